This design comes from an exercise in tuning for small area on the open sky130 flow, not from production work.
Where RTL was checked, it was by simulation tests only, not by an equivalence proof against the original.
Order is by start time. A run may have started before the one above it ended, and the first run may already hold edits.
Some runs may be left out. An edit can pass the tests and still lose a function that they never use.
No functional check of the RTL was part of runs 12 to 15. No driver is modelled on the clock port, so clocking that relies on it looks cheaper here than on a real chip.

===== design/flow/config.mk =====
export PLATFORM = sky130hd
export DESIGN_NAME = qr_out_deskew
export DESIGN_NICKNAME = qr_out_deskew
export VERILOG_FILES = /design/flow/design.v
export SDC_FILE = /design/flow/constraint.sdc
export NUM_CORES = 4
export LEC_CHECK = 0
export CAP_MARGIN = 20
export CORE_MARGIN = 2
export CORE_UTILIZATION = 40
export SLEW_MARGIN = 20

===== design/flow/constraint.sdc =====
create_clock -name core_clock -period 5.0 [get_ports {Clk}]
set_input_delay 1.0000 -clock core_clock [delete_from_list [all_inputs] [get_ports {Clk}]]
set_output_delay 1.0000 -clock core_clock [all_outputs]
set_load 0.01 [all_outputs]

===== design/flow/design.v =====
package qr_pkg;
  localparam int DATA_W            = 20;
  localparam int CORDIC_PIPE_STAGE = 8;
  localparam int NUM_LANES         = 4;
  localparam int SKEW_D            = CORDIC_PIPE_STAGE + 1;
  typedef logic signed [DATA_W-1:0] sample_t;
  typedef sample_t                  row_t [NUM_LANES];
  function automatic int lane_len(input int lane, input int lanes, input int step);
    lane_len = (lanes - 1 - lane) * step;
  endfunction
endpackage
module lane_delay #(
  parameter int LEN = 0,
  parameter int W   = 20
) (
  input  logic         clk,
  input  logic         reset,
  input  logic         valid,
  input  logic [W-1:0] data,
  output logic         delayed_valid,
  output logic [W-1:0] delayed_data
);
  generate
    if (LEN == 0) begin : g_wire
      assign delayed_valid = valid;
      assign delayed_data  = data;
    end else begin : g_sr
      logic [W:0] sr [LEN];
      always_ff @(posedge clk) begin
        if (reset) begin
          for (int i = 0; i < LEN; i++) sr[i] <= '0;
        end else begin
          sr[0] <= {valid, data};
          for (int i = 1; i < LEN; i++) sr[i] <= sr[i-1];
        end
      end
      assign {delayed_valid, delayed_data} = sr[LEN-1];
    end
  endgenerate
endmodule
module qr_out_deskew #(
  parameter int CORDIC_PIPE_STAGE = qr_pkg::CORDIC_PIPE_STAGE,
  parameter int DATA_W            = qr_pkg::DATA_W,
  parameter int NUM_LANES         = qr_pkg::NUM_LANES,
  parameter int ROWS              = 4,
  parameter int FIFO_DEPTH        = 8
) (
  input  logic              Clk,
  input  logic              Reset,
  input  logic [3:0]        InValid,
  input  logic [DATA_W-1:0] InData1,
  input  logic [DATA_W-1:0] InData2,
  input  logic [DATA_W-1:0] InData3,
  input  logic [DATA_W-1:0] InData4,
  output logic              OutValid,
  input  logic              OutReady,
  output logic [DATA_W-1:0] OutData1,
  output logic [DATA_W-1:0] OutData2,
  output logic [DATA_W-1:0] OutData3,
  output logic [DATA_W-1:0] OutData4,
  output logic              OutLast,
  output logic              SkewErr,
  output logic              Overflow
);
  localparam int D    = CORDIC_PIPE_STAGE + 1;
  localparam int AW   = (FIFO_DEPTH > 1) ? $clog2(FIFO_DEPTH) : 1;
  localparam int CW   = $clog2(FIFO_DEPTH + 1);
  localparam int RW   = (ROWS > 1) ? $clog2(ROWS) : 1;
  localparam int ROWW = NUM_LANES * DATA_W;
  logic [NUM_LANES-1:0][DATA_W-1:0] lane_data;
  logic [NUM_LANES-1:0][DATA_W-1:0] dly_data;
  logic [NUM_LANES-1:0]             dly_valid;
  assign lane_data = {InData4, InData3, InData2, InData1};
  generate
    for (genvar k = 0; k < NUM_LANES; k++) begin : g_lane
      lane_delay #(
        .LEN (qr_pkg::lane_len(k, NUM_LANES, D)),
        .W   (DATA_W)
      ) u_lane (
        .clk           (Clk),
        .reset         (Reset),
        .valid         (InValid[k]),
        .data          (lane_data[k]),
        .delayed_valid (dly_valid[k]),
        .delayed_data  (dly_data[k])
      );
    end
  endgenerate
  logic            all_valid;
  logic            any_valid;
  logic            cand_valid;
  logic [ROWW-1:0] cand_row;
  logic            skew_err;
  assign all_valid = &dly_valid;
  assign any_valid = |dly_valid;
  always_ff @(posedge Clk) begin
    if (Reset) begin
      cand_valid <= 1'b0;
      cand_row   <= '0;
      skew_err   <= 1'b0;
    end else begin
      cand_valid <= all_valid;
      skew_err   <= any_valid & ~all_valid;
      if (all_valid) cand_row <= dly_data;
    end
  end
  logic [ROWW-1:0] mem [FIFO_DEPTH];
  logic [AW-1:0]   wr_ptr;
  logic [AW-1:0]   rd_ptr;
  logic [CW-1:0]   count;
  logic [RW-1:0]   row_cnt;
  logic            overflow;
  logic            full;
  logic            not_empty;
  logic            push;
  logic            pop;
  logic            drop;
  logic [ROWW-1:0] head;
  assign full      = (count == CW'(FIFO_DEPTH));
  assign not_empty = (count != '0);
  assign pop       = not_empty & OutReady;
  assign push      = cand_valid & (~full | pop);
  assign drop      = cand_valid & full & ~pop;
  always_ff @(posedge Clk) begin
    if (push) mem[wr_ptr] <= cand_row;
  end
  always_ff @(posedge Clk) begin
    if (Reset) begin
      wr_ptr   <= '0;
      rd_ptr   <= '0;
      count    <= '0;
      row_cnt  <= '0;
      overflow <= 1'b0;
    end else begin
      if (push) wr_ptr <= wr_ptr + 1'b1;
      if (pop)  rd_ptr <= rd_ptr + 1'b1;
      case ({push, pop})
        2'b10:   count <= count + 1'b1;
        2'b01:   count <= count - 1'b1;
        default: count <= count;
      endcase
      if (pop) row_cnt <= (row_cnt == RW'(ROWS - 1)) ? '0 : row_cnt + 1'b1;
      if (drop) overflow <= 1'b1;
    end
  end
  assign head     = not_empty ? mem[rd_ptr] : '0;
  assign OutValid = not_empty;
  assign OutData1 = head[0*DATA_W +: DATA_W];
  assign OutData2 = head[1*DATA_W +: DATA_W];
  assign OutData3 = head[2*DATA_W +: DATA_W];
  assign OutData4 = head[3*DATA_W +: DATA_W];
  assign OutLast  = not_empty && (row_cnt == RW'(ROWS - 1));
  assign SkewErr  = skew_err;
  assign Overflow = overflow;
endmodule

===== design/flow/run.sh =====
#!/bin/bash
# synth_recipe.tcl (not shown) runs the flow's synth.tcl, then flattens the netlist and writes it again
# the make line also repeats each setting of config.mk as NAME=value (left out here)
make -C /OpenROAD-flow-scripts/flow DESIGN_CONFIG=/design/flow/config.mk WORK_HOME=/design/flow/orfs CLKGATE_MAP_FILE= SYNTH_SCRIPT=/design/flow/synth_recipe.tcl finish

==> impl_metrics.ini, run 1 <==
[run_status]
run_status = complete, no violations

[route]
average_routed_wire_per_standard_cell_um = 15.0
drt-initial-drc-count = 1364
route.detailed.vias_per_inst = 4.34
vias = 25809
route.antenna.remaining_nets = 0
detail_route.first_pass.iterations = 5
drc = 0
drt_wl_total_mm = 88.9

[cells_and_area]
layout_commonest_cell = sky130_fd_sc_hd__dfxtp_1
layout-area-overhead-vs-synth_pct = 17.5
design_area_mm2 = 0.0679
final_layout_size_suffix_gt1_share_pct = 12.5
layout_common_cells = sky130_fd_sc_hd__dfxtp_1 (1229), sky130_fd_sc_hd__nor2b_1 (1134), sky130_fd_sc_hd__edfxtp_1 (640), sky130_fd_sc_hd__clkbuf_16 (187), sky130_fd_sc_hd__clkdlybuf4s50_1 (169)
final_core_density_pct = 47.3
fillerInstances = 12238
finalNetCount = 3980

[worst_hold_path]
hold_crit_depth = 1
worstHoldStart = g_lane[2].u_lane.g_sr.sr[1][1]
min_to = g_lane[2].u_lane.g_sr.sr[2][1]
timing.hold.worst.class = reg2reg

[critical_path]
worst_path_max_fanout = 42
timing.critical_path.from_type = flop
rr_endpoint = mem[1][5]
worst-r2r-setup-slack_ns = 2.42
worst_setup_path_end_kind = output port
path_class = reg2out
worst-endpoint-required_ns = 4.00
ff2ff_path_depth = 4
worstPathArrival_ns = 3.36
rr_startpoint = count[2]

[clocking]
number_of_buffers_created_by_cts = 182
number_of_instances_resized_during_post_cts_repair = 0
worst_setup_hold_path_clk_slew_ns = 0.06
cts_setup_buffers = 0
htree_num_levels = 4
worst_skew_pair.late_latency_ns = 0.77
cts_tree = done
root_buffer = sky130_fd_sc_hd__clkbuf_16
postCtsHoldBufs = 0
buffer_levels_on_the_longest_clock_path = 3
numClockSinks = 1872

[yosys]
synth_area_per_cell_um2 = 15.7
synth_warnings = 7
synth.cell_area_mm2 = 0.0578
distinct_cells_synth = 42
synth.yosys.seq_area_share_pct = 75.9
postSynthCellCount = 3690
mappedNetlistNets = 3781
ys_seq_elements = 1872

[timing]
layout_min_cycle_time_ns = 4.36
finalHoldViolCount = 0
maxSlewHeadroom_pct = 29.7
timing_worst_slew_pin_value_ns = 1.05
period_share_pct = 87.2
post-route-worst-setup-slack_ns = 0.640
fin_skew_ns = 0.0236
setup_viol_count_final = 0
max_freq_ghz = 0.229
final_max_slew_violation_count = 0
grt_setup_unrepaired = no

[die]
start_util_pct = 40.3
floorplan.die.width_um = 384
design.die.area_mm2 = 0.148
row_count = 139
core-area_mm2 = 0.143
floorplan.io_pins = 171
die_outline_height_um = 384

[global_route]
grt_pass1_vias = 25288
grt_max_degree = 254
first_pass_grt_wire_length_mm = 141
grt.total_usage_pct = 12.1
antenna_found_initial = 1
total_global_routing_overflow = 0

[placement]
dpl.hpwl_mm = 46.9
io_buffer_count = 170
dp_worst_slack_ns = 1.22
gpl.final_weighted_congestion = 0.723
place_area_mm2 = 0.0618

[flow_run]
max_cap_viol_count = 0
flip-flops by register name (all words and copies together) (netlist names), named ones only:
register / cells
wr_ptr: 3
cand_row: 80
cand_valid: 1
rd_ptr: 3
row_cnt: 2
mem: 640
overflow: 1
count: 4
skew_err: 1
g_lane.u_lane.g_sr.sr: 1134
cells by family after synthesis:
logic type / share of synthesized area [%]
flip-flops: 75.9
AND/OR/NAND/NOR: 13.2
multiplexers: 7.65
buffers and inverters: 1.58
AO/OA/AOI/OAI: 1.47
XOR/XNOR: 0.106
adder cells (fa/ha/maj): 0.0866
cells in the mapped netlist (all sizes together):
cell type | n | area share (%)
nand4 | 1 | 0.011
nor3b | 1 | 0.013
a211oi | 1 | 0.035
nand2 | 6 | 0.039
mux4 | 160 | 6.2
a41oi | 1 | 0.015
xnor2 | 4 | 0.061
o221ai | 1 | 0.015
a311oi | 1 | 0.015
mux2i | 82 | 1.4
o41a | 1 | 0.019
o311a | 1 | 0.017
dfxtp | 1232 | 43
or3 | 1 | 0.019
nand3 | 3 | 0.026
o41ai | 1 | 0.048
nor3 | 4 | 0.035
nand2b | 5 | 0.054
or2 | 2 | 0.022
ha | 4 | 0.087
o211ai | 2 | 0.026
buf | 50 | 0.56
nand4b | 1 | 0.015
nor4 | 1 | 0.011
o311ai | 1 | 0.015
o21ai | 1 | 0.0086
a21oi | 5 | 0.043
a22o | 80 | 1.2
nor2 | 100 | 0.66
edfxtp | 640 | 33
xor2 | 3 | 0.045
clkbuf | 154 | 1.0
and2 | 1 | 0.011
nor4bb | 1 | 0.017
nor2b | 1135 | 12
inv | 3 | 0.019
per-stage QoR:
| step | cells | hold slack, ns | TNS [ns] |
|---|---|---|---|
| after floorplan | 3690 | 0.414 | -121.05 |
| after global placement | 5607 | 0.416 | 0 |
| after detailed placement | 5607 | 0.420 | 0 |
| after CTS | 5944 | 0.414 | 0 |
| after global routing | 5946 | 0.433 | 0 |
| final | 5946 | 0.413 | 0 |
worst max-delay path, stage by stage (launching register included):
cell and delay, ns:
sky130_fd_sc_hd__dfxtp_4 0.88, sky130_fd_sc_hd__buf_12 0.32, sky130_fd_sc_hd__mux4_2 0.34, sky130_fd_sc_hd__mux2i_1 0.41, sky130_fd_sc_hd__nor2_1 0.10, sky130_fd_sc_hd__clkdlybuf4s50_1 0.50
final cells by class:
cell class                      count  area (um2)  share of cell area (%)
Clock buffer                      266        5290                    7.79
Sequential cell                  1872       43900                    64.6
Clock inverter                     71         759                    1.12
Antenna cell                        1        2.50                 0.00368
Tap cell                         1903        2380                    3.51
Timing Repair Buffer              219        2480                    3.65
Inverter                            3        11.3                  0.0166
Multi-Input combinational cell   1611       13100                    19.3
worst max path at each step:
stage                  start      endpoint  slack, ns  depth (start not counted)
detailed placement  OutReady     mem[1][5]       1.22                          5
finish                  flop  OutData2[15]       0.64                          5
floorplan           OutReady     mem[2][0]      -0.60                          5
CTS                     flop  OutData1[15]       0.49                          6
global placement    OutReady     mem[1][6]       1.24                          5
global route            flop  OutData1[15]       0.39                          6
per-layer routing:
layer	share of wire [%]	vias to the layer above	track usage, %
met2	46	438	19.4
met4	2.4	0	4.35
met5	0	-	0
met3	4.7	167	2.80
met1	47	12265	16.1
li1	-	12939	-
Power of run 1 is not shown: the default activity estimate is doubtful for this run.
==> inputs of run 2 (changes only) <==
--- a/design/flow/design.v
+++ b/design/flow/design.v
@@ -16,6 +16,3 @@
   input  logic         clk,
-  input  logic         reset,
-  input  logic         valid,
   input  logic [W-1:0] data,
-  output logic         delayed_valid,
   output logic [W-1:0] delayed_data
@@ -24,15 +21,11 @@
     if (LEN == 0) begin : g_wire
-      assign delayed_valid = valid;
-      assign delayed_data  = data;
+      assign delayed_data = data;
     end else begin : g_sr
-      logic [W:0] sr [LEN];
-      always_ff @(posedge clk) begin
-        if (reset) begin
-          for (int i = 0; i < LEN; i++) sr[i] <= '0;
-        end else begin
-          sr[0] <= {valid, data};
-          for (int i = 1; i < LEN; i++) sr[i] <= sr[i-1];
-        end
+      logic [LEN*W-1:0] sr;
+      if (LEN == 1) begin : g_one
+        always_ff @(posedge clk) sr <= data;
+      end else begin : g_many
+        always_ff @(posedge clk) sr <= {sr[(LEN-1)*W-1:0], data};
       end
-      assign {delayed_valid, delayed_data} = sr[LEN-1];
+      assign delayed_data = sr[(LEN-1)*W +: W];
     end
@@ -69,23 +62,32 @@
   localparam int ROWW = NUM_LANES * DATA_W;
-  logic [NUM_LANES-1:0][DATA_W-1:0] lane_data;
-  logic [NUM_LANES-1:0][DATA_W-1:0] dly_data;
-  logic [NUM_LANES-1:0]             dly_valid;
-  assign lane_data = {InData4, InData3, InData2, InData1};
-  generate
-    for (genvar k = 0; k < NUM_LANES; k++) begin : g_lane
-      lane_delay #(
-        .LEN (qr_pkg::lane_len(k, NUM_LANES, D)),
-        .W   (DATA_W)
-      ) u_lane (
-        .clk           (Clk),
-        .reset         (Reset),
-        .valid         (InValid[k]),
-        .data          (lane_data[k]),
-        .delayed_valid (dly_valid[k]),
-        .delayed_data  (dly_data[k])
-      );
+  logic [DATA_W-1:0] dly0, dly1, dly2;
+  lane_delay #(.LEN(qr_pkg::lane_len(0, NUM_LANES, D)), .W(DATA_W))
+    u_lane0 (.clk(Clk), .data(InData1), .delayed_data(dly0));
+  lane_delay #(.LEN(qr_pkg::lane_len(1, NUM_LANES, D)), .W(DATA_W))
+    u_lane1 (.clk(Clk), .data(InData2), .delayed_data(dly1));
+  lane_delay #(.LEN(qr_pkg::lane_len(2, NUM_LANES, D)), .W(DATA_W))
+    u_lane2 (.clk(Clk), .data(InData3), .delayed_data(dly2));
+  logic [D-1:0] v0, all1, any1, all2, any2;
+  logic         a1, o1, a2, o2, all_valid, any_valid;
+  assign a1        = v0[D-1]   & InValid[1];
+  assign o1        = v0[D-1]   | InValid[1];
+  assign a2        = all1[D-1] & InValid[2];
+  assign o2        = any1[D-1] | InValid[2];
+  assign all_valid = all2[D-1] & InValid[3];
+  assign any_valid = any2[D-1] | InValid[3];
+  always_ff @(posedge Clk) begin
+    if (Reset) begin
+      v0   <= '0;
+      all1 <= '0;
+      any1 <= '0;
+      all2 <= '0;
+      any2 <= '0;
+    end else begin
+      v0   <= {v0[D-2:0],   InValid[0]};
+      all1 <= {all1[D-2:0], a1};
+      any1 <= {any1[D-2:0], o1};
+      all2 <= {all2[D-2:0], a2};
+      any2 <= {any2[D-2:0], o2};
     end
-  endgenerate
-  logic            all_valid;
-  logic            any_valid;
+  end
   logic            cand_valid;
@@ -93,4 +95,2 @@
   logic            skew_err;
-  assign all_valid = &dly_valid;
-  assign any_valid = |dly_valid;
   always_ff @(posedge Clk) begin
@@ -98,3 +98,2 @@
       cand_valid <= 1'b0;
-      cand_row   <= '0;
       skew_err   <= 1'b0;
@@ -103,5 +102,5 @@
       skew_err   <= any_valid & ~all_valid;
-      if (all_valid) cand_row <= dly_data;
     end
   end
+  always_ff @(posedge Clk) cand_row <= {InData4, dly2, dly1, dly0};
   logic [ROWW-1:0] mem [FIFO_DEPTH];
@@ -145,3 +144,3 @@
   end
-  assign head     = not_empty ? mem[rd_ptr] : '0;
+  assign head     = mem[rd_ptr];
   assign OutValid = not_empty;
==> impl_metrics.ini, run 2 <==
[yosys]
synth_area_leader_cell = sky130_fd_sc_hd__dfxtp_1
ys_top_cells_by_count = sky130_fd_sc_hd__dfxtp_1 (1223), sky130_fd_sc_hd__edfxtp_1 (640), sky130_fd_sc_hd__mux4_2 (160), sky130_fd_sc_hd__mux2_2 (80), sky130_fd_sc_hd__nor2b_1 (43)
synth_top_area_share_pct = 49.6
ys_async_sr_fraction_pct = 0
netlist_top_cells_area = sky130_fd_sc_hd__dfxtp_1 (50%), sky130_fd_sc_hd__edfxtp_1 (39%), sky130_fd_sc_hd__mux4_2 (7.3%), sky130_fd_sc_hd__mux2_2 (1.8%), sky130_fd_sc_hd__nor2b_1 (0.55%)
distinct_cells_synth = 33
synth.yosys.seq_area_share_pct = 88.6
yosys.cell_count.top_type = sky130_fd_sc_hd__dfxtp_1
synth.cell_area_mm2 = 0.0493
postSynthCellCount = 2292
mappedNetlistNets = 2383
ys_seq_elements = 1863
synth_enable_flop_cells = 640
synth_ff_type = sky130_fd_sc_hd__dfxtp_1
synth_area_per_cell_um2 = 21.5
synth_warnings = 4

[cells_and_area]
layout_commonest_cell = sky130_fd_sc_hd__dfxtp_1
largest_register_ff_count = 640
design_area_mm2 = 0.0593
ff_latch_area_mm2 = 0.0437
final_layout_size_suffix_gt1_share_pct = 20.2
multi_input_area_mm2 = 0.00537
fillerInstances = 9897
finalNetCount = 2689
layout-area-overhead-vs-synth_pct = 20.1
layout_common_cells = sky130_fd_sc_hd__dfxtp_1 (1220), sky130_fd_sc_hd__edfxtp_1 (640), sky130_fd_sc_hd__clkbuf_16 (180), sky130_fd_sc_hd__clkdlybuf4s50_1 (169), sky130_fd_sc_hd__mux4_2 (160)

[critical_path]
critPathBufInv = 2
worst_path_max_fanout = 41
timing.critical_path.cells = buf_4 > mux4_2 > mux2_2 > clkdlybuf4s50_1
ff2ff_path_depth = 4
slowest_stage = sky130_fd_sc_hd__dfxtp_4
path_class = reg2out
critPathMaxStageDelay_ns = 0.77
rr_endpoint = mem[7][29]
critical_path.top_delay_family = buffers and inverters
worstPathArrival_ns = 3.25
worst_setup_path_end_kind = output port
worst-r2r-setup-slack_ns = 2.46
worst-endpoint-required_ns = 4.00
rr_startpoint = count[3]
timing.critical_path.from_type = flop

[clocking]
buffer_levels_on_the_longest_clock_path = 3
cts_setup_buffers = 0
cts_tree = done
number_of_instances_resized_during_post_cts_repair = 0
postCtsHoldBufs = 0
worst_skew_pair.late_latency_ns = 0.78
root_buffer = sky130_fd_sc_hd__clkbuf_16
htree_num_levels = 4
number_of_buffers_created_by_cts = 175
worst_setup_hold_path_clk_slew_ns = 0.06
numClockSinks = 1863

[die]
row_count = 128
floorplan.die.width_um = 355
floorplan.io_pins = 171
die_outline_height_um = 355
design.die.area_mm2 = 0.126
start_util_pct = 40.4
core-area_mm2 = 0.122

[placement]
dpl.hpwl_mm = 35.8
io_buffer_count = 170
gpl.final_weighted_congestion = 0.686
place_area_mm2 = 0.0531

[route]
route.detailed.vias_per_inst = 4.29
detail_route.first_pass.iterations = 4
drt_wl_total_mm = 71.9
average_routed_wire_per_standard_cell_um = 16.4
drc = 0
vias = 18747
route.antenna.remaining_nets = 0
drt-initial-drc-count = 1097

[global_route]
antenna_found_initial = 3
total_global_routing_overflow = 0
grt_pass1_vias = 19667
grt_max_degree = 81
grt.total_usage_pct = 11.7
first_pass_grt_wire_length_mm = 112

[timing]
layout_min_cycle_time_ns = 4.25
period_share_pct = 85.0
max_freq_ghz = 0.235
grt_setup_unrepaired = no
maxSlewHeadroom_pct = 33.8
fin_skew_ns = 0.0346
setup_viol_count_final = 0
final_max_slew_violation_count = 0
finalHoldViolCount = 0
timing_worst_slew_pin_value_ns = 0.993

[worst_hold_path]
timing.hold.worst.class = reg2reg
min_to = cand_row[38]
worstHoldStart = u_lane1.g_sr.sr[358]
hold_crit_depth = 0

[run_status]
run_status = complete, no violations

[flow_run]
max_cap_viol_count = 0
==> run 2: cell types whose count changed after synthesis, sizes merged, moves of 3 or more <==
cell	previous run	this run
mux2	0	81
dfxtp	1232	1223
a22o	80	0
buf	50	36
nor3	4	7
nor2	100	23
clkbuf	154	23
nor2b	1135	43
mux2i	82	4
nand2	6	11
==> run 2: how the worst max path moves through the flow <==
| stage | start | endpoint | slack (ns) | cells after the start |
|---|---|---|---|---|
| floorplan | OutReady | mem[7][0] | -0.49 | 3 |
| global placement | OutReady | mem[4][37] | 1.47 | 4 |
| global route | flop | OutData4[14] | 0.57 | 4 |
| CTS | flop | OutData4[14] | 0.62 | 4 |
| detailed placement | OutReady | mem[4][34] | 1.46 | 4 |
| finish | flop | OutData4[14] | 0.75 | 4 |
==> run 2: layer usage <==
metal	up-vias	wire, um	GRT usage (%)
met5	-	26	0
met4	4	1950	4.75
met1	9289	30800	14.4
met2	396	35000	19.3
met3	156	4090	3.52
li1	8902	-	-
==> run 2: kinds of logic (layout without fill, tap and decap cells) <==
family          after synthesis  count (layout)  share of synthesized area (%)
flops                      1863            1863                           88.6
mux                         245             245                           9.23
simple gates                100             100                           1.09
buf+inv                      61             515                          0.687
compound gates               13              13                          0.195
xor+xnor                      6               6                          0.107
fa+ha+maj                     4               4                          0.101
other cells                   0               1                              0
==> run 2: layout make-up <==
| class | instances | area share, % |
|---|---|---|
| diodes | 1 | 0.00422 |
| clock inverters | 86 | 1.91 |
| clock buffers | 239 | 8.40 |
| flip-flops and latches | 1863 | 73.8 |
| multi-input cells | 368 | 9.07 |
| well taps | 1625 | 3.43 |
| repair buffers | 188 | 3.41 |
| inverters | 2 | 0.0127 |
==> run 2: per-stage QoR <==
stage | instances | setup slack (ns) | hold WS (ns) | utilization [%] | TNS [ns]
final | 4372 | 0.750 | 0.310 | 48.6 | 0
after floorplan | 2292 | -0.491 | 0.310 | - | -164.18
after detailed placement | 4046 | 1.46 | 0.312 | 43.6 | 0
after global placement | 4046 | 1.47 | 0.310 | 43.6 | 0
after CTS | 4371 | 0.619 | 0.304 | 48.6 | 0
after global routing | 4372 | 0.568 | 0.308 | 48.6 | 0
Power of run 2 is not shown: the default activity estimate is doubtful for this run.
==> inputs of run 3 (changes only) <==
--- a/design/flow/config.mk
+++ b/design/flow/config.mk
@@ -9,3 +9,5 @@
 export CORE_MARGIN = 2
-export CORE_UTILIZATION = 40
+export CORE_UTILIZATION = 60
+export CTS_BUF_LIST = sky130_fd_sc_hd__clkbuf_8
+export CTS_CLUSTER_SIZE = 30
 export SLEW_MARGIN = 20
==> impl_metrics.ini, run 3 <==
[yosys]
mappedNetlistNets = 2383
synth.cell_area_mm2 = 0.0493
synth_area_leader_cell = sky130_fd_sc_hd__dfxtp_1
postSynthCellCount = 2292
synth_warnings = 4
distinct_cells_synth = 33
synth_ff_type = sky130_fd_sc_hd__dfxtp_1
synth_area_per_cell_um2 = 21.5
synth.yosys.seq_area_share_pct = 88.6
synth_enable_flop_cells = 640
yosys.cell_count.top_type = sky130_fd_sc_hd__dfxtp_1
ys_top_cells_by_count = sky130_fd_sc_hd__dfxtp_1 (1223), sky130_fd_sc_hd__edfxtp_1 (640), sky130_fd_sc_hd__mux4_2 (160), sky130_fd_sc_hd__mux2_2 (80), sky130_fd_sc_hd__nor2b_1 (43)
ys_seq_elements = 1863
netlist_top_cells_area = sky130_fd_sc_hd__dfxtp_1 (50%), sky130_fd_sc_hd__edfxtp_1 (39%), sky130_fd_sc_hd__mux4_2 (7.3%), sky130_fd_sc_hd__mux2_2 (1.8%), sky130_fd_sc_hd__nor2b_1 (0.55%)
synth_top_area_share_pct = 49.6
ys_async_sr_fraction_pct = 0

[route]
detail_route.first_pass.iterations = 5
route.detailed.vias_per_inst = 4.89
drc = 0
drt-initial-drc-count = 894
vias = 19575
average_routed_wire_per_standard_cell_um = 17.6
route.antenna.remaining_nets = 0
drt_wl_total_mm = 70.4

[clocking]
buffer_levels_on_the_longest_clock_path = 4
number_of_instances_resized_during_post_cts_repair = 0
cts_tree = done
worst_setup_hold_path_clk_slew_ns = 0.07
worst_skew_pair.late_latency_ns = 0.87
root_buffer = sky130_fd_sc_hd__clkbuf_8
htree_num_levels = 5
postCtsHoldBufs = 0
cts_setup_buffers = 0
number_of_buffers_created_by_cts = 288
numClockSinks = 1863

[worst_hold_path]
timing.hold.worst.class = reg2reg
worstHoldStart = u_lane1.g_sr.sr[293]

[global_route]
total_global_routing_overflow = 0
grt.total_usage_pct = 17.1
first_pass_grt_wire_length_mm = 111
grt_pass1_vias = 20793
antenna_found_initial = 2
grt_max_degree = 81

[critical_path]
critical_path.top_delay_family = buffers and inverters
worst-endpoint-required_ns = 4.00
timing.critical_path.cells = buf_4 > mux4_2 > mux2_2 > clkdlybuf4s50_1
critPathMaxStageDelay_ns = 0.75
slowest_stage = sky130_fd_sc_hd__dfxtp_4
worst-r2r-setup-slack_ns = 2.47
worst_path_max_fanout = 27
worst_setup_path_end_kind = output port
timing.critical_path.from_type = flop
path_class = reg2out
critPathBufInv = 2
rr_startpoint = count[0]
worstPathArrival_ns = 3.39

[placement]
io_buffer_count = 170
gpl.final_weighted_congestion = 0.703
dpl.hpwl_mm = 34.8
dp_worst_slack_ns = 1.37
place_area_mm2 = 0.0526

[timing]
grt_setup_unrepaired = no
maxSlewHeadroom_pct = 44.8
max_freq_ghz = 0.228
layout_min_cycle_time_ns = 4.39
timing_worst_slew_pin_value_ns = 0.825
setup_viol_count_final = 0
period_share_pct = 87.9
final_max_slew_violation_count = 0
final.setup.tns_ns = 0
fin_skew_ns = 0.0536
post-route-worst-setup-slack_ns = 0.607
finalHoldViolCount = 0

[flow_run]
max_cap_viol_count = 0

[run_status]
run_status = complete, no violations

[die]
start_util_pct = 60.4
floorplan.die.width_um = 291
core-area_mm2 = 0.0817
floorplan.io_pins = 171
die_outline_height_um = 291
row_count = 105
design.die.area_mm2 = 0.0845

[cells_and_area]
multi_input_area_mm2 = 0.00537
largest_register_ff_count = 640
layout_common_cells = sky130_fd_sc_hd__dfxtp_1 (1220), sky130_fd_sc_hd__edfxtp_1 (640), sky130_fd_sc_hd__clkbuf_8 (342), sky130_fd_sc_hd__clkdlybuf4s50_1 (169), sky130_fd_sc_hd__mux4_2 (160)
layout-area-overhead-vs-synth_pct = 17.7
finalNetCount = 2813
final_layout_size_suffix_gt1_share_pct = 22.4
ff_latch_area_mm2 = 0.0437
layout_commonest_cell = sky130_fd_sc_hd__dfxtp_1
design_area_mm2 = 0.0581
fillerInstances = 5084
==> run 3: worst paths after layout <==
| path | cells past startpoint | to |
|---|---|---|
| setup / recovery | 4 | OutData1[18] |
| hold / removal | 0 | u_lane1.g_sr.sr[313] |
| setup reg to reg | 4 | mem[6][37] |
| hold reg to reg | 0 | u_lane1.g_sr.sr[313] |
==> run 3: cell families (layout without fill, tap and decap cells) <==
family	count (synthesis)	in the layout	synth area share, %
AO/OA/AOI/OAI	13	13	0.195
other	0	1	0
multiplexers	245	245	9.23
buffers and inverters	61	700	0.687
flip-flops	1863	1863	88.6
XOR/XNOR	6	6	0.107
AND/OR/NAND/NOR	100	100	1.09
adder cells (fa/ha/maj)	4	4	0.101
==> run 3: worst reg2reg max path: cells and delay by family, from the launching register on <==
| family | cells | cell delay, ns |
|---|---|---|
| flip-flops | 1 | 0.40 |
| AO/OA/AOI/OAI | 1 | 0.69 |
| AND/OR/NAND/NOR | 2 | 0.71 |
| buffers and inverters | 1 | 0.29 |
==> run 3: layout make-up <==
type,count,area share (%)
multi-input cells,368,9.25
clock buffers,342,8.11
clock inverters,157,1.38
flip-flops and latches,1863,75.3
repair buffers,199,3.66
diodes,1,0.00431
well taps,1070,2.31
inverters,2,0.0129
==> run 3: per-stage QoR <==
step                util [%]  instances  hold WS, ns
global route            71.1       4002        0.279
detailed placement      64.3       3502        0.312
CTS                     71.1       4001        0.267
floorplan                  -       2292        0.310
global placement        64.3       3501        0.310
finish                  71.1       4002        0.277
==> run 3: metal layers <==
metal	track usage [%]	routed length [um]
met1	21.6	30400
met2	28.5	35300
met3	3.79	3000
met4	7.97	1680
met5	0	0
Power of run 3 is not shown: the default activity estimate is doubtful for this run.
==> inputs of run 4 (changes only) <==
--- a/design/flow/design.v
+++ b/design/flow/design.v
@@ -62,31 +62,34 @@
   localparam int ROWW = NUM_LANES * DATA_W;
-  logic [DATA_W-1:0] dly0, dly1, dly2;
+  logic [DATA_W-1:0] in1, in2, dly0, dly1, dly2;
+  logic [DATA_W-1:0] mid1, mid2;
   lane_delay #(.LEN(qr_pkg::lane_len(0, NUM_LANES, D)), .W(DATA_W))
     u_lane0 (.clk(Clk), .data(InData1), .delayed_data(dly0));
-  lane_delay #(.LEN(qr_pkg::lane_len(1, NUM_LANES, D)), .W(DATA_W))
-    u_lane1 (.clk(Clk), .data(InData2), .delayed_data(dly1));
-  lane_delay #(.LEN(qr_pkg::lane_len(2, NUM_LANES, D)), .W(DATA_W))
-    u_lane2 (.clk(Clk), .data(InData3), .delayed_data(dly2));
-  logic [D-1:0] v0, all1, any1, all2, any2;
+  lane_delay #(.LEN(D), .W(DATA_W))
+    u_lane1a (.clk(Clk), .data(in1), .delayed_data(mid1));
+  lane_delay #(.LEN(qr_pkg::lane_len(1, NUM_LANES, D) - D), .W(DATA_W))
+    u_lane1b (.clk(Clk), .data(mid1), .delayed_data(dly1));
+  lane_delay #(.LEN(D), .W(DATA_W))
+    u_lane2a (.clk(Clk), .data(in2), .delayed_data(mid2));
+  assign dly2 = mid2;
+  logic [D-1:0] v0, all1, all2;
+  logic [3:0]   rst_age;
+  logic         live;
   logic         a1, o1, a2, o2, all_valid, any_valid;
-  assign a1        = v0[D-1]   & InValid[1];
-  assign o1        = v0[D-1]   | InValid[1];
-  assign a2        = all1[D-1] & InValid[2];
-  assign o2        = any1[D-1] | InValid[2];
-  assign all_valid = all2[D-1] & InValid[3];
-  assign any_valid = any2[D-1] | InValid[3];
+  assign live      = (rst_age == 4'(D));
+  assign a1        = live & v0[D-1] & InValid[1];
+  assign o1        = (live & v0[D-1]) | InValid[1];
+  assign a2        = live & all1[D-1] & InValid[2];
+  assign o2        = (live & (all1[D-1] | mid1[0])) | InValid[2];
+  assign all_valid = live & all2[D-1] & InValid[3];
+  assign any_valid = (live & (all2[D-1] | mid2[0])) | InValid[3];
+  assign in1 = {InData2[DATA_W-1:1], a1 ? InData2[0] : o1};
+  assign in2 = {InData3[DATA_W-1:1], a2 ? InData3[0] : o2};
   always_ff @(posedge Clk) begin
-    if (Reset) begin
-      v0   <= '0;
-      all1 <= '0;
-      any1 <= '0;
-      all2 <= '0;
-      any2 <= '0;
-    end else begin
-      v0   <= {v0[D-2:0],   InValid[0]};
-      all1 <= {all1[D-2:0], a1};
-      any1 <= {any1[D-2:0], o1};
-      all2 <= {all2[D-2:0], a2};
-      any2 <= {any2[D-2:0], o2};
-    end
+    v0   <= {v0[D-2:0],   InValid[0]};
+    all1 <= {all1[D-2:0], a1};
+    all2 <= {all2[D-2:0], a2};
+  end
+  always_ff @(posedge Clk) begin
+    if (Reset)     rst_age <= '0;
+    else if (!live) rst_age <= rst_age + 1'b1;
   end
@@ -144,3 +147,10 @@
   end
-  assign head     = mem[rd_ptr];
+  logic [FIFO_DEPTH-1:0] rd_sel;
+  always_comb begin
+    head = '0;
+    for (int i = 0; i < FIFO_DEPTH; i++) begin
+      rd_sel[i] = (rd_ptr == AW'(i));
+      head      = head | ({ROWW{rd_sel[i]}} & mem[i]);
+    end
+  end
   assign OutValid = not_empty;
--- a/design/flow/config.mk
+++ b/design/flow/config.mk
@@ -10,3 +10,4 @@
 export CORE_UTILIZATION = 60
-export CTS_BUF_LIST = sky130_fd_sc_hd__clkbuf_8
+export CTS_BUF_LIST = sky130_fd_sc_hd__clkbuf_16
+export CTS_CLUSTER_DIAMETER = 100
 export CTS_CLUSTER_SIZE = 30
==> impl_metrics.ini, run 4 <==
[yosys]
synth.cell_area_mm2 = 0.0479
synth_enable_flop_cells = 640
synth-adder-area-share_pct = 0.287
synth.mux.area_fraction_pct = 0.523
mappedNetlistNets = 2636
synth_area_leader_cell = sky130_fd_sc_hd__dfxtp_1
synthesized_area_fraction_occupied_by_xor_and_xnor_cells_pct = 0.146
synth_comb_area_leader = compound AO/OA/AOI/OAI gates
netlist_top_cells_area = sky130_fd_sc_hd__dfxtp_1 (50%), sky130_fd_sc_hd__edfxtp_1 (40%), sky130_fd_sc_hd__a221oi_1 (2.2%), sky130_fd_sc_hd__a222oi_1 (1.7%), sky130_fd_sc_hd__nand2_1 (1.1%)
ys_async_sr_fraction_pct = 0
distinct_cells_synth = 46
synth_area_per_cell_um2 = 18.9
synth.yosys.seq_area_share_pct = 90.6
ys_top_cells_by_count = sky130_fd_sc_hd__dfxtp_1 (1206), sky130_fd_sc_hd__edfxtp_1 (640), sky130_fd_sc_hd__nand2_1 (135), sky130_fd_sc_hd__a221oi_1 (122), sky130_fd_sc_hd__a222oi_1 (81)
synth_ff_type = sky130_fd_sc_hd__dfxtp_1
synth_warnings = 3
ys_seq_elements = 1846
postSynthCellCount = 2538
yosys.cell_count.top_type = sky130_fd_sc_hd__dfxtp_1
yosys.area_share.simple_pct = 1.98
synth_compound_gate_area_share_pct = 5.58
synth_top_area_share_pct = 50.4

[die]
core-area_mm2 = 0.0790
floorplan.die.width_um = 286
design.die.area_mm2 = 0.0821
floorplan.io_pins = 171
row_count = 103
die_outline_height_um = 286
start_util_pct = 60.6

[placement]
gpl.final_weighted_congestion = 0.719
dpl.hpwl_mm = 39.1
io_buffer_count = 170

[cells_and_area]
ff_latch_area_mm2 = 0.0434
layout-area-overhead-vs-synth_pct = 11.0
final_layout_size_suffix_gt1_share_pct = 5.40
largest_register_ff_count = 640
finalNetCount = 2811
multi_input_area_mm2 = 0.00424
final_core_density_pct = 67.3
fillerInstances = 5298
layout_commonest_cell = sky130_fd_sc_hd__dfxtp_1
layout_common_cells = sky130_fd_sc_hd__dfxtp_1 (1205), sky130_fd_sc_hd__edfxtp_1 (640), sky130_fd_sc_hd__clkdlybuf4s50_1 (170), sky130_fd_sc_hd__nand2_1 (135), sky130_fd_sc_hd__a221oi_1 (122)

[critical_path]
worst_setup_path_end_kind = output port
worstPathArrival_ns = 3.60
worst_path_max_fanout = 25
ff2ff_path_depth = 4
path_class = reg2out
timing.critical_path.from_type = flop
worst-endpoint-required_ns = 4.00

[route]
detail_route.first_pass.iterations = 7
route.detailed.vias_per_inst = 5.30
route.antenna.remaining_nets = 0
drt-initial-drc-count = 1762
drc = 0
drt_wl_total_mm = 75.3
vias = 20213
average_routed_wire_per_standard_cell_um = 19.7

[clocking]
worst_setup_hold_path_clk_slew_ns = 0.10
cts_tree = done
numClockSinks = 1846
worst_skew_pair.late_latency_ns = 0.65
number_of_buffers_created_by_cts = 71
postCtsHoldBufs = 0
cts_setup_buffers = 0
number_of_instances_resized_during_post_cts_repair = 0
htree_num_levels = 3
root_buffer = sky130_fd_sc_hd__clkbuf_16
buffer_levels_on_the_longest_clock_path = 3

[global_route]
grt_pass1_vias = 20261
total_global_routing_overflow = 0
grt.total_usage_pct = 18.4
grt_max_degree = 134
antenna_found_initial = 2
first_pass_grt_wire_length_mm = 115

[timing]
setup_viol_count_final = 0
period_share_pct = 92.0
timing_worst_slew_pin_value_ns = 0.911
fin_skew_ns = 0.0248
final_max_slew_violation_count = 0
finalHoldViolCount = 0
max_freq_ghz = 0.217
layout_min_cycle_time_ns = 4.60
grt_setup_unrepaired = no
maxSlewHeadroom_pct = 39.1

[worst_hold_path]
hold_crit_depth = 0
timing.hold.worst.class = reg2reg

[run_status]
run_status = complete, no violations

[flow_run]
max_cap_viol_count = 0
-- run 4: cell types whose count changed after synthesis, moves of 17 or more --
cell / before / now
sky130_fd_sc_hd__dfxtp_1: 1223 / 1206
sky130_fd_sc_hd__nand2_1: 10 / 135
sky130_fd_sc_hd__mux2_2: 80 / 16
sky130_fd_sc_hd__a21oi_1: 4 / 23
sky130_fd_sc_hd__mux4_2: 160 / 0
sky130_fd_sc_hd__a222oi_1: 0 / 81
sky130_fd_sc_hd__clkbuf_1: 23 / 54
sky130_fd_sc_hd__a221oi_1: 2 / 122
sky130_fd_sc_hd__o21ai_0: 0 / 60
sky130_fd_sc_hd__nor2b_1: 43 / 6
-- run 4: path summary, 6_finish.rpt --
kind | from | endpoint | slack (ns)
worst max register to register | count[1] | mem[5][70] | 2.34
worst max-delay path | rd_ptr[1] | OutData1[13] | 0.40
worst min-delay path | u_lane1b.g_sr.sr[50] | u_lane1b.g_sr.sr[70] | 0.32
worst min register to register | u_lane1b.g_sr.sr[50] | u_lane1b.g_sr.sr[70] | 0.32
-- run 4: cell type report --
| type | count | share of cell area [%] |
|---|---|---|
| clock buffer | 73 | 3.44 |
| multi-input combinational | 589 | 7.98 |
| sequential | 1846 | 81.6 |
| tap | 1050 | 2.47 |
| timing repair buffer | 199 | 3.97 |
| antenna | 2 | 0.00942 |
| inverter | 6 | 0.0424 |
| clock inverter | 48 | 0.485 |
-- run 4: through the flow --
stage / instance area, um2 / cells / setup slack, ns / hold slack (ns) / TNS [ns]
after floorplan: 47900 / 2538 / -0.428 / 0.310 / -134.02
after global placement: 51000 / 3690 / 1.09 / 0.309 / 0
after detailed placement: 51000 / 3690 / 1.03 / 0.312 / 0
after CTS: 53100 / 3811 / 0.302 / 0.319 / 0
after global routing: 53100 / 3813 / 0.273 / 0.319 / 0
final: 53100 / 3813 / 0.398 / 0.321 / 0
-- run 4: kinds of logic (layout without fill, tap and decap cells) --
group / Yosys count / in the layout
compound gates: 326 / 326
flops: 1846 / 1846
mux: 23 / 23
simple gates: 221 / 221
buf+inv: 103 / 326
xor+xnor: 8 / 8
other cells: 0 / 2
fa+ha+maj: 11 / 11
-- run 4: critical path: stages (launching register included) --
cell and delay (ns):
sky130_fd_sc_hd__dfxtp_1 0.38, sky130_fd_sc_hd__inv_1 0.16, sky130_fd_sc_hd__ha_4 0.38, sky130_fd_sc_hd__nor2b_4 0.74, sky130_fd_sc_hd__buf_12 0.29, sky130_fd_sc_hd__a222oi_1 0.10
sky130_fd_sc_hd__o21ai_0 0.25, sky130_fd_sc_hd__clkdlybuf4s50_1 0.63
-- run 4: per-layer routing --
metal / part of all wire, % / GRT usage [%] / wire (um)
met1: 44 / 25.5 / 33400
met2: 48 / 30.6 / 36300
met3: 5.4 / 2.69 / 4070
met4: 2.0 / 5.34 / 1490
met5: 0 / 0 / 0
Power of run 4 is not shown: the default activity estimate is doubtful for this run.
==> inputs of run 5 (changes only) <==
==> design/flow/flow/run.sh (new file) <==
#!/bin/bash
# Standard ORFS layout, with two changes:
#  - the port buffers are the smallest buffer cell (buf_1) instead of the
#    resizer's default choice;
#  - clock tree synthesis inserts no dummy loads.
# Every tool's output goes to standard.log in this folder.
set -euo pipefail
export BUFFER_PORTS_ARGS="-buffer_cell sky130_fd_sc_hd__buf_1"
export CTS_ARGS="-sink_clustering_enable -repair_clock_nets -buf_list sky130_fd_sc_hd__clkbuf_16 -sink_clustering_size 30 -sink_clustering_max_diameter 100 -dont_use_dummy_load"
bash standard.sh finish "BUFFER_PORTS_ARGS=$BUFFER_PORTS_ARGS" "CTS_ARGS=$CTS_ARGS" > standard.log 2>&1
==> design/flow/standard.sh (new file) <==
#!/bin/bash
# synth_recipe.tcl (not shown) runs the flow's synth.tcl, then flattens the netlist and writes it again
# the make line also repeats each setting of config.mk as NAME=value (left out here)
make -C /OpenROAD-flow-scripts/flow DESIGN_CONFIG=/design/flow/config.mk WORK_HOME=/design/flow/orfs CLKGATE_MAP_FILE= SYNTH_SCRIPT=/design/flow/synth_recipe.tcl "${@:-finish}"
--- a/design/flow/config.mk
+++ b/design/flow/config.mk
@@ -9,3 +9,3 @@
 export CORE_MARGIN = 2
-export CORE_UTILIZATION = 60
+export CORE_UTILIZATION = 75
 export CTS_BUF_LIST = sky130_fd_sc_hd__clkbuf_16
removed: design/flow/run.sh
==> impl_metrics.ini, run 5 <==
[run_status]
run_status = complete, no violations

[timing]
finalHoldViolCount = 0
timing_worst_slew_pin_value_ns = 1.07
final_max_slew_violation_count = 0
post-route-worst-setup-slack_ns = 0.695
maxSlewHeadroom_pct = 28.6
layout_min_cycle_time_ns = 4.31
fin_skew_ns = 0.0504
period_share_pct = 86.1
grt_setup_unrepaired = no
setup_viol_count_final = 0
max_freq_ghz = 0.232
final.setup.tns_ns = 0

[placement]
io_buffer_count = 170
dp_worst_slack_ns = 1.35
dpl.hpwl_mm = 40.5
gpl.final_weighted_congestion = 0.732
place_area_mm2 = 0.0496
placed_cells_incl_taps = 3486

[route]
drc = 0
drt-initial-drc-count = 1954
detail_route.first_pass.iterations = 6
drt_wl_total_mm = 81.8
dr_wl_met2_mm = 43.0
vias = 20829
detail_route.wirelength.met1_mm = 32.0
route.top_layer_used = met4
route.detailed.vias_per_inst = 5.85
average_routed_wire_per_standard_cell_um = 23.0
met3_wire_len_mm = 5.03
route.antenna.remaining_nets = 0

[worst_hold_path]
timing.hold.worst.class = reg2reg

[global_route]
antenna_found_initial = 0
first_pass_grt_wire_length_mm = 124
grt_max_degree = 129
grt_pass1_vias = 21428
grt.total_usage_pct = 24.9
total_global_routing_overflow = 0

[cells_and_area]
largest_register_ff_count = 640
design_area_mm2 = 0.0514
layout-area-overhead-vs-synth_pct = 7.36
final_layout_size_suffix_gt1_share_pct = 5.20
fillerInstances = 2977
finalNetCount = 2811
layout_common_cells = sky130_fd_sc_hd__dfxtp_1 (1205), sky130_fd_sc_hd__edfxtp_1 (640), sky130_fd_sc_hd__buf_1 (170), sky130_fd_sc_hd__nand2_1 (135), sky130_fd_sc_hd__a221oi_1 (122)
layout_commonest_cell = sky130_fd_sc_hd__dfxtp_1
fin_cells = 3558

[yosys]
synth.cell_area_mm2 = 0.0479
distinct_cells_synth = 46
synth_area_per_cell_um2 = 18.9
synth_ff_type = sky130_fd_sc_hd__dfxtp_1
postSynthCellCount = 2538
ys_async_sr_fraction_pct = 0
mappedNetlistNets = 2636
synth_warnings = 3
synth_area_leader_cell = sky130_fd_sc_hd__dfxtp_1
netlist_top_cells_area = sky130_fd_sc_hd__dfxtp_1 (50%), sky130_fd_sc_hd__edfxtp_1 (40%), sky130_fd_sc_hd__a221oi_1 (2.2%), sky130_fd_sc_hd__a222oi_1 (1.7%), sky130_fd_sc_hd__nand2_1 (1.1%)
synth_enable_flop_cells = 640
ys_seq_elements = 1846
synth_top_area_share_pct = 50.4
yosys.cell_count.top_type = sky130_fd_sc_hd__dfxtp_1
synth.yosys.seq_area_share_pct = 90.6
ys_top_cells_by_count = sky130_fd_sc_hd__dfxtp_1 (1206), sky130_fd_sc_hd__edfxtp_1 (640), sky130_fd_sc_hd__nand2_1 (135), sky130_fd_sc_hd__a221oi_1 (122), sky130_fd_sc_hd__a222oi_1 (81)

[critical_path]
slowest_stage = sky130_fd_sc_hd__and2_1
worstPathArrival_ns = 3.31
critPathMaxStageDelay_ns = 0.85
worst_setup_path_end_kind = output port
worst-r2r-setup-slack_ns = 2.37
critical_path.top_delay_family = simple AND/OR/NAND/NOR gates
timing.critical_path.from_type = flop
path_class = reg2out
worst-endpoint-required_ns = 4.00
timing.critical_path.cells = buf_4 > and2_1 > a222oi_1 > o2111ai_1 > buf_1
critPathBufInv = 2
worst_path_max_fanout = 45

[clocking]
number_of_buffers_created_by_cts = 71
numClockSinks = 1846
number_of_instances_resized_during_post_cts_repair = 0
htree_num_levels = 3
postCtsHoldBufs = 0
root_buffer = sky130_fd_sc_hd__clkbuf_16
worst_skew_pair.late_latency_ns = 0.64
cts_setup_buffers = 0
cts_tree = done
worst_setup_hold_path_clk_slew_ns = 0.11
buffer_levels_on_the_longest_clock_path = 3

[flow_run]
max_cap_viol_count = 0

[die]
row_count = 92
core-area_mm2 = 0.0631
start_util_pct = 75.9
floorplan.die.width_um = 257
floorplan.io_pins = 171
design.die.area_mm2 = 0.0659
die_outline_height_um = 257
[run 5: cell counts after synthesis]
Identical to the previous run, type by type.
[run 5: metrics by stage]
stage	utilization [%]	hold slack (ns)
global placement	78.7	0.310
detailed placement	78.7	0.312
global route	81.5	0.300
floorplan	-	0.310
finish	81.5	0.303
CTS	81.5	0.306
[run 5: path summary, 6_finish.rpt]
kind / start / endpoint / depth (start not counted)
setup / recovery: rd_ptr[2] / OutData4[15] / 5
hold / removal: u_lane0.g_sr.sr[201] / u_lane0.g_sr.sr[221] / 0
setup reg to reg: count[2] / mem[5][79] / 4
hold reg to reg: u_lane0.g_sr.sr[201] / u_lane0.g_sr.sr[221] / 0
[run 5: worst register-to-register path: stages (launching register included)]
cell                       delay, ns
sky130_fd_sc_hd__dfxtp_1        0.62
sky130_fd_sc_hd__or3_4          0.23
sky130_fd_sc_hd__o211ai_1       0.33
sky130_fd_sc_hd__nor2_4         0.46
sky130_fd_sc_hd__buf_12         0.45
[run 5: per-layer routing]
layer  vias to the layer above  global-route usage, %
met5                         -                      0
met2                       762                   44.8
met3                       119                   3.13
met4                         0                   7.15
met1                     10458                   32.0
li1                       9490                      -
[run 5: cell type report]
cell class / instances / area, um2 / share of cell area, %
clock buffers: 71 / 1780 / 3.46
well taps: 846 / 1060 / 2.06
inverters: 6 / 22.5 / 0.0438
diodes: 1 / 2.50 / 0.00487
repair buffers: 199 / 943 / 1.84
multi-input cells: 589 / 4240 / 8.24
flip-flops and latches: 1846 / 43400 / 84.4
[run 5: kinds of logic (layout without fill, tap and decap cells)]
family                     Yosys count  in the layout  share of synthesized area (%)
AOI/OAI and AO/OA                  326            326                           5.58
xor gates and xnor gates             8              8                          0.146
adders and majority gates           11             11                          0.287
buffers and inverters              103            276                          0.922
DFF                               1846           1846                           90.6
muxes                               23             23                          0.523
other                                0              1                              0
and+or+nand+nor                    221            221                           1.98
Power of run 5 is not shown: the default activity estimate is doubtful for this run.
==> inputs of run 6 (changes only) <==
--- a/design/flow/config.mk
+++ b/design/flow/config.mk
@@ -9,3 +9,3 @@
 export CORE_MARGIN = 2
-export CORE_UTILIZATION = 75
+export CORE_UTILIZATION = 60
 export CTS_BUF_LIST = sky130_fd_sc_hd__clkbuf_16
==> impl_metrics.ini, run 6 <==
[run_status]
run_status = complete, no violations

[yosys]
ys_seq_elements = 1846
yosys.area_share.simple_pct = 1.98
synth_comb_area_leader = compound AO/OA/AOI/OAI gates
synth.cell_area_mm2 = 0.0479
ys_async_sr_fraction_pct = 0
ys_top_cells_by_count = sky130_fd_sc_hd__dfxtp_1 (1206), sky130_fd_sc_hd__edfxtp_1 (640), sky130_fd_sc_hd__nand2_1 (135), sky130_fd_sc_hd__a221oi_1 (122), sky130_fd_sc_hd__a222oi_1 (81)
synth-adder-area-share_pct = 0.287
synth.mux.area_fraction_pct = 0.523
yosys.cell_count.top_type = sky130_fd_sc_hd__dfxtp_1
synth_top_area_share_pct = 50.4
synth_ff_type = sky130_fd_sc_hd__dfxtp_1
distinct_cells_synth = 46
postSynthCellCount = 2538
netlist_top_cells_area = sky130_fd_sc_hd__dfxtp_1 (50%), sky130_fd_sc_hd__edfxtp_1 (40%), sky130_fd_sc_hd__a221oi_1 (2.2%), sky130_fd_sc_hd__a222oi_1 (1.7%), sky130_fd_sc_hd__nand2_1 (1.1%)
synth_area_leader_cell = sky130_fd_sc_hd__dfxtp_1
synth_area_per_cell_um2 = 18.9
synth.yosys.seq_area_share_pct = 90.6
synth_warnings = 3
synth_enable_flop_cells = 640
synthesized_area_fraction_occupied_by_xor_and_xnor_cells_pct = 0.146
mappedNetlistNets = 2636
synth_compound_gate_area_share_pct = 5.58

[clocking]
root_buffer = sky130_fd_sc_hd__clkbuf_16
worst_skew_pair.late_latency_ns = 0.66
number_of_instances_resized_during_post_cts_repair = 0
worst_setup_hold_path_clk_slew_ns = 0.10
postCtsHoldBufs = 0
number_of_buffers_created_by_cts = 71
cts_setup_buffers = 0
numClockSinks = 1846
buffer_levels_on_the_longest_clock_path = 3
cts_tree = done
htree_num_levels = 3

[route]
vias = 20292
average_routed_wire_per_standard_cell_um = 20.4
route.detailed.vias_per_inst = 5.39
drt-initial-drc-count = 1679
route.antenna.remaining_nets = 0
detail_route.first_pass.iterations = 6
drc = 0
drt_wl_total_mm = 76.7

[die]
floorplan.io_pins = 171
row_count = 103
design.die.area_mm2 = 0.0821
start_util_pct = 60.6
die_outline_height_um = 286
floorplan.die.width_um = 286
core-area_mm2 = 0.0790

[global_route]
grt.met2_usage_pct = 31.8
globalRoute.busiestLayer = met2
grt.total_usage_pct = 18.7
grt_util_met3_pct = 2.59
grt_pass1_vias = 20323
grt_max_degree = 105
antenna_found_initial = 2
global_route.usage.met1_pct = 25.6
total_global_routing_overflow = 0
first_pass_grt_wire_length_mm = 117

[cells_and_area]
finalNetCount = 2816
ff_latch_area_mm2 = 0.0434
multi_input_area_mm2 = 0.00425
fillerInstances = 5419
insertedDiodeCount = 0
fin_cells = 3766
design_area_mm2 = 0.0518
largest_register_ff_count = 640
final_layout_size_suffix_gt1_share_pct = 5.38
layout_commonest_cell = sky130_fd_sc_hd__dfxtp_1
layout-area-overhead-vs-synth_pct = 8.16
layout_common_cells = sky130_fd_sc_hd__dfxtp_1 (1205), sky130_fd_sc_hd__edfxtp_1 (640), sky130_fd_sc_hd__buf_1 (170), sky130_fd_sc_hd__nand2_1 (135), sky130_fd_sc_hd__a221oi_1 (122)

[critical_path]
timing.critical_path.from_type = flop
critical_path.top_delay_family = buffers and inverters
path_class = reg2out
timing.critical_path.cells = inv_1 > ha_4 > buf_4 > a22o_1 > a221oi_1 > o21ai_0 > buf_1
critPathMaxStageDelay_ns = 0.82
worst-endpoint-required_ns = 4.00
slowest_stage = sky130_fd_sc_hd__dfxtp_4
worst_setup_path_end_kind = output port
worst_path_max_fanout = 49
worstPathArrival_ns = 3.43
critPathBufInv = 3

[timing]
timing_worst_slew_pin_value_ns = 1.05
post-route-worst-setup-slack_ns = 0.571
layout_min_cycle_time_ns = 4.43
finalHoldViolCount = 0
final.setup.tns_ns = 0
grt_setup_unrepaired = no
final_max_slew_violation_count = 0
setup_viol_count_final = 0
period_share_pct = 88.6
fin_skew_ns = 0.0710
max_freq_ghz = 0.226
maxSlewHeadroom_pct = 29.7

[flow_run]
max_cap_viol_count = 0

[worst_hold_path]
timing.hold.worst.class = reg2reg

[placement]
dpl.hpwl_mm = 41.1
dp_worst_slack_ns = 1.23
gpl.final_weighted_congestion = 0.722
io_buffer_count = 170
placed_cells_incl_taps = 3695
place_area_mm2 = 0.0500
-- run 6: changes by cell type in the layout (fill, tap and decap cells not counted), sizes merged --
| cell | delta |
|---|---|
| diode | -1 |
| buf | +5 |
-- run 6: cells by family (layout without fill, tap and decap cells) --
family / Yosys count / after routing
flops: 1846 / 1846
compound gates: 326 / 326
simple gates: 221 / 221
buf+inv: 103 / 281
mux: 23 / 23
fa+ha+maj: 11 / 11
xor+xnor: 8 / 8
-- run 6: final cells by class --
cell class | instances | share of cell area (%)
multi-input cells | 589 | 8.20
well taps | 1050 | 2.54
inverters | 6 | 0.0435
clock buffers | 71 | 3.43
flip-flops and latches | 1846 | 83.7
repair buffers | 204 | 2.05
-- run 6: final timing paths --
kind,slack (ns),start,cells past startpoint,end
max reg2reg,2.32,count[1],4,mem[5][64]
min,0.29,u_lane0.g_sr.sr[24],0,u_lane0.g_sr.sr[44]
min reg2reg,0.29,u_lane0.g_sr.sr[24],0,u_lane0.g_sr.sr[44]
max,0.57,rd_ptr[2],7,OutData4[8]
-- run 6: metrics by stage --
step           util (%)  hold slack (ns)
2_1_floorplan         -            0.310
3_3_place_gp       63.3            0.309
3_5_place_dp       63.3            0.312
4_1_cts            65.6            0.292
5_1_grt            65.6            0.288
6_report           65.6            0.295
-- run 6: routing by layer --
layer / up-vias / part of all wire (%)
li1: 9502 / -
met2: 495 / 49
met1: 10179 / 44
met4: 0 / 2.1
met3: 116 / 5.5
met5: - / 0
Power of run 6 is not shown: the default activity estimate is doubtful for this run.
==> inputs of run 7 (changes only) <==
--- a/design/flow/flow/run.sh
+++ b/design/flow/flow/run.sh
@@ -8,3 +8,3 @@
 export BUFFER_PORTS_ARGS="-buffer_cell sky130_fd_sc_hd__buf_1"
-export CTS_ARGS="-sink_clustering_enable -repair_clock_nets -buf_list sky130_fd_sc_hd__clkbuf_16 -sink_clustering_size 30 -sink_clustering_max_diameter 100 -dont_use_dummy_load"
+export CTS_ARGS="-sink_clustering_enable -repair_clock_nets -buf_list sky130_fd_sc_hd__clkbuf_16 -sink_clustering_size 34 -sink_clustering_max_diameter 80 -dont_use_dummy_load"
 bash standard.sh finish "BUFFER_PORTS_ARGS=$BUFFER_PORTS_ARGS" "CTS_ARGS=$CTS_ARGS" > standard.log 2>&1
--- a/design/flow/config.mk
+++ b/design/flow/config.mk
@@ -9,3 +9,3 @@
 export CORE_MARGIN = 2
-export CORE_UTILIZATION = 60
+export CORE_UTILIZATION = 75
 export CTS_BUF_LIST = sky130_fd_sc_hd__clkbuf_16
==> impl_metrics.ini, run 7 <==
[run_status]
run_status = complete, no violations

[cells_and_area]
multi_input_area_mm2 = 0.00424
layout_common_cells = sky130_fd_sc_hd__dfxtp_1 (1205), sky130_fd_sc_hd__edfxtp_1 (640), sky130_fd_sc_hd__buf_1 (170), sky130_fd_sc_hd__nand2_1 (135), sky130_fd_sc_hd__a221oi_1 (122)
design_area_mm2 = 0.0511
finalNetCount = 2800
final_layout_size_suffix_gt1_share_pct = 4.81
layout-area-overhead-vs-synth_pct = 6.78
insertedDiodeCount = 0
fin_cells = 3546
ff_latch_area_mm2 = 0.0434
fillerInstances = 3046
layout_commonest_cell = sky130_fd_sc_hd__dfxtp_1
largest_register_ff_count = 640

[yosys]
distinct_cells_synth = 46
synth_area_leader_cell = sky130_fd_sc_hd__dfxtp_1
mappedNetlistNets = 2636
synth_warnings = 3
synth.yosys.seq_area_share_pct = 90.6
synth_top_area_share_pct = 50.4
synth_area_per_cell_um2 = 18.9
synth_ff_type = sky130_fd_sc_hd__dfxtp_1
synth.cell_area_mm2 = 0.0479
postSynthCellCount = 2538
ys_seq_elements = 1846
ys_async_sr_fraction_pct = 0
netlist_top_cells_area = sky130_fd_sc_hd__dfxtp_1 (50%), sky130_fd_sc_hd__edfxtp_1 (40%), sky130_fd_sc_hd__a221oi_1 (2.2%), sky130_fd_sc_hd__a222oi_1 (1.7%), sky130_fd_sc_hd__nand2_1 (1.1%)
synth_enable_flop_cells = 640
yosys.cell_count.top_type = sky130_fd_sc_hd__dfxtp_1
ys_top_cells_by_count = sky130_fd_sc_hd__dfxtp_1 (1206), sky130_fd_sc_hd__edfxtp_1 (640), sky130_fd_sc_hd__nand2_1 (135), sky130_fd_sc_hd__a221oi_1 (122), sky130_fd_sc_hd__a222oi_1 (81)

[placement]
placed_cells_incl_taps = 3486
io_buffer_count = 170
dpl.hpwl_mm = 40.5
gpl.final_weighted_congestion = 0.732
place_area_mm2 = 0.0496

[route]
drt-initial-drc-count = 1881
drc = 0
average_routed_wire_per_standard_cell_um = 23.1
route.detailed.vias_per_inst = 5.84
route.antenna.remaining_nets = 0
drt_wl_total_mm = 81.8
vias = 20696
detail_route.first_pass.iterations = 7

[clocking]
cts_setup_buffers = 0
worst_setup_hold_path_clk_slew_ns = 0.12
numClockSinks = 1846
worst_skew_pair.late_latency_ns = 0.69
root_buffer = sky130_fd_sc_hd__clkbuf_16
number_of_instances_resized_during_post_cts_repair = 0
buffer_levels_on_the_longest_clock_path = 3
cts_tree = done
number_of_buffers_created_by_cts = 60
postCtsHoldBufs = 0
htree_num_levels = 2

[critical_path]
worst_path_max_fanout = 45
critical_path.top_delay_family = buffers and inverters
worst-endpoint-required_ns = 4.00
timing.critical_path.from_type = flop
worstPathArrival_ns = 3.49
worst_setup_path_end_kind = output port
critPathBufInv = 3
critPathMaxStageDelay_ns = 0.71
timing.critical_path.cells = inv_1 > ha_4 > buf_4 > a221oi_1 > o21ai_0 > buf_1
path_class = reg2out
slowest_stage = sky130_fd_sc_hd__o21ai_0

[timing]
maxSlewHeadroom_pct = 27.4
finalHoldViolCount = 0
setup_viol_count_final = 0
final.setup.tns_ns = 0
grt_setup_unrepaired = no
fin_worst_hold_slack_ns = 0.299
max_freq_ghz = 0.223
layout_min_cycle_time_ns = 4.49
timing_worst_slew_pin_value_ns = 1.09
final_max_slew_violation_count = 0
fin_skew_ns = 0.0654
period_share_pct = 89.9

[die]
floorplan.io_pins = 171
design.die.area_mm2 = 0.0659
start_util_pct = 75.9
row_count = 92
floorplan.die.width_um = 257
core-area_mm2 = 0.0631
die_outline_height_um = 257

[global_route]
grt_max_degree = 129
total_global_routing_overflow = 0
grt_pass1_vias = 20988
antenna_found_initial = 0
grt.total_usage_pct = 24.7
first_pass_grt_wire_length_mm = 123

[worst_hold_path]
timing.hold.worst.class = reg2reg

[flow_run]
max_cap_viol_count = 0
[run 7: cell counts after synthesis]
Identical to the previous run, type by type.
[run 7: cell families after synthesis]
| group | synth area share (%) |
|---|---|
| DFF | 90.6 |
| AOI/OAI and AO/OA | 5.58 |
| and+or+nand+nor | 1.98 |
| buffers and inverters | 0.922 |
| muxes | 0.523 |
| adders and majority gates | 0.287 |
| xor gates and xnor gates | 0.146 |
[run 7: metrics by stage]
| step | worst slack, ns | utilization (%) |
|---|---|---|
| 5_1_grt | 0.451 | 81.0 |
| 2_1_floorplan | -0.428 | - |
| 3_3_place_gp | 1.44 | 78.7 |
| 4_1_cts | 0.517 | 81.0 |
| 3_5_place_dp | 1.35 | 78.7 |
| 6_report | 0.506 | 81.0 |
[run 7: layout make-up]
cell class / instances / share of cell area (%)
repair buffers: 199 / 1.85
flip-flops and latches: 1846 / 84.8
multi-input cells: 589 / 8.28
inverters: 6 / 0.0441
clock buffers: 60 / 2.94
well taps: 846 / 2.07
[run 7: per-layer routing]
layer / wire length, um / global-route usage, % / share of wire (%)
met1: 32600 / 32.6 / 40
met2: 42300 / 43.7 / 52
met3: 4710 / 3.21 / 5.8
met4: 2180 / 6.80 / 2.7
met5: 0 / 0 / 0
[run 7: final timing paths]
path              slack (ns)             endpoint  cells after the start                from
setup reg to reg        2.37           mem[7][28]                      4            count[2]
setup / recovery        0.51          OutData3[2]                      6           rd_ptr[0]
hold / removal          0.30  u_lane0.g_sr.sr[23]                      0  u_lane0.g_sr.sr[3]
hold reg to reg         0.30  u_lane0.g_sr.sr[23]                      0  u_lane0.g_sr.sr[3]
[run 7: worst register-to-register path: stages, from the launching register on]
cell,delay (ns)
sky130_fd_sc_hd__dfxtp_1,0.63
sky130_fd_sc_hd__or3_4,0.23
sky130_fd_sc_hd__o211ai_1,0.33
sky130_fd_sc_hd__nor2_4,0.21
sky130_fd_sc_hd__buf_4,0.72
Power of run 7 is not shown: the default activity estimate is doubtful for this run.
==> inputs of run 8 (changes only) <==
--- a/design/flow/flow/run.sh
+++ b/design/flow/flow/run.sh
@@ -8,3 +8,3 @@
 export BUFFER_PORTS_ARGS="-buffer_cell sky130_fd_sc_hd__buf_1"
-export CTS_ARGS="-sink_clustering_enable -repair_clock_nets -buf_list sky130_fd_sc_hd__clkbuf_16 -sink_clustering_size 34 -sink_clustering_max_diameter 80 -dont_use_dummy_load"
+export CTS_ARGS="-sink_clustering_enable -repair_clock_nets -buf_list sky130_fd_sc_hd__clkbuf_16 -sink_clustering_size 30 -sink_clustering_max_diameter 100 -dont_use_dummy_load"
 bash standard.sh finish "BUFFER_PORTS_ARGS=$BUFFER_PORTS_ARGS" "CTS_ARGS=$CTS_ARGS" > standard.log 2>&1
--- a/design/flow/config.mk
+++ b/design/flow/config.mk
@@ -7,3 +7,3 @@
 export LEC_CHECK = 0
-export CAP_MARGIN = 20
+export CAP_MARGIN = 0
 export CORE_MARGIN = 2
@@ -13,2 +13,2 @@
 export CTS_CLUSTER_SIZE = 30
-export SLEW_MARGIN = 20
+export SLEW_MARGIN = 0
==> impl_metrics.ini, run 8 <==
[global_route]
total_global_routing_overflow = 0
grt_pass1_vias = 21428
grt_max_degree = 129
grt.total_usage_pct = 24.9
antenna_found_initial = 0
first_pass_grt_wire_length_mm = 124

[placement]
gpl.final_weighted_congestion = 0.732
dp_worst_slack_ns = 1.35
io_buffer_count = 170
dpl.hpwl_mm = 40.5

[cells_and_area]
layout_commonest_cell = sky130_fd_sc_hd__dfxtp_1
layout_common_cells = sky130_fd_sc_hd__dfxtp_1 (1205), sky130_fd_sc_hd__edfxtp_1 (640), sky130_fd_sc_hd__buf_1 (170), sky130_fd_sc_hd__nand2_1 (135), sky130_fd_sc_hd__a221oi_1 (122)
layout-area-overhead-vs-synth_pct = 7.36
final_layout_size_suffix_gt1_share_pct = 5.20
largest_register_ff_count = 640
finalNetCount = 2811

[die]
core-area_mm2 = 0.0631
start_util_pct = 75.9
die_outline_height_um = 257
floorplan.die.width_um = 257
floorplan.io_pins = 171
design.die.area_mm2 = 0.0659
row_count = 92

[timing]
period_share_pct = 86.0
grt_setup_unrepaired = no
final_max_slew_violation_count = 0
fin_skew_ns = 0.0499
post-route-worst-setup-slack_ns = 0.698
layout_min_cycle_time_ns = 4.30
timing_worst_slew_pin_value_ns = 1.21
maxSlewHeadroom_pct = 19.6
finalHoldViolCount = 0
final.setup.tns_ns = 0
setup_viol_count_final = 0
max_freq_ghz = 0.232

[route]
drt-initial-drc-count = 1954
vias = 20798
detail_route.first_pass.iterations = 8
average_routed_wire_per_standard_cell_um = 23.0
route.detailed.vias_per_inst = 5.85
drc = 0
drt_wl_total_mm = 81.8
route.antenna.remaining_nets = 0

[yosys]
synth_area_per_cell_um2 = 18.9
ys_seq_elements = 1846
synth_warnings = 3
postSynthCellCount = 2538
ys_top_cells_by_count = sky130_fd_sc_hd__dfxtp_1 (1206), sky130_fd_sc_hd__edfxtp_1 (640), sky130_fd_sc_hd__nand2_1 (135), sky130_fd_sc_hd__a221oi_1 (122), sky130_fd_sc_hd__a222oi_1 (81)
ys_async_sr_fraction_pct = 0
mappedNetlistNets = 2636
yosys.cell_count.top_type = sky130_fd_sc_hd__dfxtp_1
synth.cell_area_mm2 = 0.0479
synth.yosys.seq_area_share_pct = 90.6
synth_enable_flop_cells = 640
netlist_top_cells_area = sky130_fd_sc_hd__dfxtp_1 (50%), sky130_fd_sc_hd__edfxtp_1 (40%), sky130_fd_sc_hd__a221oi_1 (2.2%), sky130_fd_sc_hd__a222oi_1 (1.7%), sky130_fd_sc_hd__nand2_1 (1.1%)
distinct_cells_synth = 46
synth_top_area_share_pct = 50.4
synth_area_leader_cell = sky130_fd_sc_hd__dfxtp_1
synth_ff_type = sky130_fd_sc_hd__dfxtp_1

[critical_path]
worst_path_max_fanout = 45
path_class = reg2out
timing.critical_path.mode_cell = sky130_fd_sc_hd__nand2_1
worst_setup_path_end_kind = output port
critPathMaxStageDelay_ns = 0.63
timing.critical_path.from_type = flop
timing.critical_path.cells = inv_1 > ha_4 > buf_4 > nand2_1 > nand2_1 > a221oi_1 > o21ai_0 > buf_1
slowest_stage = sky130_fd_sc_hd__buf_4
worst-endpoint-required_ns = 4.00
worstPathArrival_ns = 3.30

[worst_hold_path]
timing.hold.worst.class = reg2reg

[clocking]
cts_setup_buffers = 0
postCtsHoldBufs = 0
numClockSinks = 1846
number_of_instances_resized_during_post_cts_repair = 0
worst_skew_pair.late_latency_ns = 0.64
number_of_buffers_created_by_cts = 71
htree_num_levels = 3
root_buffer = sky130_fd_sc_hd__clkbuf_16
worst_setup_hold_path_clk_slew_ns = 0.10
buffer_levels_on_the_longest_clock_path = 3
cts_tree = done

[flow_run]
max_cap_viol_count = 0

[run_status]
run_status = complete, no violations
run 8: cell types whose count changed in the layout (fill, tap and decap cells not counted), sizes merged:
cell and change:
diode +1, clkbuf +11
run 8: layout make-up:
type                       count  area, um2
sequential                  1846      43400
multi-input combinational    589       4240
fill                        2977      11700
inverter                       6       22.5
antenna                        1       2.50
clock buffer                  71       1780
tap                          846       1060
timing repair buffer         199        943
run 8: path summary, 6_finish.rpt:
kind / to / cells past startpoint / slack (ns) / start
max: OutData3[1] / 8 / 0.70 / rd_ptr[0]
min: u_lane0.g_sr.sr[221] / 0 / 0.30 / u_lane0.g_sr.sr[201]
max reg2reg: mem[5][79] / 4 / 2.37 / count[2]
min reg2reg: u_lane0.g_sr.sr[221] / 0 / 0.30 / u_lane0.g_sr.sr[201]
run 8: kinds of logic (layout without fill, tap and decap cells):
| kind of cell | Yosys count | count (layout) | share of synthesized area (%) |
|---|---|---|---|
| compound gates | 326 | 326 | 5.58 |
| simple gates | 221 | 221 | 1.98 |
| flops | 1846 | 1846 | 90.6 |
| xor+xnor | 8 | 8 | 0.146 |
| fa+ha+maj | 11 | 11 | 0.287 |
| mux | 23 | 23 | 0.523 |
| other cells | 0 | 1 | 0 |
| buf+inv | 103 | 276 | 0.922 |
run 8: stage by stage:
step | hold slack, ns | cells | utilization, % | cell area (um2)
after global routing | 0.300 | 3557 | 81.5 | 51400
after detailed placement | 0.312 | 3486 | 78.7 | 49600
final | 0.303 | 3558 | 81.5 | 51400
after CTS | 0.306 | 3557 | 81.5 | 51400
after global placement | 0.310 | 3486 | 78.7 | 49600
after floorplan | 0.310 | 2538 | - | 47900
run 8: worst max-delay path, delay by kind of cell (launching register included):
| kind | cells | cell delay (ns) |
|---|---|---|
| adder cells (fa/ha/maj) | 1 | 0.43 |
| buffers and inverters | 3 | 1.07 |
| AND/OR/NAND/NOR | 2 | 0.24 |
| AO/OA/AOI/OAI | 2 | 0.57 |
| flip-flops | 1 | 0.37 |
run 8: layer usage:
layer | share of wire, % | vias up | GRT usage [%]
met5 | 0 | - | 0
met4 | 2.2 | 0 | 7.15
met3 | 6.0 | 116 | 3.13
met2 | 53 | 743 | 44.8
met1 | 39 | 10448 | 32.0
li1 | - | 9491 | -
Power of run 8 is not shown: the default activity estimate is doubtful for this run.
==> inputs of run 9 (changes only) <==
--- a/design/flow/design.v
+++ b/design/flow/design.v
@@ -109,5 +109,4 @@
   logic [ROWW-1:0] mem [FIFO_DEPTH];
-  logic [AW-1:0]   wr_ptr;
-  logic [AW-1:0]   rd_ptr;
-  logic [CW-1:0]   count;
+  logic [AW:0]     wr_ptr;
+  logic [AW:0]     rd_ptr;
   logic [RW-1:0]   row_cnt;
@@ -120,4 +119,4 @@
   logic [ROWW-1:0] head;
-  assign full      = (count == CW'(FIFO_DEPTH));
-  assign not_empty = (count != '0);
+  assign full      = (wr_ptr == (rd_ptr ^ {1'b1, {AW{1'b0}}}));
+  assign not_empty = (wr_ptr != rd_ptr);
   assign pop       = not_empty & OutReady;
@@ -126,3 +125,3 @@
   always_ff @(posedge Clk) begin
-    if (push) mem[wr_ptr] <= cand_row;
+    if (push) mem[wr_ptr[AW-1:0]] <= cand_row;
   end
@@ -132,3 +131,2 @@
       rd_ptr   <= '0;
-      count    <= '0;
       row_cnt  <= '0;
@@ -138,7 +136,2 @@
       if (pop)  rd_ptr <= rd_ptr + 1'b1;
-      case ({push, pop})
-        2'b10:   count <= count + 1'b1;
-        2'b01:   count <= count - 1'b1;
-        default: count <= count;
-      endcase
       if (pop) row_cnt <= (row_cnt == RW'(ROWS - 1)) ? '0 : row_cnt + 1'b1;
@@ -151,3 +144,3 @@
     for (int i = 0; i < FIFO_DEPTH; i++) begin
-      rd_sel[i] = (rd_ptr == AW'(i));
+      rd_sel[i] = (rd_ptr[AW-1:0] == AW'(i));
       head      = head | ({ROWW{rd_sel[i]}} & mem[i]);
--- a/design/flow/config.mk
+++ b/design/flow/config.mk
@@ -7,3 +7,3 @@
 export LEC_CHECK = 0
-export CAP_MARGIN = 0
+export CAP_MARGIN = 20
 export CORE_MARGIN = 2
@@ -13,2 +13,2 @@
 export CTS_CLUSTER_SIZE = 30
-export SLEW_MARGIN = 0
+export SLEW_MARGIN = 20
==> impl_metrics.ini, run 9 <==
[clocking]
worst_setup_hold_path_clk_slew_ns = 0.10
number_of_buffers_created_by_cts = 71
cts_setup_buffers = 0
root_buffer = sky130_fd_sc_hd__clkbuf_16
buffer_levels_on_the_longest_clock_path = 3
numClockSinks = 1844
htree_num_levels = 3
number_of_instances_resized_during_post_cts_repair = 0
postCtsHoldBufs = 0
cts_tree = done
worst_skew_pair.late_latency_ns = 0.63

[critical_path]
ff2ff_path_depth = 5
critical_path.startpoint = rd_ptr[0]
critical_path_cell_count = 7
rr_endpoint = mem[0][71]
path_class = reg2out
worstPathArrival_ns = 3.29
timing.critical_path.cells = inv_1 > ha_4 > buf_4 > a222oi_1 > mux2i_1 > a221o_1 > buf_1
slowest_stage = sky130_fd_sc_hd__buf_4
worst_setup_path_end_kind = output port
rr_startpoint = wr_ptr[0]
critPathMaxStageDelay_ns = 0.58
worst_path_max_fanout = 48
timing.critical_path.from_type = flop
worst-endpoint-required_ns = 4.00
worst-r2r-setup-slack_ns = 1.83
critical_path.top_delay_family = buffers and inverters
critPathBufInv = 3

[timing]
period_share_pct = 85.9
timing_worst_slew_pin_value_ns = 0.902
finalHoldViolCount = 0
setup_viol_count_final = 0
maxSlewHeadroom_pct = 39.2
final_max_slew_violation_count = 0
fin_skew_ns = 0.0460
max_freq_ghz = 0.233
grt_setup_unrepaired = no
layout_min_cycle_time_ns = 4.29

[yosys]
synth_ff_type = sky130_fd_sc_hd__dfxtp_1
synth_comb_area_leader = compound AO/OA/AOI/OAI gates
synth-adder-area-share_pct = 0.263
yosys.area_share.simple_pct = 0.715
ys_seq_elements = 1844
synthesized_area_fraction_occupied_by_xor_and_xnor_cells_pct = 0.181
mappedNetlistNets = 2462
synth_compound_gate_area_share_pct = 5.33
synth_area_leader_cell = sky130_fd_sc_hd__dfxtp_1
ys_top_cells_by_count = sky130_fd_sc_hd__dfxtp_1 (1204), sky130_fd_sc_hd__edfxtp_1 (640), sky130_fd_sc_hd__a222oi_1 (160), sky130_fd_sc_hd__mux2i_1 (82), sky130_fd_sc_hd__a221o_1 (80)
synth.mux.area_fraction_pct = 1.72
synth_top_area_share_pct = 50.6
distinct_cells_synth = 39
synth.cell_area_mm2 = 0.0476
synth_warnings = 3
ys_async_sr_fraction_pct = 0
synth.yosys.seq_area_share_pct = 91.0
synth_area_per_cell_um2 = 20.1
yosys.cell_count.top_type = sky130_fd_sc_hd__dfxtp_1
postSynthCellCount = 2365
synth_enable_flop_cells = 640
netlist_top_cells_area = sky130_fd_sc_hd__dfxtp_1 (51%), sky130_fd_sc_hd__edfxtp_1 (40%), sky130_fd_sc_hd__a222oi_1 (3.4%), sky130_fd_sc_hd__mux2i_1 (1.7%), sky130_fd_sc_hd__a221o_1 (1.7%)

[cells_and_area]
multi_input_area_mm2 = 0.00404
insertedDiodeCount = 0
fillerInstances = 3060
ff_latch_area_mm2 = 0.0433
finalNetCount = 2639
fin_cells = 3386
final_layout_size_suffix_gt1_share_pct = 4.45
largest_register_ff_count = 640
layout-area-overhead-vs-synth_pct = 7.49
layout_commonest_cell = sky130_fd_sc_hd__dfxtp_1
layout_common_cells = sky130_fd_sc_hd__dfxtp_1 (1204), sky130_fd_sc_hd__edfxtp_1 (640), sky130_fd_sc_hd__buf_1 (169), sky130_fd_sc_hd__a222oi_1 (160), sky130_fd_sc_hd__mux2i_1 (82)

[route]
vias = 19678
drc = 0
drt-initial-drc-count = 1967
drt_wl_total_mm = 72.8
route.detailed.vias_per_inst = 5.81
route.antenna.remaining_nets = 0
average_routed_wire_per_standard_cell_um = 21.5
detail_route.first_pass.iterations = 8

[die]
core-area_mm2 = 0.0630
floorplan.io_pins = 171
floorplan.die.width_um = 256
start_util_pct = 75.6
die_outline_height_um = 256
design.die.area_mm2 = 0.0655
row_count = 92

[worst_hold_path]
timing.hold.worst.class = reg2reg
min_to = u_lane0.g_sr.sr[83]
hold_crit_depth = 0
worstHoldStart = u_lane0.g_sr.sr[63]

[global_route]
total_global_routing_overflow = 0
antenna_found_initial = 0
grt_pass1_vias = 20163
grt_max_degree = 81
grt.total_usage_pct = 22.3
first_pass_grt_wire_length_mm = 112

[placement]
io_buffer_count = 170
dpl.hpwl_mm = 36.6
gpl.final_weighted_congestion = 0.710
placed_cells_incl_taps = 3315

[flow_run]
max_cap_viol_count = 0

[run_status]
run_status = complete, no violations
==> run 9: cell count changes after synthesis, moves of 16 or more <==
cell                       before  now
sky130_fd_sc_hd__a221o_1        5   80
sky130_fd_sc_hd__a221oi_1     122    0
sky130_fd_sc_hd__a222oi_1      81  160
sky130_fd_sc_hd__a22oi_1       16    0
sky130_fd_sc_hd__buf_2         32    0
sky130_fd_sc_hd__clkbuf_1      54   74
sky130_fd_sc_hd__mux2_2        16    0
sky130_fd_sc_hd__mux2i_1        7   82
sky130_fd_sc_hd__nand2_1      135   10
sky130_fd_sc_hd__nor2_1        33   17
sky130_fd_sc_hd__o21ai_0       60    1
==> run 9: worst max path at each step <==
stage and endpoint:
3_5_place_dp OutData1[2], 6_report OutData1[6], 2_1_floorplan mem[1][0], 3_3_place_gp OutData1[5]
4_1_cts OutData1[2], 5_1_grt OutData1[14]
==> run 9: cell type report <==
type,count,area share (%)
Multi-Input combinational cell,426,7.89
Inverter,7,0.0611
Clock buffer,71,3.47
Tap cell,846,2.07
Timing Repair Buffer,192,1.84
Sequential cell,1844,84.7
==> run 9: stage by stage <==
stage / hold slack [ns] / setup TNS [ns] / util, % / cell area (um2) / worst slack, ns
2_1_floorplan: 0.310 / -136.06 / - / 47600 / -0.388
5_1_grt: 0.288 / 0 / 81.3 / 51200 / 0.528
6_report: 0.289 / 0 / 81.3 / 51200 / 0.705
3_5_place_dp: 0.312 / 0 / 78.4 / 49400 / 1.43
3_3_place_gp: 0.309 / 0 / 78.4 / 49400 / 1.50
4_1_cts: 0.288 / 0 / 81.3 / 51200 / 0.728
==> run 9: layer usage <==
layer	vias to the layer above	part of all wire, %	wire length (um)	GRT usage, %
li1	9094	-	-	-
met3	106	7.0	5060	3.40
met4	0	2.2	1620	6.66
met5	-	0	0	0
met1	9742	40	29000	30.0
met2	736	51	37100	38.4
==> run 9: cells by family after synthesis <==
group,after synthesis
flops,1844
xor+xnor,9
fa+ha+maj,10
simple gates,64
compound gates,261
buf+inv,95
mux,82
Power of run 9 is not shown: the default activity estimate is doubtful for this run.
==> inputs of run 10 (changes only) <==
--- a/design/flow/flow/run.sh
+++ b/design/flow/flow/run.sh
@@ -8,3 +8,3 @@
 export BUFFER_PORTS_ARGS="-buffer_cell sky130_fd_sc_hd__buf_1"
-export CTS_ARGS="-sink_clustering_enable -repair_clock_nets -buf_list sky130_fd_sc_hd__clkbuf_16 -sink_clustering_size 30 -sink_clustering_max_diameter 100 -dont_use_dummy_load"
+export CTS_ARGS="-sink_clustering_enable -repair_clock_nets -buf_list sky130_fd_sc_hd__clkbuf_16 -sink_clustering_size 34 -sink_clustering_max_diameter 80 -dont_use_dummy_load"
 bash standard.sh finish "BUFFER_PORTS_ARGS=$BUFFER_PORTS_ARGS" "CTS_ARGS=$CTS_ARGS" > standard.log 2>&1
==> impl_metrics.ini, run 10 <==
[cells_and_area]
layout-area-overhead-vs-synth_pct = 6.94
fillerInstances = 3135
largest_register_ff_count = 640
fin_cells = 3376
insertedDiodeCount = 0
layout_common_cells = sky130_fd_sc_hd__dfxtp_1 (1204), sky130_fd_sc_hd__edfxtp_1 (640), sky130_fd_sc_hd__buf_1 (170), sky130_fd_sc_hd__a222oi_1 (160), sky130_fd_sc_hd__mux2i_1 (82)
ff_latch_area_mm2 = 0.0433
design_area_mm2 = 0.0509
multi_input_area_mm2 = 0.00404
final_layout_size_suffix_gt1_share_pct = 4.03
finalNetCount = 2629
layout_commonest_cell = sky130_fd_sc_hd__dfxtp_1

[global_route]
antenna_found_initial = 0
grt_pass1_vias = 19995
grt_max_degree = 81
grt.total_usage_pct = 22.0
total_global_routing_overflow = 0
first_pass_grt_wire_length_mm = 111

[route]
route.detailed.vias_per_inst = 5.82
average_routed_wire_per_standard_cell_um = 21.4
drc = 0
detail_route.first_pass.iterations = 6
drt-initial-drc-count = 2105
vias = 19633
route.antenna.remaining_nets = 0
drt_wl_total_mm = 72.4

[yosys]
ys_seq_elements = 1844
ys_top_cells_by_count = sky130_fd_sc_hd__dfxtp_1 (1204), sky130_fd_sc_hd__edfxtp_1 (640), sky130_fd_sc_hd__a222oi_1 (160), sky130_fd_sc_hd__mux2i_1 (82), sky130_fd_sc_hd__a221o_1 (80)
postSynthCellCount = 2365
synth_enable_flop_cells = 640
mappedNetlistNets = 2462
distinct_cells_synth = 39
synth_ff_type = sky130_fd_sc_hd__dfxtp_1
synth.yosys.seq_area_share_pct = 91.0
ys_async_sr_fraction_pct = 0
netlist_top_cells_area = sky130_fd_sc_hd__dfxtp_1 (51%), sky130_fd_sc_hd__edfxtp_1 (40%), sky130_fd_sc_hd__a222oi_1 (3.4%), sky130_fd_sc_hd__mux2i_1 (1.7%), sky130_fd_sc_hd__a221o_1 (1.7%)
synth_comb_area_leader = compound AO/OA/AOI/OAI gates
synth-adder-area-share_pct = 0.263
yosys.area_share.simple_pct = 0.715
synth_area_leader_cell = sky130_fd_sc_hd__dfxtp_1
synth_compound_gate_area_share_pct = 5.33
synth_area_per_cell_um2 = 20.1
synth.mux.area_fraction_pct = 1.72
yosys.cell_count.top_type = sky130_fd_sc_hd__dfxtp_1
synthesized_area_fraction_occupied_by_xor_and_xnor_cells_pct = 0.181
synth_warnings = 3
synth_top_area_share_pct = 50.6
synth.cell_area_mm2 = 0.0476

[timing]
maxSlewHeadroom_pct = 37.1
grt_setup_unrepaired = no
max_freq_ghz = 0.230
fin_skew_ns = 0.0452
post-route-worst-setup-slack_ns = 0.653
period_share_pct = 86.9
final.setup.tns_ns = 0
timing_worst_slew_pin_value_ns = 0.933
layout_min_cycle_time_ns = 4.35
setup_viol_count_final = 0
finalHoldViolCount = 0
final_max_slew_violation_count = 0

[critical_path]
ff2ff_path_depth = 5
worstPathArrival_ns = 3.35
timing.critical_path.from_type = flop
slowest_stage = sky130_fd_sc_hd__ha_4
worst-endpoint-required_ns = 4.00
timing.critical_path.cells = inv_1 > ha_4 > buf_4 > a222oi_1 > mux2i_1 > a221o_1 > buf_1
critPathMaxStageDelay_ns = 0.58
worst_path_max_fanout = 48
worst_setup_path_end_kind = output port
worst-r2r-setup-slack_ns = 1.82
path_class = reg2out

[worst_hold_path]
hold_crit_depth = 0
timing.hold.worst.class = reg2reg

[clocking]
cts_tree = done
htree_num_levels = 2
buffer_levels_on_the_longest_clock_path = 3
root_buffer = sky130_fd_sc_hd__clkbuf_16
worst_setup_hold_path_clk_slew_ns = 0.11
numClockSinks = 1844
number_of_instances_resized_during_post_cts_repair = 0
worst_skew_pair.late_latency_ns = 0.67
cts_setup_buffers = 0
postCtsHoldBufs = 0
number_of_buffers_created_by_cts = 60

[die]
die_outline_height_um = 256
row_count = 92
core-area_mm2 = 0.0630
floorplan.die.width_um = 256
start_util_pct = 75.6
floorplan.io_pins = 171
design.die.area_mm2 = 0.0655

[placement]
placed_cells_incl_taps = 3315
place_area_mm2 = 0.0494
gpl.final_weighted_congestion = 0.710
dp_worst_slack_ns = 1.43
dpl.hpwl_mm = 36.6
io_buffer_count = 170

[run_status]
run_status = complete, no violations

[flow_run]
max_cap_viol_count = 0
==> run 10: cell counts after synthesis <==
Identical to the previous run, type by type.
==> run 10: through the flow <==
stage	util (%)	hold WS [ns]
final	80.8	0.286
after global routing	80.8	0.285
after CTS	80.8	0.288
after detailed placement	78.4	0.312
after global placement	78.4	0.309
after floorplan	-	0.310
==> run 10: cell families after synthesis <==
kind of cell,count (synthesis)
DFF,1844
AOI/OAI and AO/OA,261
buffers and inverters,95
muxes,82
and+or+nand+nor,64
adders and majority gates,10
xor gates and xnor gates,9
==> run 10: per-layer routing <==
| layer | wire, um | up-vias | global-route usage, % |
|---|---|---|---|
| met3 | 4750 | 109 | 3.37 |
| met2 | 36800 | 681 | 37.4 |
| li1 | - | 9057 | - |
| met1 | 29400 | 9786 | 30.5 |
| met4 | 1510 | 0 | 5.72 |
| met5 | 0 | - | 0 |
==> run 10: path summary, 6_finish.rpt <==
kind	start	endpoint
worst max register to register	wr_ptr[0]	mem[0][67]
worst min-delay path	u_lane0.g_sr.sr[144]	u_lane0.g_sr.sr[164]
worst max-delay path	rd_ptr[0]	OutData1[6]
worst min register to register	u_lane0.g_sr.sr[144]	u_lane0.g_sr.sr[164]
==> run 10: cell type report <==
cell class              count  area share, %
multi-input cells         426           7.93
repair buffers            193           1.87
well taps                 846           2.08
clock buffers              60           2.95
flip-flops and latches   1844           85.1
inverters                   7         0.0614
==> run 10: critical path: cells and delay by family (launching register included) <==
kind | cells | cell delay (ns)
fa+ha+maj | 1 | 0.58
flops | 1 | 0.41
compound gates | 2 | 0.42
buf+inv | 3 | 0.99
mux | 1 | 0.25
Power of run 10 is not shown: the default activity estimate is doubtful for this run.
==> inputs of run 11 (changes only) <==
--- a/design/flow/config.mk
+++ b/design/flow/config.mk
@@ -9,6 +9,3 @@
 export CORE_MARGIN = 2
-export CORE_UTILIZATION = 75
-export CTS_BUF_LIST = sky130_fd_sc_hd__clkbuf_16
-export CTS_CLUSTER_DIAMETER = 100
-export CTS_CLUSTER_SIZE = 30
+export CORE_UTILIZATION = 85
 export SLEW_MARGIN = 20
==> impl_metrics.ini, run 11 <==
[yosys]
ys_seq_elements = 1844
distinct_cells_synth = 39
synth.yosys.seq_area_share_pct = 91.0
synth_area_per_cell_um2 = 20.1
postSynthCellCount = 2365
netlist_top_cells_area = sky130_fd_sc_hd__dfxtp_1 (51%), sky130_fd_sc_hd__edfxtp_1 (40%), sky130_fd_sc_hd__a222oi_1 (3.4%), sky130_fd_sc_hd__mux2i_1 (1.7%), sky130_fd_sc_hd__a221o_1 (1.7%)
ys_async_sr_fraction_pct = 0
synth_enable_flop_cells = 640
yosys.area_share.simple_pct = 0.715
synth_warnings = 3
synth-adder-area-share_pct = 0.263
synth.mux.area_fraction_pct = 1.72
synth.cell_area_mm2 = 0.0476
mappedNetlistNets = 2462
yosys.cell_count.top_type = sky130_fd_sc_hd__dfxtp_1
synth_compound_gate_area_share_pct = 5.33
synth_area_leader_cell = sky130_fd_sc_hd__dfxtp_1
synth_comb_area_leader = compound AO/OA/AOI/OAI gates
synth_ff_type = sky130_fd_sc_hd__dfxtp_1
ys_top_cells_by_count = sky130_fd_sc_hd__dfxtp_1 (1204), sky130_fd_sc_hd__edfxtp_1 (640), sky130_fd_sc_hd__a222oi_1 (160), sky130_fd_sc_hd__mux2i_1 (82), sky130_fd_sc_hd__a221o_1 (80)
synthesized_area_fraction_occupied_by_xor_and_xnor_cells_pct = 0.181
synth_top_area_share_pct = 50.6

[die]
die_outline_height_um = 241
floorplan.io_pins = 171
row_count = 86
floorplan.die.width_um = 241
start_util_pct = 86.2

[clocking]
number_of_buffers_created_by_cts = 60
postCtsHoldBufs = 0
numClockSinks = 1844
number_of_instances_resized_during_post_cts_repair = 0
cts_setup_buffers = 0
root_buffer = sky130_fd_sc_hd__clkbuf_16
buffer_levels_on_the_longest_clock_path = 3
htree_num_levels = 2

[run_status]
flow.stopped_at = clock tree synthesis
run_status = aborted with a tool error
stop_error = [ERROR DPL-0033] detailed placement checks failed during check placement.

[placement]
io_buffer_count = 170
gpl.final_weighted_congestion = 0.729
dp_worst_slack_ns = 1.22
dpl.hpwl_mm = 51.1
place_area_mm2 = 0.0494
placed_cells_incl_taps = 3220
## run 11: cell counts after synthesis
No cell type changed its count.
## run 11: cells by family after synthesis
family	count (synthesis)
AOI/OAI and AO/OA	261
xor gates and xnor gates	9
adders and majority gates	10
buffers and inverters	95
DFF	1844
muxes	82
and+or+nand+nor	64
## run 11: worst max-delay path by stage
stage | to | from | cells past startpoint | slack, ns
after floorplan | mem[1][0] | OutReady | 4 | -0.39
after global placement | OutData1[5] | rd_ptr[0] | 7 | 1.47
after detailed placement | OutData1[14] | rd_ptr[0] | 7 | 1.22
## run 11: stage by stage
stage / TNS [ns] / utilization (%)
after floorplan: -136.06 / -
after global placement: 0 / 89.4
after detailed placement: 0 / 89.4
==> inputs of run 12 (changes only) <==
--- a/design/flow/design.v
+++ b/design/flow/design.v
@@ -141,8 +141,9 @@
   logic [FIFO_DEPTH-1:0] rd_sel;
+  always_ff @(posedge Clk) begin
+    if (Reset)    rd_sel <= FIFO_DEPTH'(1);
+    else if (pop) rd_sel <= {rd_sel[FIFO_DEPTH-2:0], rd_sel[FIFO_DEPTH-1]};
+  end
   always_comb begin
     head = '0;
-    for (int i = 0; i < FIFO_DEPTH; i++) begin
-      rd_sel[i] = (rd_ptr[AW-1:0] == AW'(i));
-      head      = head | ({ROWW{rd_sel[i]}} & mem[i]);
-    end
+    for (int i = 0; i < FIFO_DEPTH; i++) head = head | ({ROWW{rd_sel[i]}} & mem[i]);
   end
--- a/design/flow/config.mk
+++ b/design/flow/config.mk
@@ -9,3 +9,3 @@
 export CORE_MARGIN = 2
-export CORE_UTILIZATION = 85
+export CORE_UTILIZATION = 75
 export SLEW_MARGIN = 20
==> impl_metrics.ini, run 12 <==
[route]
drt_wl_total_mm = 81.5
detail_route.first_pass.iterations = 5
route.detailed.vias_per_inst = 5.82
drc = 0
drt-initial-drc-count = 1749
vias = 20202
route.antenna.remaining_nets = 0
average_routed_wire_per_standard_cell_um = 23.5

[cells_and_area]
layout_commonest_cell = sky130_fd_sc_hd__dfxtp_1
layout_common_cells = sky130_fd_sc_hd__dfxtp_1 (1204), sky130_fd_sc_hd__edfxtp_1 (640), sky130_fd_sc_hd__a22oi_1 (320), sky130_fd_sc_hd__buf_1 (170), sky130_fd_sc_hd__nand4_1 (81)
finalNetCount = 2722
insertedDiodeCount = 0
fin_cells = 3474
largest_register_ff_count = 640
layout-area-overhead-vs-synth_pct = 6.79
final_layout_size_suffix_gt1_share_pct = 3.96

[die]
design.die.area_mm2 = 0.0654
die_outline_height_um = 256
start_util_pct = 75.6
row_count = 92
floorplan.io_pins = 171
floorplan.die.width_um = 256
core-area_mm2 = 0.0629

[critical_path]
timing.critical_path.from_type = flop
worstPathArrival_ns = 2.87
timing.critical_path.cells = buf_4 > a22oi_1 > nand4_1 > buf_1
worst-endpoint-required_ns = 4.00
critPathMaxStageDelay_ns = 1.12
ff2ff_path_depth = 5
critical_path.top_delay_family = flip-flops
worst_setup_path_end_kind = output port
slowest_stage = sky130_fd_sc_hd__dfxtp_4
worst_path_max_fanout = 66
critPathBufInv = 2
path_class = reg2out
critical_path_cell_count = 4

[yosys]
synth_area_per_cell_um2 = 19.3
ys_seq_elements = 1852
ys_async_sr_fraction_pct = 0
mappedNetlistNets = 2549
distinct_cells_synth = 39
synth_area_leader_cell = sky130_fd_sc_hd__dfxtp_1
synth_top_area_share_pct = 51.1
synth.yosys.seq_area_share_pct = 91.5
synth_warnings = 3
postSynthCellCount = 2457
synth.cell_area_mm2 = 0.0475
synth_enable_flop_cells = 640
ys_top_cells_by_count = sky130_fd_sc_hd__dfxtp_1 (1212), sky130_fd_sc_hd__edfxtp_1 (640), sky130_fd_sc_hd__a22oi_1 (320), sky130_fd_sc_hd__nand4_1 (81), sky130_fd_sc_hd__clkbuf_1 (72)
netlist_top_cells_area = sky130_fd_sc_hd__dfxtp_1 (51%), sky130_fd_sc_hd__edfxtp_1 (40%), sky130_fd_sc_hd__a22oi_1 (5.1%), sky130_fd_sc_hd__nand4_1 (1.1%), sky130_fd_sc_hd__clkbuf_1 (0.57%)
synth_ff_type = sky130_fd_sc_hd__dfxtp_1
yosys.cell_count.top_type = sky130_fd_sc_hd__dfxtp_1

[clocking]
cts_tree = done
postCtsHoldBufs = 0
worst_setup_hold_path_clk_slew_ns = 0.12
number_of_instances_resized_during_post_cts_repair = 0
numClockSinks = 1852
cts_setup_buffers = 0
buffer_levels_on_the_longest_clock_path = 3
htree_num_levels = 2
number_of_buffers_created_by_cts = 60
root_buffer = sky130_fd_sc_hd__clkbuf_16
worst_skew_pair.late_latency_ns = 0.69

[run_status]
run_status = complete, no violations

[timing]
layout_min_cycle_time_ns = 3.87
fin_skew_ns = 0.0530
post-route-worst-setup-slack_ns = 1.13
timing_worst_slew_pin_value_ns = 1.14
grt_setup_unrepaired = no
finalHoldViolCount = 0
setup_viol_count_final = 0
maxSlewHeadroom_pct = 23.8
period_share_pct = 77.4
max_freq_ghz = 0.258
final_max_slew_violation_count = 0

[global_route]
grt_pass1_vias = 20838
global_route.usage.met1_pct = 33.1
first_pass_grt_wire_length_mm = 123
grt_max_degree = 81
total_global_routing_overflow = 0
grt_util_met3_pct = 3.81
grt.total_usage_pct = 24.9
globalRoute.busiestLayer = met2
grt.met2_usage_pct = 43.3
antenna_found_initial = 2

[placement]
gpl.final_weighted_congestion = 0.754
dp_worst_slack_ns = 1.17
io_buffer_count = 170
dpl.hpwl_mm = 38.9
placed_cells_incl_taps = 3413

[worst_hold_path]
timing.hold.worst.class = reg2reg
hold_crit_depth = 0

[flow_run]
max_cap_viol_count = 0
[run 12: path summary, 6_finish.rpt]
kind / end / start / slack, ns
worst max-delay path: OutData1[7] / rd_sel[3] / 1.13
worst min-delay path: u_lane0.g_sr.sr[457] / u_lane0.g_sr.sr[437] / 0.32
worst max register to register: mem[5][61] / wr_ptr[0] / 1.19
worst min register to register: u_lane0.g_sr.sr[457] / u_lane0.g_sr.sr[437] / 0.32
[run 12: layout make-up]
cell class / instances / area, um2
flip-flops and latches: 1852 / 43500
fillers: 2959 / 12100
inverters: 5 / 18.8
well taps: 846 / 1060
clock buffers: 60 / 1500
multi-input cells: 518 / 3750
repair buffers: 193 / 898
[run 12: worst reg2reg max path, delay by kind of cell (launching register included)]
family / cells / cell delay (ns)
xor gates and xnor gates: 1 / 0.36
buffers and inverters: 1 / 0.86
AOI/OAI and AO/OA: 1 / 0.34
and+or+nand+nor: 2 / 1.16
DFF: 1 / 0.66
[run 12: kinds of logic (layout without fill, tap and decap cells)]
family          Yosys count  in the layout  share of synthesized area (%)
simple gates            152            152                           1.84
mux                       9              9                          0.190
fa+ha+maj                 5              5                          0.132
buf+inv                  87            258                          0.737
compound gates          343            343                           5.38
flops                  1852           1852                           91.5
xor+xnor                  9              9                          0.205
[run 12: layer usage]
metal / part of all wire (%) / wire length, um
met1: 39 / 32000
met5: 0 / 0
met2: 51 / 41700
met3: 6.8 / 5570
met4: 2.7 / 2200
[run 12: per-stage QoR]
step | setup TNS, ns | hold WS (ns) | cell area [um2] | util, %
after global routing | 0 | 0.329 | 50700 | 80.7
after floorplan | -91.18 | 0.310 | 47500 | -
after detailed placement | 0 | 0.312 | 49200 | 78.3
after CTS | 0 | 0.320 | 50700 | 80.7
final | 0 | 0.321 | 50700 | 80.7
after global placement | 0 | 0.310 | 49200 | 78.3
Power of run 12 is not shown: the default activity estimate is doubtful for this run.
==> inputs of run 13 (changes only) <==
--- a/design/flow/flow/run.sh
+++ b/design/flow/flow/run.sh
@@ -8,3 +8,3 @@
 export BUFFER_PORTS_ARGS="-buffer_cell sky130_fd_sc_hd__buf_1"
-export CTS_ARGS="-sink_clustering_enable -repair_clock_nets -buf_list sky130_fd_sc_hd__clkbuf_16 -sink_clustering_size 34 -sink_clustering_max_diameter 80 -dont_use_dummy_load"
+export CTS_ARGS="-sink_clustering_enable -repair_clock_nets -buf_list sky130_fd_sc_hd__clkbuf_16 -sink_clustering_size 36 -sink_clustering_max_diameter 70 -dont_use_dummy_load"
 bash standard.sh finish "BUFFER_PORTS_ARGS=$BUFFER_PORTS_ARGS" "CTS_ARGS=$CTS_ARGS" > standard.log 2>&1
==> impl_metrics.ini, run 13 <==
[run_status]
run_status = complete, no violations

[route]
drc = 0
route.antenna.remaining_nets = 0
drt_wl_total_mm = 79.8
vias = 20104
drt-initial-drc-count = 1857
average_routed_wire_per_standard_cell_um = 23.0
route.detailed.vias_per_inst = 5.79
detail_route.first_pass.iterations = 5

[critical_path]
critical_path.startpoint = rd_sel[3]
worst-r2r-setup-slack_ns = 1.26
timing.critical_path.from_type = flop
worstPathArrival_ns = 2.85
path_class = reg2out
rr_endpoint = mem[5][72]
worst-endpoint-required_ns = 4.00
ff2ff_path_depth = 5
worst_path_max_fanout = 66
rr_startpoint = wr_ptr[0]
worst_setup_path_end_kind = output port

[clocking]
number_of_instances_resized_during_post_cts_repair = 0
number_of_buffers_created_by_cts = 60
postCtsHoldBufs = 0
numClockSinks = 1852
htree_num_levels = 2
cts_setup_buffers = 0
buffer_levels_on_the_longest_clock_path = 3
worst_skew_pair.late_latency_ns = 0.69
root_buffer = sky130_fd_sc_hd__clkbuf_16
cts_tree = done
worst_setup_hold_path_clk_slew_ns = 0.10

[yosys]
synth_ff_type = sky130_fd_sc_hd__dfxtp_1
synth.cell_area_mm2 = 0.0475
mappedNetlistNets = 2549
synth_area_leader_cell = sky130_fd_sc_hd__dfxtp_1
synth.yosys.seq_area_share_pct = 91.5
ys_async_sr_fraction_pct = 0
ys_seq_elements = 1852
ys_top_cells_by_count = sky130_fd_sc_hd__dfxtp_1 (1212), sky130_fd_sc_hd__edfxtp_1 (640), sky130_fd_sc_hd__a22oi_1 (320), sky130_fd_sc_hd__nand4_1 (81), sky130_fd_sc_hd__clkbuf_1 (72)
yosys.cell_count.top_type = sky130_fd_sc_hd__dfxtp_1
postSynthCellCount = 2457
synth_area_per_cell_um2 = 19.3
synth_enable_flop_cells = 640
netlist_top_cells_area = sky130_fd_sc_hd__dfxtp_1 (51%), sky130_fd_sc_hd__edfxtp_1 (40%), sky130_fd_sc_hd__a22oi_1 (5.1%), sky130_fd_sc_hd__nand4_1 (1.1%), sky130_fd_sc_hd__clkbuf_1 (0.57%)
distinct_cells_synth = 39
synth_warnings = 3
synth_top_area_share_pct = 51.1

[worst_hold_path]
timing.hold.worst.class = reg2reg
worstHoldStart = all2[3]
min_to = all2[4]
hold_crit_depth = 0

[die]
floorplan.die.width_um = 256
row_count = 92
core-area_mm2 = 0.0629
die_outline_height_um = 256
floorplan.io_pins = 171
design.die.area_mm2 = 0.0654
start_util_pct = 75.6

[cells_and_area]
fillerInstances = 2969
final_layout_size_suffix_gt1_share_pct = 3.96
finalNetCount = 2722
insertedDiodeCount = 0
ff_latch_area_mm2 = 0.0435
layout-area-overhead-vs-synth_pct = 6.79
design_area_mm2 = 0.0507
largest_register_ff_count = 640
layout_commonest_cell = sky130_fd_sc_hd__dfxtp_1
layout_common_cells = sky130_fd_sc_hd__dfxtp_1 (1204), sky130_fd_sc_hd__edfxtp_1 (640), sky130_fd_sc_hd__a22oi_1 (320), sky130_fd_sc_hd__buf_1 (170), sky130_fd_sc_hd__nand4_1 (81)
multi_input_area_mm2 = 0.00375

[timing]
max_freq_ghz = 0.260
period_share_pct = 76.9
setup_viol_count_final = 0
layout_min_cycle_time_ns = 3.85
grt_setup_unrepaired = no
timing_worst_slew_pin_value_ns = 1.16
finalHoldViolCount = 0
final_max_slew_violation_count = 0
fin_skew_ns = 0.0644
maxSlewHeadroom_pct = 22.8

[global_route]
antenna_found_initial = 1
total_global_routing_overflow = 0
first_pass_grt_wire_length_mm = 121
grt_max_degree = 81
grt.total_usage_pct = 24.5
grt_pass1_vias = 20712

[placement]
dpl.hpwl_mm = 38.9
io_buffer_count = 170
gpl.final_weighted_congestion = 0.754
place_area_mm2 = 0.0492

[flow_run]
max_cap_viol_count = 0
## run 13: cell counts in the layout (fill, tap and decap cells not counted)
No cell type changed its count.
## run 13: worst max path at each step
stage                    to  slack (ns)  cells after the start
2_1_floorplan     mem[1][0]       -0.29                      4
3_3_place_gp     mem[5][59]        1.15                      5
3_5_place_dp     mem[5][61]        1.17                      5
4_1_cts        OutData3[12]        1.20                      4
5_1_grt          mem[5][72]        0.98                      5
6_report        OutData1[7]        1.15                      4
## run 13: kinds of logic after synthesis
| family | share of synthesized area, % |
|---|---|
| xor gates and xnor gates | 0.205 |
| adders and majority gates | 0.132 |
| and+or+nand+nor | 1.84 |
| buffers and inverters | 0.737 |
| AOI/OAI and AO/OA | 5.38 |
| muxes | 0.190 |
| DFF | 91.5 |
## run 13: per-stage QoR
| stage | instances | setup slack [ns] | hold WS [ns] | utilization [%] | setup TNS [ns] |
|---|---|---|---|---|---|
| after global routing | 3474 | 0.975 | 0.313 | 80.7 | 0 |
| after CTS | 3473 | 1.20 | 0.309 | 80.7 | 0 |
| final | 3474 | 1.15 | 0.306 | 80.7 | 0 |
| after detailed placement | 3413 | 1.17 | 0.312 | 78.3 | 0 |
| after global placement | 3413 | 1.15 | 0.310 | 78.3 | 0 |
| after floorplan | 2457 | -0.289 | 0.310 | - | -91.18 |
## run 13: critical path: stages, from the launching register on
cell and delay [ns]:
sky130_fd_sc_hd__dfxtp_4 1.10, sky130_fd_sc_hd__buf_4 0.45, sky130_fd_sc_hd__a22oi_1 0.14, sky130_fd_sc_hd__nand4_1 0.27, sky130_fd_sc_hd__buf_1 0.19
## run 13: layout make-up
cell class,instances,area share [%]
inverters,5,0.0370
multi-input cells,518,7.39
repair buffers,193,1.77
well taps,846,2.09
flip-flops and latches,1852,85.8
clock buffers,60,2.96
## run 13: metal layers
metal	GRT usage [%]	wire length, um	vias to the layer above
met2	43.3	41400	747
li1	-	-	9206
met1	32.1	31100	10029
met3	3.79	5370	122
met5	0	0	-
met4	6.55	1950	0
Power of run 13 is not shown: the default activity estimate is doubtful for this run.
==> inputs of run 14 (changes only) <==
--- a/design/flow/flow/run.sh
+++ b/design/flow/flow/run.sh
@@ -8,3 +8,3 @@
 export BUFFER_PORTS_ARGS="-buffer_cell sky130_fd_sc_hd__buf_1"
-export CTS_ARGS="-sink_clustering_enable -repair_clock_nets -buf_list sky130_fd_sc_hd__clkbuf_16 -sink_clustering_size 36 -sink_clustering_max_diameter 70 -dont_use_dummy_load"
+export CTS_ARGS="-sink_clustering_enable -repair_clock_nets -buf_list sky130_fd_sc_hd__clkbuf_16 -sink_clustering_size 32 -sink_clustering_max_diameter 80 -dont_use_dummy_load"
 bash standard.sh finish "BUFFER_PORTS_ARGS=$BUFFER_PORTS_ARGS" "CTS_ARGS=$CTS_ARGS" > standard.log 2>&1
==> impl_metrics.ini, run 14 <==
[run_status]
run_status = complete, no violations

[timing]
grt_setup_unrepaired = no
max_freq_ghz = 0.258
post-route-worst-setup-slack_ns = 1.12
maxSlewHeadroom_pct = 22.5
setup_viol_count_final = 0
timing_worst_slew_pin_value_ns = 1.16
final_max_slew_violation_count = 0
layout_min_cycle_time_ns = 3.88
finalHoldViolCount = 0
fin_skew_ns = 0.0451
period_share_pct = 77.5

[yosys]
synth_top_area_share_pct = 51.1
ys_async_sr_fraction_pct = 0
synth_area_per_cell_um2 = 19.3
mappedNetlistNets = 2549
synth_enable_flop_cells = 640
synth_warnings = 3
distinct_cells_synth = 39
synth_ff_type = sky130_fd_sc_hd__dfxtp_1
yosys.cell_count.top_type = sky130_fd_sc_hd__dfxtp_1
netlist_top_cells_area = sky130_fd_sc_hd__dfxtp_1 (51%), sky130_fd_sc_hd__edfxtp_1 (40%), sky130_fd_sc_hd__a22oi_1 (5.1%), sky130_fd_sc_hd__nand4_1 (1.1%), sky130_fd_sc_hd__clkbuf_1 (0.57%)
synth.yosys.seq_area_share_pct = 91.5
ys_top_cells_by_count = sky130_fd_sc_hd__dfxtp_1 (1212), sky130_fd_sc_hd__edfxtp_1 (640), sky130_fd_sc_hd__a22oi_1 (320), sky130_fd_sc_hd__nand4_1 (81), sky130_fd_sc_hd__clkbuf_1 (72)
synth_area_leader_cell = sky130_fd_sc_hd__dfxtp_1
synth.cell_area_mm2 = 0.0475
postSynthCellCount = 2457
ys_seq_elements = 1852

[die]
design.die.area_mm2 = 0.0654
start_util_pct = 75.6
die_outline_height_um = 256
row_count = 92
core-area_mm2 = 0.0629
floorplan.io_pins = 171
floorplan.die.width_um = 256

[critical_path]
worst-r2r-setup-slack_ns = 1.16
worst_path_max_fanout = 66
critPathMaxStageDelay_ns = 1.13
rr_startpoint = wr_ptr[0]
ff2ff_path_depth = 5
worst_setup_path_end_kind = output port
timing.critical_path.cells = buf_4 > a22oi_1 > nand4_1 > buf_1
worst-endpoint-required_ns = 4.00
timing.critical_path.from_type = flop
slowest_stage = sky130_fd_sc_hd__dfxtp_4
path_class = reg2out
worstPathArrival_ns = 2.88
rr_endpoint = mem[5][61]

[global_route]
antenna_found_initial = 3
grt_max_degree = 81
grt_pass1_vias = 20979
total_global_routing_overflow = 0
grt.total_usage_pct = 25.0
first_pass_grt_wire_length_mm = 123

[route]
drt_wl_total_mm = 81.4
average_routed_wire_per_standard_cell_um = 23.4
detail_route.first_pass.iterations = 8
route.detailed.vias_per_inst = 5.82
route.antenna.remaining_nets = 0
vias = 20284
drt-initial-drc-count = 1731
drc = 0

[clocking]
buffer_levels_on_the_longest_clock_path = 3
number_of_instances_resized_during_post_cts_repair = 0
worst_setup_hold_path_clk_slew_ns = 0.12
number_of_buffers_created_by_cts = 68
cts_setup_buffers = 0
worst_skew_pair.late_latency_ns = 0.65
htree_num_levels = 3
root_buffer = sky130_fd_sc_hd__clkbuf_16
postCtsHoldBufs = 0
cts_tree = done
numClockSinks = 1852

[placement]
dp_worst_slack_ns = 1.17
dpl.hpwl_mm = 38.9
place_area_mm2 = 0.0492
gpl.final_weighted_congestion = 0.754
placed_cells_incl_taps = 3413
io_buffer_count = 170

[cells_and_area]
design_area_mm2 = 0.0509
final_layout_size_suffix_gt1_share_pct = 4.25
layout-area-overhead-vs-synth_pct = 7.21
fin_cells = 3483
largest_register_ff_count = 640
layout_commonest_cell = sky130_fd_sc_hd__dfxtp_1
layout_common_cells = sky130_fd_sc_hd__dfxtp_1 (1204), sky130_fd_sc_hd__edfxtp_1 (640), sky130_fd_sc_hd__a22oi_1 (320), sky130_fd_sc_hd__buf_1 (170), sky130_fd_sc_hd__nand4_1 (81)
finalNetCount = 2730

[worst_hold_path]
worstHoldStart = u_lane0.g_sr.sr[109]
timing.hold.worst.class = reg2reg
hold_crit_depth = 0
min_to = u_lane0.g_sr.sr[129]

[flow_run]
max_cap_viol_count = 0
## run 14: changes by cell type in the layout (fill, tap and decap cells not counted), sizes merged
cell,before,now
clkbuf,60,68
diode,0,1
## run 14: worst max-delay path by stage
| stage | from | to | slack (ns) | depth (start not counted) |
|---|---|---|---|---|
| 2_1_floorplan | OutReady | mem[1][0] | -0.29 | 4 |
| 3_3_place_gp | OutReady | mem[5][59] | 1.15 | 5 |
| 3_5_place_dp | OutReady | mem[5][61] | 1.17 | 5 |
| 4_1_cts | rd_sel[3] | OutData3[12] | 1.17 | 4 |
| 5_1_grt | wr_ptr[0] | mem[5][72] | 0.90 | 5 |
| 6_report | rd_sel[3] | OutData2[5] | 1.12 | 4 |
## run 14: cell families (layout without fill, tap and decap cells)
family,count (synthesis),after routing,share of synthesized area (%)
adders and majority gates,5,5,0.132
DFF,1852,1852,91.5
and+or+nand+nor,152,152,1.84
buffers and inverters,87,266,0.737
xor gates and xnor gates,9,9,0.205
muxes,9,9,0.190
AOI/OAI and AO/OA,343,343,5.38
other,0,1,0
## run 14: layout make-up
class | instances | area [um2]
fillers | 2946 | 11900
well taps | 846 | 1060
repair buffers | 193 | 898
diodes | 1 | 2.50
inverters | 5 | 18.8
multi-input cells | 518 | 3750
clock buffers | 68 | 1700
flip-flops and latches | 1852 | 43500
## run 14: through the flow
stage	util [%]	setup TNS, ns	hold WS, ns
floorplan	-	-91.18	0.310
global placement	78.3	0	0.310
detailed placement	78.3	0	0.312
CTS	81.0	0	0.279
global route	81.0	0	0.277
finish	81.0	0	0.275
## run 14: worst max-delay path: cells and delay by family, from the launching register on
family	cells	cell delay (ns)
simple gates	1	0.26
compound gates	1	0.15
buf+inv	2	0.63
flops	1	1.13
## run 14: metal layers
layer,GRT usage [%],vias up,share of wire [%]
met5,0,-,0
met1,32.9,10080,38
li1,-,9221,-
met2,43.9,860,52
met3,3.56,123,7.5
met4,7.96,0,2.5
Power of run 14 is not shown: the default activity estimate is doubtful for this run.
==> inputs of run 15 (changes only) <==
--- a/design/flow/flow/run.sh
+++ b/design/flow/flow/run.sh
@@ -8,3 +8,3 @@
 export BUFFER_PORTS_ARGS="-buffer_cell sky130_fd_sc_hd__buf_1"
-export CTS_ARGS="-sink_clustering_enable -repair_clock_nets -buf_list sky130_fd_sc_hd__clkbuf_16 -sink_clustering_size 32 -sink_clustering_max_diameter 80 -dont_use_dummy_load"
+export CTS_ARGS="-sink_clustering_enable -repair_clock_nets -buf_list sky130_fd_sc_hd__clkbuf_16 -sink_clustering_size 30 -sink_clustering_max_diameter 100 -dont_use_dummy_load"
 bash standard.sh finish "BUFFER_PORTS_ARGS=$BUFFER_PORTS_ARGS" "CTS_ARGS=$CTS_ARGS" > standard.log 2>&1
==> impl_metrics.ini, run 15 <==
[timing]
maxSlewHeadroom_pct = 23.7
period_share_pct = 76.4
final_max_slew_violation_count = 0
timing_worst_slew_pin_value_ns = 1.14
fin_worst_hold_slack_ns = 0.286
layout_min_cycle_time_ns = 3.82
fin_skew_ns = 0.0640
finalHoldViolCount = 0
setup_viol_count_final = 0
max_freq_ghz = 0.262
grt_setup_unrepaired = no

[critical_path]
worst-endpoint-required_ns = 4.00
critPathBufInv = 2
critPathMaxStageDelay_ns = 1.11
rr_startpoint = wr_ptr[0]
path_class = reg2out
worstPathArrival_ns = 2.82
timing.critical_path.from_type = flop
worst_setup_path_end_kind = output port
timing.critical_path.cells = buf_4 > a22oi_1 > nand4_1 > buf_1
rr_endpoint = mem[5][5]
worst_path_max_fanout = 66
ff2ff_path_depth = 5
critical_path.top_delay_family = flip-flops
worst-r2r-setup-slack_ns = 1.19
slowest_stage = sky130_fd_sc_hd__dfxtp_4

[route]
drt-initial-drc-count = 1755
average_routed_wire_per_standard_cell_um = 23.6
detail_route.first_pass.iterations = 6
route.detailed.vias_per_inst = 5.81
vias = 20263
drt_wl_total_mm = 82.3
route.antenna.remaining_nets = 0
drc = 0

[clocking]
number_of_instances_resized_during_post_cts_repair = 0
postCtsHoldBufs = 0
numClockSinks = 1852
root_buffer = sky130_fd_sc_hd__clkbuf_16
cts_tree = done
worst_skew_pair.late_latency_ns = 0.66
cts_setup_buffers = 0
htree_num_levels = 3
number_of_buffers_created_by_cts = 71
buffer_levels_on_the_longest_clock_path = 3
worst_setup_hold_path_clk_slew_ns = 0.13

[yosys]
ys_async_sr_fraction_pct = 0
synth.cell_area_mm2 = 0.0475
synth_warnings = 3
synth_area_per_cell_um2 = 19.3
ys_top_cells_by_count = sky130_fd_sc_hd__dfxtp_1 (1212), sky130_fd_sc_hd__edfxtp_1 (640), sky130_fd_sc_hd__a22oi_1 (320), sky130_fd_sc_hd__nand4_1 (81), sky130_fd_sc_hd__clkbuf_1 (72)
synth_ff_type = sky130_fd_sc_hd__dfxtp_1
yosys.cell_count.top_type = sky130_fd_sc_hd__dfxtp_1
mappedNetlistNets = 2549
ys_seq_elements = 1852
synth_area_leader_cell = sky130_fd_sc_hd__dfxtp_1
synth.yosys.seq_area_share_pct = 91.5
postSynthCellCount = 2457
netlist_top_cells_area = sky130_fd_sc_hd__dfxtp_1 (51%), sky130_fd_sc_hd__edfxtp_1 (40%), sky130_fd_sc_hd__a22oi_1 (5.1%), sky130_fd_sc_hd__nand4_1 (1.1%), sky130_fd_sc_hd__clkbuf_1 (0.57%)
distinct_cells_synth = 39
synth_top_area_share_pct = 51.1
synth_enable_flop_cells = 640

[global_route]
grt_max_degree = 81
grt_pass1_vias = 20959
first_pass_grt_wire_length_mm = 125
total_global_routing_overflow = 0
antenna_found_initial = 2
grt.total_usage_pct = 25.4

[die]
design.die.area_mm2 = 0.0654
start_util_pct = 75.6
floorplan.die.width_um = 256
die_outline_height_um = 256
core-area_mm2 = 0.0629
floorplan.io_pins = 171
row_count = 92

[cells_and_area]
layout-area-overhead-vs-synth_pct = 7.37
insertedDiodeCount = 0
layout_commonest_cell = sky130_fd_sc_hd__dfxtp_1
final_layout_size_suffix_gt1_share_pct = 4.36
final_core_density_pct = 81.2
finalNetCount = 2733
layout_common_cells = sky130_fd_sc_hd__dfxtp_1 (1204), sky130_fd_sc_hd__edfxtp_1 (640), sky130_fd_sc_hd__a22oi_1 (320), sky130_fd_sc_hd__buf_1 (170), sky130_fd_sc_hd__nand4_1 (81)
largest_register_ff_count = 640
fillerInstances = 2894

[worst_hold_path]
hold_crit_depth = 0
worstHoldStart = u_lane0.g_sr.sr[66]
timing.hold.worst.class = reg2reg
min_to = u_lane0.g_sr.sr[86]

[run_status]
run_status = complete, no violations

[placement]
dpl.hpwl_mm = 38.9
gpl.final_weighted_congestion = 0.754
io_buffer_count = 170

[flow_run]
max_cap_viol_count = 0
run 15: changes by cell type in the layout (fill, tap and decap cells not counted), sizes merged:
cell,before,now
diode,1,0
clkbuf,68,71
run 15: cell families (layout without fill, tap and decap cells):
kind of cell,after synthesis,in the layout,synth area share (%)
multiplexers,9,9,0.190
flip-flops,1852,1852,91.5
buffers and inverters,87,269,0.737
AND/OR/NAND/NOR,152,152,1.84
AO/OA/AOI/OAI,343,343,5.38
adder cells (fa/ha/maj),5,5,0.132
XOR/XNOR,9,9,0.205
run 15: worst reg2reg max path, stage by stage, from the launching register on:
cell and delay [ns]:
sky130_fd_sc_hd__dfxtp_1 0.65, sky130_fd_sc_hd__xor2_1 0.37, sky130_fd_sc_hd__or3_1 0.34, sky130_fd_sc_hd__o211ai_1 0.33
sky130_fd_sc_hd__nor2_4 0.82, sky130_fd_sc_hd__buf_4 0.86
run 15: per-stage QoR:
step | std cells | cell area (um2) | TNS (ns) | worst slack (ns)
floorplan | 2457 | 47500 | -91.18 | -0.289
global placement | 3413 | 49200 | 0 | 1.15
detailed placement | 3413 | 49200 | 0 | 1.17
CTS | 3484 | 51000 | 0 | 1.19
global route | 3485 | 51000 | 0 | 0.949
finish | 3485 | 51000 | 0 | 1.18
run 15: layer usage:
layer / track usage (%) / vias to the layer above / share of wire, %
met5: 0 / - / 0
met4: 7.39 / 0 / 2.2
met3: 3.72 / 110 / 6.8
met2: 44.2 / 801 / 52
met1: 33.7 / 10140 / 39
li1: - / 9212 / -
run 15: how the worst max path moves through the flow:
stage                          from            to  slack (ns)  cells past startpoint
after CTS                 rd_sel[3]  OutData3[12]        1.19                      4
after global placement     OutReady    mem[5][59]        1.15                      5
after global routing      wr_ptr[0]    mem[5][64]        0.95                      5
after detailed placement   OutReady    mem[5][61]        1.17                      5
final                     rd_sel[3]   OutData1[7]        1.18                      4
after floorplan            OutReady     mem[1][0]       -0.29                      4
run 15: layout make-up:
class                           instances  area [um2]  share of cell area, %
Inverter                                5        18.8                 0.0368
Clock buffer                           71        1780                   3.48
Multi-Input combinational cell        518        3750                   7.35
Timing Repair Buffer                  193         902                   1.77
Sequential cell                      1852       43500                   85.3
Tap cell                              846        1060                   2.07
Power of run 15 is not shown: the default activity estimate is doubtful for this run.
==> inputs of run 16 (changes only) <==
--- a/design/flow/design.v
+++ b/design/flow/design.v
@@ -109,4 +109,4 @@
   logic [ROWW-1:0] mem [FIFO_DEPTH];
-  logic [AW:0]     wr_ptr;
-  logic [AW:0]     rd_ptr;
+  logic [AW-1:0]   wr_ptr;
+  logic [CW-1:0]   count;
   logic [RW-1:0]   row_cnt;
@@ -119,4 +119,4 @@
   logic [ROWW-1:0] head;
-  assign full      = (wr_ptr == (rd_ptr ^ {1'b1, {AW{1'b0}}}));
-  assign not_empty = (wr_ptr != rd_ptr);
+  assign full      = (count == CW'(FIFO_DEPTH));
+  assign not_empty = (count != '0);
   assign pop       = not_empty & OutReady;
@@ -125,3 +125,3 @@
   always_ff @(posedge Clk) begin
-    if (push) mem[wr_ptr[AW-1:0]] <= cand_row;
+    if (push) mem[wr_ptr] <= cand_row;
   end
@@ -130,3 +130,3 @@
       wr_ptr   <= '0;
-      rd_ptr   <= '0;
+      count    <= '0;
       row_cnt  <= '0;
@@ -135,3 +135,7 @@
       if (push) wr_ptr <= wr_ptr + 1'b1;
-      if (pop)  rd_ptr <= rd_ptr + 1'b1;
+      case ({push, pop})
+        2'b10:   count <= count + 1'b1;
+        2'b01:   count <= count - 1'b1;
+        default: count <= count;
+      endcase
       if (pop) row_cnt <= (row_cnt == RW'(ROWS - 1)) ? '0 : row_cnt + 1'b1;
--- a/design/flow/flow/run.sh
+++ b/design/flow/flow/run.sh
@@ -8,3 +8,3 @@
 export BUFFER_PORTS_ARGS="-buffer_cell sky130_fd_sc_hd__buf_1"
-export CTS_ARGS="-sink_clustering_enable -repair_clock_nets -buf_list sky130_fd_sc_hd__clkbuf_16 -sink_clustering_size 30 -sink_clustering_max_diameter 100 -dont_use_dummy_load"
+export CTS_ARGS="-sink_clustering_enable -repair_clock_nets -buf_list sky130_fd_sc_hd__clkbuf_16 -sink_clustering_size 32 -sink_clustering_max_diameter 80 -dont_use_dummy_load"
 bash standard.sh finish "BUFFER_PORTS_ARGS=$BUFFER_PORTS_ARGS" "CTS_ARGS=$CTS_ARGS" > standard.log 2>&1
==> impl_metrics.ini, run 16 <==
[critical_path]
worst_path_max_fanout = 61
rr_endpoint = mem[6][24]
worstPathArrival_ns = 2.74
worst-endpoint-required_ns = 4.00
path_class = reg2out
worst_setup_path_end_kind = output port
worst-r2r-setup-slack_ns = 2.46
rr_startpoint = count[2]
timing.critical_path.from_type = flop
ff2ff_path_depth = 4

[cells_and_area]
layout_common_cells = sky130_fd_sc_hd__dfxtp_1 (1203), sky130_fd_sc_hd__edfxtp_1 (640), sky130_fd_sc_hd__a22oi_1 (320), sky130_fd_sc_hd__buf_1 (170), sky130_fd_sc_hd__nand4_1 (80)
design_area_mm2 = 0.0509
fin_cells = 3480
final_core_density_pct = 81.0
finalNetCount = 2728
layout-area-overhead-vs-synth_pct = 7.32
insertedDiodeCount = 0
largest_register_ff_count = 640
multi_input_area_mm2 = 0.00368
fillerInstances = 2961
ff_latch_area_mm2 = 0.0435
layout_commonest_cell = sky130_fd_sc_hd__dfxtp_1
final_layout_size_suffix_gt1_share_pct = 4.63

[route]
detail_route.first_pass.iterations = 5
drt-initial-drc-count = 1726
average_routed_wire_per_standard_cell_um = 23.5
drt_wl_total_mm = 81.9
route.detailed.vias_per_inst = 5.85
route.antenna.remaining_nets = 0
drc = 0
vias = 20373

[placement]
gpl.final_weighted_congestion = 0.760
io_buffer_count = 170
dpl.hpwl_mm = 38.7
place_area_mm2 = 0.0492
placed_cells_incl_taps = 3410

[timing]
maxSlewHeadroom_pct = 22.4
grt_setup_unrepaired = no
finalHoldViolCount = 0
final.setup.tns_ns = 0
final_max_slew_violation_count = 0
layout_min_cycle_time_ns = 3.74
max_freq_ghz = 0.267
setup_viol_count_final = 0
period_share_pct = 74.9
timing_worst_slew_pin_value_ns = 1.16
fin_skew_ns = 0.0657

[clocking]
numClockSinks = 1851
number_of_buffers_created_by_cts = 69
number_of_instances_resized_during_post_cts_repair = 0
cts_tree = done
worst_skew_pair.late_latency_ns = 0.66
root_buffer = sky130_fd_sc_hd__clkbuf_16
cts_setup_buffers = 0
postCtsHoldBufs = 0
worst_setup_hold_path_clk_slew_ns = 0.11
buffer_levels_on_the_longest_clock_path = 3
htree_num_levels = 3

[global_route]
first_pass_grt_wire_length_mm = 124
antenna_found_initial = 0
total_global_routing_overflow = 0
grt.total_usage_pct = 25.1
grt_max_degree = 81
grt_pass1_vias = 21036

[yosys]
ys_top_cells_by_count = sky130_fd_sc_hd__dfxtp_1 (1211), sky130_fd_sc_hd__edfxtp_1 (640), sky130_fd_sc_hd__a22oi_1 (320), sky130_fd_sc_hd__nand4_1 (80), sky130_fd_sc_hd__clkbuf_1 (68)
synth_area_per_cell_um2 = 19.3
synth.yosys.seq_area_share_pct = 91.6
synth_warnings = 3
distinct_cells_synth = 42
synth.cell_area_mm2 = 0.0474
netlist_top_cells_area = sky130_fd_sc_hd__dfxtp_1 (51%), sky130_fd_sc_hd__edfxtp_1 (41%), sky130_fd_sc_hd__a22oi_1 (5.1%), sky130_fd_sc_hd__nand4_1 (1.1%), sky130_fd_sc_hd__clkbuf_1 (0.54%)
synth_top_area_share_pct = 51.1
synth_area_leader_cell = sky130_fd_sc_hd__dfxtp_1
synth_ff_type = sky130_fd_sc_hd__dfxtp_1
ys_seq_elements = 1851
synth_enable_flop_cells = 640
mappedNetlistNets = 2545
postSynthCellCount = 2453
yosys.cell_count.top_type = sky130_fd_sc_hd__dfxtp_1
ys_async_sr_fraction_pct = 0

[die]
floorplan.die.width_um = 255
start_util_pct = 75.5
row_count = 92
core-area_mm2 = 0.0629
floorplan.io_pins = 171
design.die.area_mm2 = 0.0653
die_outline_height_um = 255

[worst_hold_path]
min_to = u_lane1a.g_sr.sr[130]
worstHoldStart = u_lane1a.g_sr.sr[110]
hold_crit_depth = 0
timing.hold.worst.class = reg2reg

[flow_run]
max_cap_viol_count = 0

[run_status]
run_status = complete, no violations
==> run 16: cell types whose count changed in the layout (fill, tap and decap cells not counted), sizes merged, moves of 4 or more <==
cell	change
a21oi	+4
mux2i	-7
nand2	+15
nand3	-4
nor2	-8
xor2	-4
==> run 16: worst max-delay path by stage <==
stage | slack [ns] | from | cells after the start | end
finish | 1.26 | rd_sel[2] | 4 | OutData4[0]
global route | 1.21 | rd_sel[2] | 4 | OutData4[0]
CTS | 1.29 | rd_sel[2] | 4 | OutData2[17]
detailed placement | 1.78 | OutReady | 5 | mem[6][9]
global placement | 1.81 | OutReady | 5 | mem[6][9]
floorplan | -2.35 | OutReady | 3 | mem[2][0]
==> run 16: cell families after synthesis <==
| group | count (synthesis) | share of synthesized area, % |
|---|---|---|
| DFF | 1851 | 91.6 |
| AOI/OAI and AO/OA | 347 | 5.47 |
| and+or+nand+nor | 156 | 1.86 |
| buffers and inverters | 85 | 0.746 |
| xor gates and xnor gates | 7 | 0.129 |
| adders and majority gates | 5 | 0.132 |
| muxes | 2 | 0.0422 |
==> run 16: per-stage QoR <==
| step | worst slack (ns) | hold slack (ns) |
|---|---|---|
| final | 1.26 | 0.299 |
| after global routing | 1.21 | 0.301 |
| after CTS | 1.29 | 0.302 |
| after detailed placement | 1.78 | 0.312 |
| after global placement | 1.81 | 0.310 |
| after floorplan | -2.35 | 0.310 |
==> run 16: worst max-delay path, stage by stage (launching register included) <==
cell                      delay [ns]
sky130_fd_sc_hd__dfxtp_4        1.03
sky130_fd_sc_hd__buf_4          0.50
sky130_fd_sc_hd__a22oi_1        0.17
sky130_fd_sc_hd__nand4_1        0.20
sky130_fd_sc_hd__buf_1          0.17
==> run 16: layout make-up <==
class / instances / share of cell area [%]
Tap cell: 846 / 2.08
Timing Repair Buffer: 194 / 1.84
Sequential cell: 1851 / 85.4
Multi-Input combinational cell: 517 / 7.24
Inverter: 3 / 0.0221
Clock buffer: 69 / 3.39
==> run 16: layer usage <==
metal | share of wire, % | track usage, % | vias up | wire length [um]
met3 | 6.6 | 3.49 | 115 | 5400
li1 | - | - | 9199 | -
met2 | 52 | 44.1 | 808 | 42600
met1 | 39 | 33.6 | 10251 | 32200
met4 | 2.2 | 6.47 | 0 | 1780
met5 | 0 | 0 | - | 0
Power of run 16 is not shown: the default activity estimate is doubtful for this run.
==> inputs of run 17 (changes only) <==
--- a/design/flow/flow/run.sh
+++ b/design/flow/flow/run.sh
@@ -8,3 +8,3 @@
 export BUFFER_PORTS_ARGS="-buffer_cell sky130_fd_sc_hd__buf_1"
-export CTS_ARGS="-sink_clustering_enable -repair_clock_nets -buf_list sky130_fd_sc_hd__clkbuf_16 -sink_clustering_size 32 -sink_clustering_max_diameter 80 -dont_use_dummy_load"
+export CTS_ARGS="-sink_clustering_enable -repair_clock_nets -buf_list sky130_fd_sc_hd__clkbuf_16 -sink_clustering_size 34 -sink_clustering_max_diameter 80 -dont_use_dummy_load"
 bash standard.sh finish "BUFFER_PORTS_ARGS=$BUFFER_PORTS_ARGS" "CTS_ARGS=$CTS_ARGS" > standard.log 2>&1
==> impl_metrics.ini, run 17 <==
[run_status]
run_status = complete, no violations

[yosys]
netlist_top_cells_area = sky130_fd_sc_hd__dfxtp_1 (51%), sky130_fd_sc_hd__edfxtp_1 (41%), sky130_fd_sc_hd__a22oi_1 (5.1%), sky130_fd_sc_hd__nand4_1 (1.1%), sky130_fd_sc_hd__clkbuf_1 (0.54%)
yosys.cell_count.top_type = sky130_fd_sc_hd__dfxtp_1
synth.cell_area_mm2 = 0.0474
synth_area_leader_cell = sky130_fd_sc_hd__dfxtp_1
synth.yosys.seq_area_share_pct = 91.6
distinct_cells_synth = 42
synth_enable_flop_cells = 640
ys_seq_elements = 1851
postSynthCellCount = 2453
mappedNetlistNets = 2545
synth_warnings = 3
synth_top_area_share_pct = 51.1
ys_async_sr_fraction_pct = 0
synth_area_per_cell_um2 = 19.3
synth_ff_type = sky130_fd_sc_hd__dfxtp_1
ys_top_cells_by_count = sky130_fd_sc_hd__dfxtp_1 (1211), sky130_fd_sc_hd__edfxtp_1 (640), sky130_fd_sc_hd__a22oi_1 (320), sky130_fd_sc_hd__nand4_1 (80), sky130_fd_sc_hd__clkbuf_1 (68)

[die]
design.die.area_mm2 = 0.0653
core-area_mm2 = 0.0629
floorplan.io_pins = 171
die_outline_height_um = 255
row_count = 92
floorplan.die.width_um = 255
start_util_pct = 75.5

[timing]
max_freq_ghz = 0.269
maxSlewHeadroom_pct = 22.4
finalHoldViolCount = 0
final_max_slew_violation_count = 0
setup_viol_count_final = 0
timing_worst_slew_pin_value_ns = 1.16
period_share_pct = 74.4
grt_setup_unrepaired = no
fin_worst_hold_slack_ns = 0.305
fin_skew_ns = 0.0804
layout_min_cycle_time_ns = 3.72

[global_route]
global_route.usage.met1_pct = 32.9
globalRoute.busiestLayer = met2
grt_util_met3_pct = 3.51
grt.met2_usage_pct = 43.2
antenna_found_initial = 2
first_pass_grt_wire_length_mm = 122
grt_max_degree = 81
grt.total_usage_pct = 24.6
total_global_routing_overflow = 0
grt_pass1_vias = 20793

[placement]
dpl.hpwl_mm = 38.7
io_buffer_count = 170
gpl.final_weighted_congestion = 0.760

[route]
vias = 20229
drc = 0
route.detailed.vias_per_inst = 5.83
drt_wl_total_mm = 80.5
detail_route.first_pass.iterations = 5
drt-initial-drc-count = 1838
average_routed_wire_per_standard_cell_um = 23.2
route.antenna.remaining_nets = 0

[flow_run]
max_cap_viol_count = 0

[worst_hold_path]
hold_crit_depth = 0
worstHoldStart = u_lane2a.g_sr.sr[170]
min_to = cand_row[50]
timing.hold.worst.class = reg2reg

[cells_and_area]
ff_latch_area_mm2 = 0.0435
fillerInstances = 3007
largest_register_ff_count = 640
layout_commonest_cell = sky130_fd_sc_hd__dfxtp_1
multi_input_area_mm2 = 0.00368
insertedDiodeCount = 0
final_core_density_pct = 80.7
layout-area-overhead-vs-synth_pct = 6.89
final_layout_size_suffix_gt1_share_pct = 4.34
layout_common_cells = sky130_fd_sc_hd__dfxtp_1 (1203), sky130_fd_sc_hd__edfxtp_1 (640), sky130_fd_sc_hd__a22oi_1 (320), sky130_fd_sc_hd__buf_1 (170), sky130_fd_sc_hd__nand4_1 (80)
finalNetCount = 2720

[critical_path]
ff2ff_path_depth = 4
timing.critical_path.from_type = flop
slowest_stage = sky130_fd_sc_hd__dfxtp_4
worstPathArrival_ns = 2.72
path_class = reg2out
worst_path_max_fanout = 61
worst_setup_path_end_kind = output port
rr_startpoint = count[1]
worst-endpoint-required_ns = 4.00
critical_path.startpoint = rd_sel[2]
worst-r2r-setup-slack_ns = 2.49
rr_endpoint = mem[6][24]
critPathMaxStageDelay_ns = 1.00
timing.critical_path.cells = buf_4 > a22oi_1 > nand4_1 > buf_1

[clocking]
root_buffer = sky130_fd_sc_hd__clkbuf_16
number_of_instances_resized_during_post_cts_repair = 0
postCtsHoldBufs = 0
numClockSinks = 1851
cts_setup_buffers = 0
number_of_buffers_created_by_cts = 61
worst_setup_hold_path_clk_slew_ns = 0.11
buffer_levels_on_the_longest_clock_path = 3
worst_skew_pair.late_latency_ns = 0.69
cts_tree = done
htree_num_levels = 2
[run 17: per-stage QoR]
stage / std cells / TNS (ns) / worst slack [ns] / area (um2)
global placement: 3410 / 0 / 1.81 / 49200
floorplan: 2453 / -651.73 / -2.35 / 47500
CTS: 3471 / 0 / 1.28 / 50700
detailed placement: 3410 / 0 / 1.78 / 49200
global route: 3472 / 0 / 1.22 / 50700
finish: 3472 / 0 / 1.28 / 50700
[run 17: critical path: cells and delay by family (launching register included)]
family | cells | cell delay, ns
AOI/OAI and AO/OA | 1 | 0.17
and+or+nand+nor | 1 | 0.21
DFF | 1 | 1.00
buffers and inverters | 2 | 0.66
[run 17: metal layers]
metal / vias up / part of all wire [%]
li1: 9178 / -
met1: 10028 / 39
met2: 892 / 51
met3: 131 / 7.4
met4: 0 / 2.3
met5: - / 0
[run 17: final cells by class]
type	count	share of cell area, %
sequential	1851	85.8
multi-input combinational	517	7.26
clock buffer	61	3.01
tap	846	2.09
timing repair buffer	194	1.84
inverter	3	0.0222
[run 17: cell families after synthesis]
kind of cell | after synthesis | share of synthesized area [%]
AO/OA/AOI/OAI | 347 | 5.47
XOR/XNOR | 7 | 0.129
adder cells (fa/ha/maj) | 5 | 0.132
buffers and inverters | 85 | 0.746
flip-flops | 1851 | 91.6
multiplexers | 2 | 0.0422
AND/OR/NAND/NOR | 156 | 1.86
[run 17: how the worst max path moves through the flow]
stage          slack, ns  depth (start not counted)           end
5_1_grt             1.22                          4   OutData4[0]
2_1_floorplan      -2.35                          3     mem[2][0]
4_1_cts             1.28                          4  OutData2[17]
6_report            1.28                          4   OutData4[0]
3_3_place_gp        1.81                          5     mem[6][9]
3_5_place_dp        1.78                          5     mem[6][9]
Power of run 17 is not shown: the default activity estimate is doubtful for this run.

-- what the ideal ports hide --
How much do the figures lean on ideal ports? The routed layouts below were timed once more, with nothing changed but the port constraints.
Step 1, drivers: a clkbuf_16 drives Clk and a buf_2 each remaining input, both assumed.
Step 2 moves the port delays by t, midway between the first and last clock arrival at a register: inputs arrive t later, outputs are due t later. That takes back most of the time a late clock gives input paths.
Slacks: no drivers / after step 1 / after step 2; pairs: no drivers / after step 1.
run | t, ns | setup WS [ns] | worst register clock-pin slew, ns
run 1 | 0.828 | 0.640 / 0.571 / 1.248 | 0.07 / 0.07
run 2 | 0.830 | 0.750 / 0.684 / 1.403 | 0.06 / 0.06
run 3 | 0.908 | 0.607 / 0.544 / 1.452 | 0.07 / 0.07
run 4 | 0.700 | 0.398 / 0.338 / 1.038 | 0.11 / 0.11
run 5 | 0.685 | 0.695 / 0.630 / 1.315 | 0.11 / 0.11
run 6 | 0.691 | 0.571 / 0.503 / 1.194 | 0.11 / 0.11
run 7 | 0.715 | 0.506 / 0.442 / 1.157 | 0.12 / 0.12
run 8 | 0.685 | 0.698 / 0.634 / 1.319 | 0.11 / 0.11
run 9 | 0.685 | 0.705 / 0.641 / 1.326 | 0.11 / 0.11
run 10 | 0.710 | 0.653 / 0.590 / 1.299 | 0.12 / 0.12
run 12 | 0.728 | 1.128 / 1.063 / 1.088 | 0.13 / 0.13
run 13 | 0.710 | 1.153 / 1.088 / 1.099 | 0.12 / 0.12
run 14 | 0.683 | 1.123 / 1.056 / 1.071 | 0.12 / 0.12
run 15 | 0.698 | 1.180 / 1.115 / 1.054 | 0.13 / 0.13
run 16 | 0.688 | 1.256 / 1.191 / 1.727 | 0.12 / 0.12
run 17 | 0.712 | 1.278 / 1.214 / 1.750 | 0.12 / 0.12
After both steps every run listed still meets setup and hold. For run 15, which loses most, drivers alone change the setup slack by -0.065 ns; drivers and shift together by -0.126 ns.
